Source: an optimization exercise on an open RTL-to-GDS flow (aim: small area, a short achievable clock period and few clock cycles per item). Production flows keep margins and buffers that such runs may drop. Only simulation tests tie the RTL to the original design; equivalence was not proved. The runs stand in the order in which they began. Some may have run side by side, so a run need not build on the results above it, and the first need not be the original design. Not every run is shown, and edits may drop behaviour that the tests do not exercise. Power figures rest on the tool's default switching activity, not on a simulated workload.

==> design/flow/design.v <==
`timescale 1ns / 1ps
`default_nettype none
package pol_pkg;
    localparam int DEPTH   = 32;
    localparam int IDX_W   = $clog2(DEPTH);
    localparam int CNT_W   = $clog2(DEPTH + 1);
    localparam int INDEX_W = 6;
    localparam int POS_W   = 7;
    localparam int CMP_W   = CNT_W + INDEX_W;
    localparam int ENTRY_W = 32;
    typedef enum logic [1:0] {
        OP_INSERT = 2'd0,
        OP_REMOVE = 2'd1,
        OP_READ   = 2'd2,
        OP_NOP    = 2'd3
    } op_t;
    typedef enum logic [1:0] {
        ST_OK        = 2'd0,
        ST_FULL      = 2'd1,
        ST_NOT_FOUND = 2'd2,
        ST_RANGE     = 2'd3
    } status_t;
    typedef struct packed {
        logic [15:0] sort_key;
        logic [7:0]  prio;
        logic [7:0]  handle;
    } entry_t;
    typedef struct packed {
        op_t                op;
        logic [7:0]         handle;
        logic [7:0]         prio;
        logic [15:0]        sort_key;
        logic [INDEX_W-1:0] index;
    } req_t;
    typedef struct packed {
        status_t          status;
        logic [POS_W-1:0] position;
        logic [7:0]       out_handle;
        logic [7:0]       out_prio;
        logic [15:0]      out_sort_key;
        logic [POS_W-1:0] count;
    } rsp_t;
    typedef struct packed {
        op_t                op;
        logic               ins_en;
        logic               del_en;
        entry_t             probe;
        logic [INDEX_W-1:0] rd_index;
        logic [CNT_W-1:0]   count;
    } cell_ctl_t;
endpackage
`default_nettype wire
`timescale 1ns / 1ps
`default_nettype none
module pol_cell (
    input  wire logic                     clk,
    input  wire pol_pkg::cell_ctl_t       ctl,
    input  wire logic [pol_pkg::IDX_W-1:0] slot,
    input  wire pol_pkg::entry_t          prev_word,
    input  wire pol_pkg::entry_t          next_word,
    input  wire logic                     prev_gt,
    input  wire logic                     prev_hit,
    output pol_pkg::entry_t               word,
    output logic                          gt,
    output logic                          hit,
    output logic                          mark
);
    pol_pkg::entry_t word_reg;
    pol_pkg::entry_t word_next;
    logic            valid;
    logic            match;
    assign valid = (pol_pkg::CNT_W'(slot) < ctl.count);
    assign gt    = !valid ||
                   ({ctl.probe.prio, ctl.probe.sort_key} < {word_reg.prio, word_reg.sort_key});
    assign match = valid && (word_reg.handle == ctl.probe.handle);
    assign hit   = prev_hit || match;
    assign word  = word_reg;
    always_comb
    begin
        case (ctl.op)
            pol_pkg::OP_INSERT: mark = gt && !prev_gt;
            pol_pkg::OP_REMOVE: mark = match && !prev_hit;
            pol_pkg::OP_READ:   mark = valid &&
                (pol_pkg::CMP_W'(slot) == pol_pkg::CMP_W'(ctl.rd_index));
            default:            mark = 1'b0;
        endcase
    end
    always_comb
    begin
        word_next = word_reg;
        if (ctl.ins_en && gt)
        begin
            word_next = prev_gt ? prev_word : ctl.probe;
        end
        else if (ctl.del_en && hit)
        begin
            word_next = next_word;
        end
    end
    always_ff @(posedge clk)
    begin
        word_reg <= word_next;
    end
endmodule
`default_nettype wire
`timescale 1ns / 1ps
`default_nettype none
module pol_select (
    input  wire logic [pol_pkg::DEPTH-1:0]            mark,
    input  wire logic [pol_pkg::DEPTH*pol_pkg::ENTRY_W-1:0] words,
    output logic                                      any,
    output logic [pol_pkg::IDX_W-1:0]                 pos,
    output pol_pkg::entry_t                           word
);
    always_comb
    begin
        pos  = '0;
        word = '0;
        for (int i = 0; i < pol_pkg::DEPTH; i++)
        begin
            if (mark[i])
            begin
                pos  = pos | pol_pkg::IDX_W'(i);
                word = word | words[i*pol_pkg::ENTRY_W +: pol_pkg::ENTRY_W];
            end
        end
    end
    assign any = |mark;
endmodule
`default_nettype wire
`timescale 1ns / 1ps
`default_nettype none
module priority_ordered_list (
    input  wire logic          clk,
    input  wire logic          rst_n,
    input  wire logic          req_valid,
    output logic               req_ready,
    input  wire pol_pkg::req_t req,
    output logic               rsp_valid,
    input  wire logic          rsp_ready,
    output pol_pkg::rsp_t      rsp
);
    typedef enum logic [2:0] {
        S_IDLE  = 3'b001,
        S_EVAL  = 3'b010,
        S_SWEEP = 3'b100
    } state_t;
    state_t                        state_reg;
    state_t                        state_next;
    logic [pol_pkg::CNT_W-1:0]     count_reg;
    logic [pol_pkg::CNT_W-1:0]     count_next;
    pol_pkg::req_t                 req_reg;
    pol_pkg::rsp_t                 rsp_reg;
    pol_pkg::rsp_t                 rsp_data;
    logic                          rsp_valid_reg;
    logic                          rsp_load;
    logic                          can_emit;
    logic                          full;
    logic                          first_load;
    logic [pol_pkg::IDX_W-1:0]     first_pos_reg;
    pol_pkg::entry_t               first_word_reg;
    pol_pkg::cell_ctl_t                   ctl;
    pol_pkg::entry_t                      probe;
    logic [pol_pkg::DEPTH*pol_pkg::ENTRY_W-1:0] words;
    logic [pol_pkg::DEPTH*pol_pkg::ENTRY_W-1:0] prev_words;
    logic [pol_pkg::DEPTH*pol_pkg::ENTRY_W-1:0] next_words;
    logic [pol_pkg::DEPTH-1:0]            gt_vec;
    logic [pol_pkg::DEPTH-1:0]            hit_vec;
    logic [pol_pkg::DEPTH-1:0]            prev_gt_vec;
    logic [pol_pkg::DEPTH-1:0]            prev_hit_vec;
    logic [pol_pkg::DEPTH-1:0]            mark_vec;
    logic                                 sel_any;
    logic [pol_pkg::IDX_W-1:0]            sel_pos;
    pol_pkg::entry_t                      sel_word;
    logic                                 ins_en;
    logic                                 del_en;
    assign req_ready = (state_reg == S_IDLE);
    assign rsp_valid = rsp_valid_reg;
    assign rsp       = rsp_reg;
    assign can_emit  = !rsp_valid_reg || rsp_ready;
    assign full      = (count_reg >= pol_pkg::CNT_W'(pol_pkg::DEPTH));
    assign probe.handle   = req_reg.handle;
    assign probe.prio     = req_reg.prio;
    assign probe.sort_key = req_reg.sort_key;
    assign ctl.op       = req_reg.op;
    assign ctl.ins_en   = ins_en;
    assign ctl.del_en   = del_en;
    assign ctl.probe    = probe;
    assign ctl.rd_index = req_reg.index;
    assign ctl.count    = count_reg;
    for (genvar g = 0; g < pol_pkg::DEPTH; g++)
    begin : g_cell
        if (g == 0)
        begin : g_head
            assign prev_words[(g)*pol_pkg::ENTRY_W +: pol_pkg::ENTRY_W]   = '0;
            assign prev_gt_vec[g]  = 1'b0;
            assign prev_hit_vec[g] = 1'b0;
        end
        else
        begin : g_body
            assign prev_words[(g)*pol_pkg::ENTRY_W +: pol_pkg::ENTRY_W]   = words[(g-1)*pol_pkg::ENTRY_W +: pol_pkg::ENTRY_W];
            assign prev_gt_vec[g]  = gt_vec[g-1];
            assign prev_hit_vec[g] = hit_vec[g-1];
        end
        if (g == pol_pkg::DEPTH - 1)
        begin : g_tail
            assign next_words[(g)*pol_pkg::ENTRY_W +: pol_pkg::ENTRY_W] = words[(g)*pol_pkg::ENTRY_W +: pol_pkg::ENTRY_W];
        end
        else
        begin : g_inner
            assign next_words[(g)*pol_pkg::ENTRY_W +: pol_pkg::ENTRY_W] = words[(g+1)*pol_pkg::ENTRY_W +: pol_pkg::ENTRY_W];
        end
        pol_cell u_cell (
            .clk       (clk),
            .ctl       (ctl),
            .slot      (pol_pkg::IDX_W'(g)),
            .prev_word (prev_words[(g)*pol_pkg::ENTRY_W +: pol_pkg::ENTRY_W]),
            .next_word (next_words[(g)*pol_pkg::ENTRY_W +: pol_pkg::ENTRY_W]),
            .prev_gt   (prev_gt_vec[g]),
            .prev_hit  (prev_hit_vec[g]),
            .word      (words[(g)*pol_pkg::ENTRY_W +: pol_pkg::ENTRY_W]),
            .gt        (gt_vec[g]),
            .hit       (hit_vec[g]),
            .mark      (mark_vec[g])
        );
    end
    pol_select u_select (
        .mark  (mark_vec),
        .words (words),
        .any   (sel_any),
        .pos   (sel_pos),
        .word  (sel_word)
    );
    always_comb
    begin
        state_next = state_reg;
        count_next = count_reg;
        rsp_load   = 1'b0;
        rsp_data   = '0;
        ins_en     = 1'b0;
        del_en     = 1'b0;
        first_load = 1'b0;
        case (state_reg)
            S_IDLE:
            begin
                if (req_valid)
                begin
                    state_next = S_EVAL;
                end
            end
            S_EVAL:
            begin
                case (req_reg.op)
                    pol_pkg::OP_INSERT:
                    begin
                        if (can_emit)
                        begin
                            rsp_load   = 1'b1;
                            state_next = S_IDLE;
                            if (full)
                            begin
                                rsp_data.status     = pol_pkg::ST_FULL;
                                rsp_data.out_handle = req_reg.handle;
                            end
                            else
                            begin
                                ins_en                = 1'b1;
                                count_next            = count_reg + 1'b1;
                                rsp_data.status       = pol_pkg::ST_OK;
                                rsp_data.position     = pol_pkg::POS_W'(sel_pos);
                                rsp_data.out_handle   = probe.handle;
                                rsp_data.out_prio     = probe.prio;
                                rsp_data.out_sort_key = probe.sort_key;
                            end
                        end
                    end
                    pol_pkg::OP_REMOVE:
                    begin
                        if (sel_any)
                        begin
                            del_en     = 1'b1;
                            first_load = 1'b1;
                            count_next = count_reg - 1'b1;
                            state_next = S_SWEEP;
                        end
                        else if (can_emit)
                        begin
                            rsp_load            = 1'b1;
                            rsp_data.status     = pol_pkg::ST_NOT_FOUND;
                            rsp_data.out_handle = req_reg.handle;
                            state_next          = S_IDLE;
                        end
                    end
                    pol_pkg::OP_READ:
                    begin
                        if (can_emit)
                        begin
                            rsp_load          = 1'b1;
                            rsp_data.position = pol_pkg::POS_W'(req_reg.index);
                            state_next        = S_IDLE;
                            if (sel_any)
                            begin
                                rsp_data.status       = pol_pkg::ST_OK;
                                rsp_data.out_handle   = sel_word.handle;
                                rsp_data.out_prio     = sel_word.prio;
                                rsp_data.out_sort_key = sel_word.sort_key;
                            end
                            else
                            begin
                                rsp_data.status = pol_pkg::ST_RANGE;
                            end
                        end
                    end
                    default:
                    begin
                        if (can_emit)
                        begin
                            rsp_load        = 1'b1;
                            rsp_data.status = pol_pkg::ST_OK;
                            state_next      = S_IDLE;
                        end
                    end
                endcase
            end
            S_SWEEP:
            begin
                if (sel_any)
                begin
                    del_en     = 1'b1;
                    count_next = count_reg - 1'b1;
                end
                else if (can_emit)
                begin
                    rsp_load              = 1'b1;
                    rsp_data.status       = pol_pkg::ST_OK;
                    rsp_data.position     = pol_pkg::POS_W'(first_pos_reg);
                    rsp_data.out_handle   = first_word_reg.handle;
                    rsp_data.out_prio     = first_word_reg.prio;
                    rsp_data.out_sort_key = first_word_reg.sort_key;
                    state_next            = S_IDLE;
                end
            end
            default:
            begin
                state_next = S_IDLE;
            end
        endcase
        rsp_data.count = pol_pkg::POS_W'(count_next);
    end
    always_ff @(posedge clk or negedge rst_n)
    begin
        if (!rst_n)
        begin
            state_reg     <= S_IDLE;
            count_reg     <= '0;
            rsp_valid_reg <= 1'b0;
        end
        else
        begin
            state_reg <= state_next;
            count_reg <= count_next;
            if (rsp_load)
            begin
                rsp_valid_reg <= 1'b1;
            end
            else if (rsp_ready)
            begin
                rsp_valid_reg <= 1'b0;
            end
        end
    end
    always_ff @(posedge clk)
    begin
        if (req_valid && req_ready)
        begin
            req_reg <= req;
        end
        if (rsp_load)
        begin
            rsp_reg <= rsp_data;
        end
        if (first_load)
        begin
            first_pos_reg  <= sel_pos;
            first_word_reg <= sel_word;
        end
    end
endmodule
`default_nettype wire
==> design/flow/run.sh <==
#!/bin/bash
# synth_recipe.tcl (not shown) runs the flow's synth.tcl, then flattens the netlist and writes it again
# the make line also repeats each setting of config.mk as NAME=value (left out here)
make -C /OpenROAD-flow-scripts/flow DESIGN_CONFIG=/design/flow/config.mk WORK_HOME=/design/flow/orfs CLKGATE_MAP_FILE= SYNTH_SCRIPT=/design/flow/synth_recipe.tcl finish
==> design/flow/config.mk <==
export PLATFORM = sky130hd
export DESIGN_NAME = priority_ordered_list
export DESIGN_NICKNAME = priority_ordered_list
export VERILOG_FILES = /design/flow/design.v
export SDC_FILE = /design/flow/constraint.sdc
export NUM_CORES = 4
export LEC_CHECK = 0
export CAP_MARGIN = 20
export CORE_MARGIN = 2
export CORE_UTILIZATION = 25
export PLACE_DENSITY = 0.35
export SLEW_MARGIN = 20
==> design/flow/constraint.sdc <==
create_clock -name core_clock -period 7.0 [get_ports {clk}]
set_input_delay 1.4000 -clock core_clock [delete_from_list [all_inputs] [get_ports {clk}]]
set_output_delay 1.4000 -clock core_clock [all_outputs]
set_load 0.01 [all_outputs]
==> impl_results.md, run 1 <==
- Synth cell types: 92
- Antenna-violating nets left: 0
- Critical path arrival: around 7.1 ns
- Async set or reset register ratio after synthesis: 0.864%
- NumNets Final: 9891
- RSZ-0062 raised after global routing: false
- Pre-antenna DRT Iters: 8
- Area leader, netlist: edfxtp_1
- CTS resizes: 0
- Vias in the first global route: between 70000 and 80000
- DR vias/cell: about 5.4
- Vias: around 74000
- # H-tree levels: 4
- Slew @ Worst Pin: approximately 1.2 ns
- Total negative slack: 0 ns
- Clock Skews: 0.0569 ns
- Clock tree sinks: approximately 1200
- First-pass GRT wire length: approximately 620 mm
- Min-delay src: first_pos_reg[2]
- Top-count cell post-synth: edfxtp_1
- Worst min-delay path class: register to register
- CP Capture Type: register
- Die H: between 500 and 600 um
- Num CTS Buffers: 167
- DP Worst Slack: 0.789 ns
- Later-pin clock latency in the skew report: roughly 0.9 ns
- Worst setup path class: register to register
- Synth-to-layout area growth: 16.6%
- CTS Hold Bufs: 0
- Crit path depth: 16
- Top FF cell, synth: edfxtp_1
- Largest net degree at the start of global routing: 65
- 1st-iter DRT viols: 7677
- Antenna violations before repair: 17
- CTS tree: done
- RD Place Congestion: 0.930
- Critical Path Source Type: register
- Fin crit period: ~6.5 ns
- FP Rows: about 210
- Fmax: 155 MHz
- Drt total wl: between 400 and 500 mm
- Fin. Hold Viols: 0
- Critical path startpoint: req_reg[19]
- Max reg flops: 1024
- Core footprint: 0.340 sq mm
- Syn Inst Count: ~9100
- Synth warnings: 3
- Leak: between 40 and 50 nW
- Synth area leaders: edfxtp_1 (40%), ha_1 (11%), mux2i_1 (9.1%)
- Die area: around 0.35 sq mm
- Clk slew on worst S/H paths: approximately 0.06 ns
- Critical Path End: rsp_reg[32]
- Final Max Tran Viols: 0
- Final WS setup: between 0.5 and 0.6 ns
- Most frequent CP cell: buf_4
- Maximum clock path buffer count: 4
- Post-CTS setup buffer count: 0
- Peak fanout along the critical path: 28
- Die X: between 500 and 600 um
- Number of flops mapped to enable cells by yosys: about 1100
- Sequential share of the synthesized area: between 40% and 50%
- Period utilization: around 92%
- Most frequent cells after synthesis: edfxtp_1 (1147), a21oi_1 (926), nor2_1 (863)
- Worst R2R End: rsp_reg[32]
- Setup violators final: 0
- Detailed Place HPWL: 348 mm
- Residual DRC count: 0
- Share of cells above drive strength 1: 9.44%
- CP max-delay cell: a2111oi_0
- Outcome: no timing/DRC/antenna violations
- Synthesis-stage register bit count: about 1200
- PwrDens: between 200 and 300 mW/mm^2
- CP required: roughly 7.6 ns
- Post-synth top area share: between 40% and 50%
- RR Startpoint: req_reg[19]
- Slew margin rel.: 16.5%
- Worst reg2reg setup slack: roughly 0.55 ns
- Worst Reg-to-Reg Cells: 16
- Maximum vdd drop: 0.000172 V
- Ports: between 90 and 100
- Worst-path cell chain: buf_4 > buf_4 > ha_1 > nand4_1 > nor2_1 > o21ai_0 > a31oi_1 > o211ai_1 > and4b_1 > a311o_2 > buf_4 > a22o_1 > a2111oi_0 > nand4_1 > and2_1 > a221o_1
- Mapped Area: roughly 0.086 sq mm
- CP delay by family, top: compound AO/OA/AOI/OAI gates
- Root Driver: clkbuf_16
- Global-route usage over all layers: around a quarter
- Max-Cap Viols: 0
- Initial core utilization: approximately a quarter
- Crit path buf inv count: 3
- Grt ovf: 0
- Synthesized area per cell: approximately 9.5 sq um
- WL/cell: about 33 um
- Critical Path Max Stage Delay: 1.02 ns
- Buffers on Ports: 91
[layout by cell type, fill, tap and decap left out, types with 36 or more instances in the layout]
master,count
nand4_1,187
buf_4,334
ha_1,740
clkdlybuf4s50_1,91
nand2_1,653
inv_1,775
o21ai_0,511
nor4_1,61
a22oi_1,150
mux2_2,64
nor3_1,55
mux2i_1,781
a21o_1,170
and3_1,45
buf_12,89
a21oi_1,924
clkinv_1,36
a221oi_1,71
a222oi_1,119
a31oi_1,45
a22o_1,81
xnor2_1,141
xor2_1,116
edfxtp_1,1147
clkbuf_1,42
clkbuf_16,171
nand3_1,112
nand2b_1,36
nor2_1,849
[final cells by class]
cell class | instances | area, sq um
multi-input cells | 6489 | 46300
fillers | 35600 | 240000
well taps | 4536 | 5680
inverters | 776 | 2920
clock inverters | 83 | 633
repair buffers | 516 | 5210
diodes | 4 | 10.0
flip-flops and latches | 1157 | 34700
clock buffers | 213 | 4440
[layer usage]
metal	vias up	track usage (%)	wire length (um)
li1	33500	-	-
met1	37400	32.9	194000
met2	2706	42.5	214000
met3	675	2.48	22400
met4	0	12.3	25000
met5	-	0	0
[worst min-delay path by stage]
stage | to | slack [ns] | cells past startpoint
CTS | rsp_reg[41] | 0.54 | 2
floorplan | rsp_reg[41] | 0.48 | 2
global placement | rsp_reg[38] | 0.53 | 1
detailed placement | rsp_reg[41] | 0.51 | 2
finish | rsp_reg[41] | 0.54 | 2
global route | rsp_reg[41] | 0.56 | 2
[report_power, final]
group / internal (mW) / switching (mW) / leakage [nW]
clock: 4.76 / 3.66 / 2.47
sequential: 8.02 / 0.489 / 10.5
combinational: 2.93 / 5.79 / 29.7
total: 15.7 / 9.94 / 42.7
[per-stage QoR]
step / util, % / cell area, sq um / std cells / hold slack [ns] / total power [mW]
floorplan: - / 85700 / 9066 / 0.484 / 13.2
global placement: 27.8 / 94700 / 13500 / 0.527 / 17.1
detailed placement: 27.9 / 94800 / 13500 / 0.512 / 17.2
CTS: 29.3 / 99900 / 13800 / 0.537 / 25.7
global route: 29.4 / 99900 / 13800 / 0.560 / 26.5
finish: 29.4 / 99900 / 13800 / 0.542 / 25.6
[worst register-to-register path: cells and delay by family, from the launching register on]
family                     cells  cell delay, ns
buffers and inverters          3            0.88
and+or+nand+nor                5            1.29
adders and majority gates      1            0.32
DFF                            1            0.52
AOI/OAI and AO/OA              7            3.16
[kinds of logic after synthesis]
family / count (synthesis) / share of synthesized area [%]
DFF: 1157 / 40.5
adders and majority gates: 740 / 10.8
muxes: 845 / 9.97
AOI/OAI and AO/OA: 2429 / 17.9
other: 1 / 0.00438
buffers and inverters: 1420 / 6.47
and+or+nand+nor: 2215 / 11.7
xor gates and xnor gates: 258 / 2.65
Testbench counts, summed over its fixed seeds: cycles 27,026, items 12,000.
==> run 2: changes to the inputs <==
==> design/flow/design.v (replaced) <==
`timescale 1ns / 1ps
`default_nettype none
package pol_pkg;
    localparam int DEPTH   = 32;
    localparam int IDX_W   = $clog2(DEPTH);
    localparam int CNT_W   = $clog2(DEPTH + 1);
    localparam int INDEX_W = 6;
    localparam int POS_W   = 7;
    localparam int CMP_W   = CNT_W + INDEX_W;
    localparam int ENTRY_W = 32;
    typedef enum logic [1:0] {
        OP_INSERT = 2'd0,
        OP_REMOVE = 2'd1,
        OP_READ   = 2'd2,
        OP_NOP    = 2'd3
    } op_t;
    typedef enum logic [1:0] {
        ST_OK        = 2'd0,
        ST_FULL      = 2'd1,
        ST_NOT_FOUND = 2'd2,
        ST_RANGE     = 2'd3
    } status_t;
    typedef struct packed {
        logic [15:0] sort_key;
        logic [7:0]  prio;
        logic [7:0]  handle;
    } entry_t;
    typedef struct packed {
        op_t                op;
        logic [7:0]         handle;
        logic [7:0]         prio;
        logic [15:0]        sort_key;
        logic [INDEX_W-1:0] index;
    } req_t;
    typedef struct packed {
        status_t          status;
        logic [POS_W-1:0] position;
        logic [7:0]       out_handle;
        logic [7:0]       out_prio;
        logic [15:0]      out_sort_key;
        logic [POS_W-1:0] count;
    } rsp_t;
    typedef struct packed {
        op_t                op;
        logic               ins_en;
        logic               del_en;
        entry_t             probe;
        logic [INDEX_W-1:0] rd_index;
        logic [CNT_W-1:0]   count;
    } cell_ctl_t;
endpackage
`default_nettype wire
`timescale 1ns / 1ps
`default_nettype none
module priority_ordered_list (
    input  wire logic          clk,
    input  wire logic          rst_n,
    input  wire logic          req_valid,
    output logic               req_ready,
    input  wire pol_pkg::req_t req,
    output logic               rsp_valid,
    input  wire logic          rsp_ready,
    output pol_pkg::rsp_t      rsp
);
    localparam int N  = 32;
    localparam int KW = 24;    
    localparam int HW = 8;     
    logic [N*KW-1:0] keys;
    logic [N*HW-1:0] hnds;
    logic [N-1:0]    valid;
    logic [5:0]      count;
    logic [N-1:0]    fg;
    logic [N-1:0]    fm;
    logic            d_v;
    logic [1:0]      d_op;
    logic [HW-1:0]   d_h;
    logic [KW-1:0]   d_k;
    logic [5:0]      d_idx;
    logic            e_v;
    logic [1:0]      e_op;
    logic [HW-1:0]   e_h;
    logic [KW-1:0]   e_k;
    logic [5:0]      e_idx;
    logic            e_multi;    
    logic            e_first;    
    logic [4:0]      hold_pos;
    logic [KW-1:0]   hold_k;
    logic            hv;
    logic            tv;
    logic [47:0]     h_rsp;
    logic [47:0]     t_rsp;
    logic            exec;
    logic            e_ins;
    logic            e_rem;
    logic            e_rd;
    logic            full;
    logic            ins_go;
    logic            rem_go;
    logic            e_consume;
    logic            d_adv;
    logic [N-1:0]    hit;
    logic [N-1:0]    hit_prev;
    logic [N-1:0]    first;
    logic [N-1:0]    ins_mark;
    logic [N-1:0]    ins_prev;
    logic [N-1:0]    take_prev;
    logic [N-1:0]    take_probe;
    logic [N-1:0]    take_next;
    logic            found;
    assign exec   = e_v && !tv;
    assign e_ins  = (e_op == 2'd0);
    assign e_rem  = (e_op == 2'd1);
    assign e_rd   = (e_op == 2'd2);
    assign full   = valid[N-1];
    assign ins_go = exec && e_ins && !full;
    assign rem_go = exec && e_rem;
    assign e_consume = exec && !(e_rem && e_multi);
    assign d_adv  = !e_v || e_consume;
    always_comb
    begin
        logic [N-1:0] p;
        p = fm;
        for (int s = 0; s < 5; s++)
        begin
            for (int i = 0; i < N; i++)
            begin
                if ((i >> s) & 1)
                begin
                    p[i] = p[i] | p[((i >> s) << s) - 1];
                end
            end
        end
        hit = p;
    end
    assign hit_prev = {hit[N-2:0], 1'b0};
    assign first    = fm & ~hit_prev;
    assign found    = hit[N-1];
    assign ins_prev = {fg[N-2:0], 1'b0};
    assign ins_mark = fg & ~ins_prev;
    always_comb
    begin
        for (int i = 0; i < N; i++)
        begin
            take_prev[i]  = ins_go && ins_prev[i];
            take_probe[i] = ins_go && ins_mark[i];
            take_next[i]  = rem_go && hit[i];
        end
    end
    logic [N-1:0]    cg;
    logic [N-1:0]    cm;
    logic            cg_p;
    logic            cm_p;
    logic [N-1:0]    src_g;
    logic [N-1:0]    src_m;
    always_comb
    begin
        for (int i = 0; i < N; i++)
        begin
            cg[i] = !valid[i] || (d_k < keys[i*KW +: KW]);
            cm[i] = valid[i] && (d_h == hnds[i*HW +: HW]);
        end
    end
    assign cg_p  = (d_k < e_k);
    assign cm_p  = (d_h == e_h);
    assign src_g = d_adv ? cg : fg;
    assign src_m = d_adv ? cm : fm;
    logic [2:0] cm_cnt;
    logic [2:0] fm_cnt;
    always_comb
    begin
        logic [3*N-1:0] c;
        logic [3*N-1:0] f;
        for (int i = 0; i < N; i++)
        begin
            c[3*i +: 3] = {2'b00, cm[i]};
            f[3*i +: 3] = {2'b00, fm[i]};
        end
        for (int s = 1; s < N; s = s * 2)
        begin
            for (int i = 0; i < N; i = i + 2 * s)
            begin
                c[3*i +: 3] = {c[3*i+2] | c[3*(i+s)+2] | (c[3*i+1] & c[3*(i+s)]) | (c[3*i] & c[3*(i+s)+1]),
                               c[3*i+1] | c[3*(i+s)+1] | (c[3*i] & c[3*(i+s)]),
                               c[3*i] | c[3*(i+s)]};
                f[3*i +: 3] = {f[3*i+2] | f[3*(i+s)+2] | (f[3*i+1] & f[3*(i+s)]) | (f[3*i] & f[3*(i+s)+1]),
                               f[3*i+1] | f[3*(i+s)+1] | (f[3*i] & f[3*(i+s)]),
                               f[3*i] | f[3*(i+s)]};
            end
        end
        cm_cnt = c[2:0];
        fm_cnt = f[2:0];
    end
    logic [N*KW-1:0] keys_n;
    logic [N*HW-1:0] hnds_n;
    logic [N-1:0]    valid_n;
    logic [N-1:0]    fg_n;
    logic [N-1:0]    fm_n;
    logic [N*KW-1:0] keys_l;
    logic [N*HW-1:0] hnds_l;
    logic [N-1:0]    valid_l;
    logic [N-1:0]    g_l;
    logic [N-1:0]    m_l;
    logic [N*KW-1:0] keys_r;
    logic [N*HW-1:0] hnds_r;
    logic [N-1:0]    valid_r;
    logic [N-1:0]    g_r;
    logic [N-1:0]    m_r;
    assign keys_l  = {keys[(N-1)*KW-1:0], {KW{1'b0}}};
    assign hnds_l  = {hnds[(N-1)*HW-1:0], {HW{1'b0}}};
    assign valid_l = {valid[N-2:0], 1'b0};
    assign g_l     = {src_g[N-2:0], 1'b0};
    assign m_l     = {src_m[N-2:0], 1'b0};
    assign keys_r  = {{KW{1'b0}}, keys[N*KW-1:KW]};
    assign hnds_r  = {{HW{1'b0}}, hnds[N*HW-1:HW]};
    assign valid_r = {1'b0, valid[N-1:1]};
    assign g_r     = {1'b1, src_g[N-1:1]};
    assign m_r     = {1'b0, src_m[N-1:1]};
    always_comb
    begin
        for (int i = 0; i < N; i++)
        begin
            if (take_prev[i])
            begin
                keys_n[i*KW +: KW] = keys_l[i*KW +: KW];
                hnds_n[i*HW +: HW] = hnds_l[i*HW +: HW];
                valid_n[i]         = valid_l[i];
                fg_n[i]            = g_l[i];
                fm_n[i]            = m_l[i];
            end
            else if (take_probe[i])
            begin
                keys_n[i*KW +: KW] = e_k;
                hnds_n[i*HW +: HW] = e_h;
                valid_n[i]         = 1'b1;
                fg_n[i]            = cg_p;
                fm_n[i]            = cm_p;
            end
            else if (take_next[i])
            begin
                keys_n[i*KW +: KW] = keys_r[i*KW +: KW];
                hnds_n[i*HW +: HW] = hnds_r[i*HW +: HW];
                valid_n[i]         = valid_r[i];
                fg_n[i]            = g_r[i];
                fm_n[i]            = m_r[i];
            end
            else
            begin
                keys_n[i*KW +: KW] = keys[i*KW +: KW];
                hnds_n[i*HW +: HW] = hnds[i*HW +: HW];
                valid_n[i]         = valid[i];
                fg_n[i]            = src_g[i];
                fm_n[i]            = src_m[i];
            end
        end
    end
    logic [N-1:0]    rd_sel;
    logic [N-1:0]    out_sel;
    logic [N-1:0]    pos_sel;
    logic [4:0]      enc;
    logic [HW-1:0]   mux_h;
    logic [KW-1:0]   mux_k;
    logic            in_range;
    logic [5:0]      count_n;
    logic [47:0]     r;
    always_comb
    begin
        for (int i = 0; i < N; i++)
        begin
            rd_sel[i] = valid[i] && (e_idx == 6'(i));
        end
    end
    assign in_range = |rd_sel;
    assign out_sel  = e_rd ? rd_sel : first;
    assign pos_sel  = e_ins ? ins_mark : first;
    always_comb
    begin
        enc   = '0;
        mux_h = '0;
        mux_k = '0;
        for (int i = 0; i < N; i++)
        begin
            if (pos_sel[i])
            begin
                enc = enc | 5'(i);
            end
            mux_h = mux_h | ({HW{out_sel[i]}} & hnds[i*HW +: HW]);
            mux_k = mux_k | ({KW{out_sel[i]}} & keys[i*KW +: KW]);
        end
    end
    assign count_n = count + {5'd0, ins_go} - {5'd0, rem_go && found};
    always_comb
    begin
        r = '0;
        case (e_op)
            2'd0:
            begin
                r[38:31] = e_h;
                if (full)
                begin
                    r[47:46] = 2'd1;
                end
                else
                begin
                    r[45:39] = {2'b00, enc};
                    r[30:7]  = e_k;
                end
            end
            2'd1:
            begin
                r[38:31] = e_h;
                if (e_first)
                begin
                    r[47:46] = found ? 2'd0 : 2'd2;
                    r[45:39] = {2'b00, enc};
                    r[30:7]  = mux_k;
                end
                else
                begin
                    r[45:39] = {2'b00, hold_pos};
                    r[30:7]  = hold_k;
                end
            end
            2'd2:
            begin
                r[47:46] = in_range ? 2'd0 : 2'd3;
                r[45:39] = {1'b0, e_idx};
                r[38:31] = mux_h;
                r[30:7]  = mux_k;
            end
            default:
            begin
            end
        endcase
        r[6:0] = {1'b0, count_n};
    end
    logic pop;
    logic d_load;
    assign req_ready = !d_v || d_adv;
    assign d_load    = req_valid && req_ready;
    assign pop       = hv && rsp_ready;
    assign rsp_valid = hv;
    assign rsp       = h_rsp;
    always_ff @(posedge clk or negedge rst_n)
    begin
        if (!rst_n)
        begin
            valid   <= '0;
            count   <= '0;
            d_v     <= 1'b0;
            e_v     <= 1'b0;
            e_multi <= 1'b0;
            e_first <= 1'b0;
            hv      <= 1'b0;
            tv      <= 1'b0;
        end
        else
        begin
            valid <= valid_n;
            count <= count_n;
            d_v   <= d_load || (d_v && !d_adv);
            if (d_adv)
            begin
                e_v     <= d_v;
                e_first <= 1'b1;
                e_multi <= (d_op == 2'd1) &&
                           (cm_cnt[1] || (ins_go && cm_p && cm_cnt[0]));
            end
            else if (rem_go)
            begin
                e_first <= 1'b0;
                e_multi <= fm_cnt[2];
            end
            if (!hv || pop)
            begin
                hv <= tv || e_consume;
            end
            if (tv)
            begin
                tv <= !pop;
            end
            else
            begin
                tv <= e_consume && hv && !pop;
            end
        end
    end
    always_ff @(posedge clk)
    begin
        keys <= keys_n;
        hnds <= hnds_n;
        fg   <= fg_n;
        fm   <= fm_n;
        if (d_load)
        begin
            d_op  <= req.op;
            d_h   <= req.handle;
            d_k   <= {req.prio, req.sort_key};
            d_idx <= req.index;
        end
        if (d_adv)
        begin
            e_op  <= d_op;
            e_h   <= d_h;
            e_k   <= d_k;
            e_idx <= d_idx;
        end
        if (rem_go && e_first)
        begin
            hold_pos <= enc;
            hold_k   <= mux_k;
        end
        if (!hv || pop)
        begin
            h_rsp <= tv ? t_rsp : r;
        end
        if (e_consume && hv && !pop)
        begin
            t_rsp <= r;
        end
    end
endmodule
`default_nettype wire
==> impl_results.md, run 2 <==
- Total negative slack: 0 ns
- CTS tree: done
- Top-count cell post-synth: edfxtp_1
- Placed standard-cell area: 0.105 sq mm
- Synth warnings: 1
- Vias in the first global route: 93000
- Worst setup path class: register to register
- Fin crit period: 5.44 ns
- RSZ-0062 raised after global routing: false
- Detailed Place HPWL: 540 mm
- Drt total wl: 721 mm
- WL/cell: roughly 46 um
- Setup violators final: 0
- Fmax: 184 MHz
- Clock tree sinks: about 1300
- Largest net degree at the start of global routing: 191
- PwrDens: roughly 410 mW/mm^2
- Maximum vdd drop: between 0.0002 and 0.00025 V
- Num CTS Buffers: roughly 190
- Sequential share of the synthesized area: roughly two fifths
- Post-CTS setup buffer count: 0
- RD Place Congestion: roughly 1.0
- Max-Cap Viols: 0
- Antenna violations before repair: 59
- Clk slew on worst S/H paths: 0.06 ns
- Critical Path Source Type: register
- CP required: 7.65 ns
- First-pass GRT wire length: roughly 940 mm
- Final Max Tran Viols: 0
- Die H: roughly 630 um
- Die X: roughly 630 um
- Pre-antenna DRT Iters: 10
- Outcome: no timing/DRC/antenna violations
- Ports: 94
- Initial core utilization: between 20% and 30%
- Later-pin clock latency in the skew report: 0.95 ns
- Async set or reset register ratio after synthesis: 3.30%
- # H-tree levels: 4
- Antenna-violating nets left: 0
- Max reg flops: 768
- Critical path arrival: around 6.1 ns
- Root Driver: clkbuf_16
- Area leader, netlist: edfxtp_1
- Clock Skews: about 0.052 ns
- Residual DRC count: 0
- Slew @ Worst Pin: ~1.4 ns
- Worst min-delay path class: primary input to asynchronous set/reset pin
- Buffers on Ports: just over 90
- Fin area: about 0.11 sq mm
- Synth area leaders: edfxtp_1 (38%), ha_1 (9.9%), o22ai_1 (6.2%)
- 1st-iter DRT viols: roughly 16000
- Maximum clock path buffer count: 4
- Peak fanout along the critical path: 19
- FP Rows: 228
- Number of flops mapped to enable cells by yosys: about 1200
- M3 GR Usage: approximately 7.3%
- DR vias/cell: around 6.4
- Core footprint: between 0.3 and 0.4 sq mm
- CTS resizes: 0
- Synthesized area per cell: between 9 and 10 sq um
- CTS Hold Bufs: 0
- Mapped Area: slightly below 0.1 sq mm
- Synth cell types: 105
- Share of cells above drive strength 1: approximately a tenth
- Post-synth top area share: a little under two fifths
- Slew margin rel.: ~8.3%
- CP Capture Type: register
- Leak: around 43 nW
- Commonest non-fill, non-tap cell in the layout: edfxtp_1
- Period utilization: between 70% and 80%
- Fin. Hold Viols: 0
- Most frequent cells after synthesis: edfxtp_1 (1225), nand2_1 (998), o22ai_1 (964)
- Synthesis-stage register bit count: 1333
- Vias: roughly 100k
- GR Util met1: 45.9%
- Global-route usage over all layers: between 30% and 40%
- Top FF cell, synth: edfxtp_1
- Grt ovf: 0
- Syn Inst Count: between 10000 and 15000
- Met2 Use GR: 53.5%
- GRT Max-Usage Layer: met2
- Synth-to-layout area growth: 14.6%
- Die area: 0.391 sq mm
- Commonest non-fill, non-tap cells in the layout: edfxtp_1 (1225), o22ai_1 (964), nand2_1 (952), inv_1 (832), o21ai_0 (766)
- NumNets Final: roughly 11000
run 2: changes by cell type after synthesis, sizes merged, moves of 286 or more:
cell / previous run / this run
o21ai: 539 / 825
mux2i: 781 / 53
a22oi: 154 / 756
nor2: 863 / 335
o22ai: 17 / 965
nand2: 667 / 998
run 2: area by class of cell:
| cell class | instances | area (sq um) |
|---|---|---|
| Antenna cell | 41 | 103 |
| Clock inverter | 78 | 599 |
| Timing Repair Buffer | 556 | 4680 |
| Sequential cell | 1333 | 39200 |
| Tap cell | 5060 | 6330 |
| Fill cell | 40600 | 274000 |
| Inverter | 843 | 3180 |
| Multi-Input combinational cell | 7526 | 51400 |
| Clock buffer | 263 | 5150 |
run 2: path summary, 6_finish.rpt:
kind                        endpoint  slack, ns      from  cells past startpoint
setup reg to reg           h_rsp[15]       1.56  e_idx[3]                     12
min in group core_clock          e_v       0.48       d_v                      1
max in group asynchronous         tv       5.57     rst_n                      2
hold / removal              count[4]       0.34     rst_n                      1
setup / recovery           h_rsp[15]       1.56  e_idx[3]                     12
hold reg to reg                  e_v       0.48       d_v                      1
run 2: stage by stage:
stage	power [mW]	setup WS, ns	instances	hold WS (ns)	utilization, %
floorplan	23.3	0.702	10600	0.400	-
detailed placement	34.5	1.75	15300	0.444	27.2
global route	46.2	1.51	15700	0.346	28.7
finish	45.1	1.56	15700	0.339	28.7
global placement	34.4	1.78	15300	0.462	27.1
CTS	44.3	1.69	15700	0.292	28.7
run 2: where the power goes:
part | switching, mW | total (mW) | internal, mW | leakage [nW]
Combinational | 13.9 | 19.6 | 5.76 | 27.9
Clock | 4.39 | 9.74 | 5.34 | 2.80
Sequential | 4.36 | 15.7 | 11.4 | 12.4
Total | 22.6 | 45.1 | 22.5 | 43.0
run 2: metal layers:
| metal | vias up | share of wire [%] |
|---|---|---|
| met5 | - | 0.014 |
| met4 | 16 | 8.0 |
| met3 | 1440 | 8.9 |
| met2 | 6685 | 43 |
| met1 | 51400 | 40 |
| li1 | 40500 | - |
run 2: logic make-up (layout without fill, tap and decap cells):
kind of cell,count (synthesis),after routing,synth area share (%)
compound gates,4180,4180,28.0
simple gates,2201,2201,10.8
buf+inv,1726,1740,7.08
flops,1333,1333,40.6
fa+ha+maj,774,774,10.0
xor+xnor,269,269,2.44
mux,100,100,1.12
other cells,1,43,0.00388
run 2: critical path, cell delays in order, from the launching register on:
cell	delay [ns]
edfxtp_1	0.92
nor2_1	0.11
buf_4	0.24
a32o_2	0.40
buf_4	0.27
buf_4	0.30
a22o_1	0.32
a221oi_1	0.94
nand4_1	0.21
nor3_1	0.51
nand4_1	0.43
a22oi_1	0.31
o221ai_1	0.15
Testbench counts for the RTL of run 2, summed over its fixed seeds: cycles 12,272, items 12,000.
==> run 3: changes to the inputs <==
--- a/design/flow/design.v
+++ b/design/flow/design.v
@@ -73,2 +73,3 @@
     logic [N-1:0]    fm;
+    logic [N-1:0]    fh;
     logic            d_v;
@@ -83,2 +84,3 @@
     logic [5:0]      e_idx;
+    logic [N-1:0]    e_oh;       
     logic            e_multi;    
@@ -91,2 +93,3 @@
     logic [47:0]     t_rsp;
+    logic            rr_dv;      
     logic            exec;
@@ -100,4 +103,2 @@
     logic            d_adv;
-    logic [N-1:0]    hit;
-    logic [N-1:0]    hit_prev;
     logic [N-1:0]    first;
@@ -108,16 +109,39 @@
     logic [N-1:0]    take_next;
+    logic [N-1:0]    take_hold;
     logic            found;
-    assign exec   = e_v && !tv;
-    assign e_ins  = (e_op == 2'd0);
-    assign e_rem  = (e_op == 2'd1);
-    assign e_rd   = (e_op == 2'd2);
-    assign full   = valid[N-1];
-    assign ins_go = exec && e_ins && !full;
-    assign rem_go = exec && e_rem;
-    assign e_consume = exec && !(e_rem && e_multi);
-    assign d_adv  = !e_v || e_consume;
-    always_comb
-    begin
+    assign exec      = e_v && !tv;
+    assign e_ins     = (e_op == 2'd0);
+    assign e_rem     = (e_op == 2'd1);
+    assign e_rd      = (e_op == 2'd2);
+    assign full      = valid[N-1];
+    assign ins_go    = exec && e_ins && !full;
+    assign rem_go    = exec && e_rem;
+    assign e_consume = exec && !e_multi;
+    assign d_adv     = !e_v || e_consume;
+    assign first     = fh & ~{fh[N-2:0], 1'b0};
+    assign found     = fh[N-1];
+    assign ins_prev  = {fg[N-2:0], 1'b0};
+    assign ins_mark  = fg & ~ins_prev;
+    assign take_prev  = {N{ins_go}} & ins_prev;
+    assign take_probe = {N{ins_go}} & ins_mark;
+    assign take_next  = {N{rem_go}} & fh;
+    assign take_hold  = ~(take_prev | take_probe | take_next);
+    function automatic logic lt24(input logic [KW-1:0] a, input logic [KW-1:0] b);
+        logic [KW-1:0] g;
+        logic [KW-1:0] p;
+        g = ~a & b;
+        p = ~a | b;
+        for (int s = 1; s < KW; s = s * 2)
+        begin
+            for (int j = 0; j + s < KW; j = j + 2 * s)
+            begin
+                g[j] = g[j+s] | (p[j+s] & g[j]);
+                p[j] = p[j+s] & p[j];
+            end
+        end
+        lt24 = g[0];
+    endfunction
+    function automatic logic [N-1:0] prefix_or(input logic [N-1:0] v);
         logic [N-1:0] p;
-        p = fm;
+        p = v;
         for (int s = 0; s < 5; s++)
@@ -132,24 +156,14 @@
         end
-        hit = p;
-    end
-    assign hit_prev = {hit[N-2:0], 1'b0};
-    assign first    = fm & ~hit_prev;
-    assign found    = hit[N-1];
-    assign ins_prev = {fg[N-2:0], 1'b0};
-    assign ins_mark = fg & ~ins_prev;
-    always_comb
-    begin
-        for (int i = 0; i < N; i++)
-        begin
-            take_prev[i]  = ins_go && ins_prev[i];
-            take_probe[i] = ins_go && ins_mark[i];
-            take_next[i]  = rem_go && hit[i];
-        end
-    end
+        prefix_or = p;
+    endfunction
     logic [N-1:0]    cg;
     logic [N-1:0]    cm;
+    logic [N-1:0]    ch;
     logic            cg_p;
     logic            cm_p;
+    logic [N-1:0]    e_rest;
+    logic [N-1:0]    e_rest_h;
     logic [N-1:0]    src_g;
     logic [N-1:0]    src_m;
+    logic [N-1:0]    src_h;
     always_comb
@@ -158,3 +172,3 @@
         begin
-            cg[i] = !valid[i] || (d_k < keys[i*KW +: KW]);
+            cg[i] = !valid[i] || lt24(d_k, keys[i*KW +: KW]);
             cm[i] = valid[i] && (d_h == hnds[i*HW +: HW]);
@@ -162,11 +176,16 @@
     end
-    assign cg_p  = (d_k < e_k);
+    assign ch    = prefix_or(cm);
+    assign cg_p  = lt24(d_k, e_k);
     assign cm_p  = (d_h == e_h);
+    assign e_rest   = fm & ~first;
+    assign e_rest_h = prefix_or(e_rest);
     assign src_g = d_adv ? cg : fg;
     assign src_m = d_adv ? cm : fm;
-    logic [2:0] cm_cnt;
-    logic [2:0] fm_cnt;
+    assign src_h = d_adv ? ch : (rem_go ? e_rest_h : fh);
+    logic cm_1;
+    logic cm_2;
+    logic fm_3;
     always_comb
     begin
-        logic [3*N-1:0] c;
+        logic [2*N-1:0] c;
         logic [3*N-1:0] f;
@@ -174,3 +193,3 @@
         begin
-            c[3*i +: 3] = {2'b00, cm[i]};
+            c[2*i +: 2] = {1'b0, cm[i]};
             f[3*i +: 3] = {2'b00, fm[i]};
@@ -181,5 +200,4 @@
             begin
-                c[3*i +: 3] = {c[3*i+2] | c[3*(i+s)+2] | (c[3*i+1] & c[3*(i+s)]) | (c[3*i] & c[3*(i+s)+1]),
-                               c[3*i+1] | c[3*(i+s)+1] | (c[3*i] & c[3*(i+s)]),
-                               c[3*i] | c[3*(i+s)]};
+                c[2*i +: 2] = {c[2*i+1] | c[2*(i+s)+1] | (c[2*i] & c[2*(i+s)]),
+                               c[2*i] | c[2*(i+s)]};
                 f[3*i +: 3] = {f[3*i+2] | f[3*(i+s)+2] | (f[3*i+1] & f[3*(i+s)]) | (f[3*i] & f[3*(i+s)+1]),
@@ -189,4 +207,5 @@
         end
-        cm_cnt = c[2:0];
-        fm_cnt = f[2:0];
+        cm_1 = c[0];
+        cm_2 = c[1];
+        fm_3 = f[2];
     end
@@ -197,2 +216,3 @@
     logic [N-1:0]    fm_n;
+    logic [N-1:0]    fh_n;
     logic [N*KW-1:0] keys_l;
@@ -202,2 +222,3 @@
     logic [N-1:0]    m_l;
+    logic [N-1:0]    h_l;
     logic [N*KW-1:0] keys_r;
@@ -207,2 +228,4 @@
     logic [N-1:0]    m_r;
+    logic [N-1:0]    h_r;
+    logic            h_kill;
     assign keys_l  = {keys[(N-1)*KW-1:0], {KW{1'b0}}};
@@ -212,2 +235,3 @@
     assign m_l     = {src_m[N-2:0], 1'b0};
+    assign h_l     = {src_h[N-2:0], 1'b0} | {N{cm_p}};
     assign keys_r  = {{KW{1'b0}}, keys[N*KW-1:KW]};
@@ -217,2 +241,4 @@
     assign m_r     = {1'b0, src_m[N-1:1]};
+    assign h_r     = {src_h[N-1], src_h[N-1:1]};
+    assign h_kill  = d_adv && rem_go && cm_p;
     always_comb
@@ -221,34 +247,18 @@
         begin
-            if (take_prev[i])
-            begin
-                keys_n[i*KW +: KW] = keys_l[i*KW +: KW];
-                hnds_n[i*HW +: HW] = hnds_l[i*HW +: HW];
-                valid_n[i]         = valid_l[i];
-                fg_n[i]            = g_l[i];
-                fm_n[i]            = m_l[i];
-            end
-            else if (take_probe[i])
-            begin
-                keys_n[i*KW +: KW] = e_k;
-                hnds_n[i*HW +: HW] = e_h;
-                valid_n[i]         = 1'b1;
-                fg_n[i]            = cg_p;
-                fm_n[i]            = cm_p;
-            end
-            else if (take_next[i])
-            begin
-                keys_n[i*KW +: KW] = keys_r[i*KW +: KW];
-                hnds_n[i*HW +: HW] = hnds_r[i*HW +: HW];
-                valid_n[i]         = valid_r[i];
-                fg_n[i]            = g_r[i];
-                fm_n[i]            = m_r[i];
-            end
-            else
-            begin
-                keys_n[i*KW +: KW] = keys[i*KW +: KW];
-                hnds_n[i*HW +: HW] = hnds[i*HW +: HW];
-                valid_n[i]         = valid[i];
-                fg_n[i]            = src_g[i];
-                fm_n[i]            = src_m[i];
-            end
+            keys_n[i*KW +: KW] = ({KW{take_prev[i]}}  & keys_l[i*KW +: KW]) |
+                                 ({KW{take_probe[i]}} & e_k) |
+                                 ({KW{take_next[i]}}  & keys_r[i*KW +: KW]) |
+                                 ({KW{take_hold[i]}}  & keys[i*KW +: KW]);
+            hnds_n[i*HW +: HW] = ({HW{take_prev[i]}}  & hnds_l[i*HW +: HW]) |
+                                 ({HW{take_probe[i]}} & e_h) |
+                                 ({HW{take_next[i]}}  & hnds_r[i*HW +: HW]) |
+                                 ({HW{take_hold[i]}}  & hnds[i*HW +: HW]);
+            valid_n[i] = (take_prev[i] & valid_l[i]) | take_probe[i] |
+                         (take_next[i] & valid_r[i]) | (take_hold[i] & valid[i]);
+            fg_n[i]    = (take_prev[i] & g_l[i]) | (take_probe[i] & cg_p) |
+                         (take_next[i] & g_r[i]) | (take_hold[i] & src_g[i]);
+            fm_n[i]    = (take_prev[i] & m_l[i]) | (take_probe[i] & cm_p) |
+                         (take_next[i] & m_r[i]) | (take_hold[i] & src_m[i]);
+            fh_n[i]    = ((take_prev[i] | take_probe[i]) & h_l[i]) |
+                         (take_next[i] & h_r[i] & !h_kill) | (take_hold[i] & src_h[i]);
         end
@@ -262,14 +272,10 @@
     logic            in_range;
+    logic [5:0]      count_p1;
+    logic [5:0]      count_m1;
     logic [5:0]      count_n;
     logic [47:0]     r;
-    always_comb
-    begin
-        for (int i = 0; i < N; i++)
-        begin
-            rd_sel[i] = valid[i] && (e_idx == 6'(i));
-        end
-    end
+    assign rd_sel   = e_oh & valid;
     assign in_range = |rd_sel;
-    assign out_sel  = e_rd ? rd_sel : first;
-    assign pos_sel  = e_ins ? ins_mark : first;
+    assign out_sel  = rd_sel | first;
+    assign pos_sel  = ins_mark | first;
     always_comb
@@ -289,3 +295,5 @@
     end
-    assign count_n = count + {5'd0, ins_go} - {5'd0, rem_go && found};
+    assign count_p1 = count + 6'd1;
+    assign count_m1 = count - 6'd1;
+    assign count_n  = ins_go ? count_p1 : ((rem_go && found) ? count_m1 : count);
     always_comb
@@ -337,3 +345,9 @@
     logic d_load;
-    assign req_ready = !d_v || d_adv;
+    logic d_v_n;
+    logic e_v_n;
+    logic e_multi_n;
+    logic tv_n;
+    logic nx_ins;
+    logic nx_rem;
+    assign req_ready = rr_dv || (!tv && !e_multi);
     assign d_load    = req_valid && req_ready;
@@ -342,2 +356,19 @@
     assign rsp       = h_rsp;
+    assign d_v_n  = d_load || (d_v && !d_adv);
+    assign nx_ins = d_adv ? (d_op == 2'd0) : e_ins;
+    assign nx_rem = d_adv ? (d_op == 2'd1) : e_rem;
+    assign e_v_n = d_adv ? d_v : e_v;
+    assign tv_n  = tv ? !pop : (e_consume && hv && !pop);
+    always_comb
+    begin
+        e_multi_n = e_multi;
+        if (d_adv)
+        begin
+            e_multi_n = (d_op == 2'd1) && (cm_2 || (ins_go && cm_p && cm_1));
+        end
+        else if (rem_go)
+        begin
+            e_multi_n = fm_3;
+        end
+    end
     always_ff @(posedge clk or negedge rst_n)
@@ -354,2 +385,3 @@
             tv      <= 1'b0;
+            rr_dv   <= 1'b1;
         end
@@ -357,11 +389,12 @@
         begin
-            valid <= valid_n;
-            count <= count_n;
-            d_v   <= d_load || (d_v && !d_adv);
+            valid   <= valid_n;
+            count   <= count_n;
+            d_v     <= d_v_n;
+            e_v     <= e_v_n;
+            e_multi <= e_multi_n;
+            rr_dv   <= !d_v_n || !e_v_n;
+            tv      <= tv_n;
             if (d_adv)
             begin
-                e_v     <= d_v;
                 e_first <= 1'b1;
-                e_multi <= (d_op == 2'd1) &&
-                           (cm_cnt[1] || (ins_go && cm_p && cm_cnt[0]));
             end
@@ -370,3 +403,2 @@
                 e_first <= 1'b0;
-                e_multi <= fm_cnt[2];
             end
@@ -376,10 +408,2 @@
             end
-            if (tv)
-            begin
-                tv <= !pop;
-            end
-            else
-            begin
-                tv <= e_consume && hv && !pop;
-            end
         end
@@ -390,4 +414,5 @@
         hnds <= hnds_n;
-        fg   <= fg_n;
+        fg   <= fg_n & {N{nx_ins}};
         fm   <= fm_n;
+        fh   <= fh_n & {N{nx_rem}};
         if (d_load)
@@ -405,2 +430,6 @@
             e_idx <= d_idx;
+            for (int i = 0; i < N; i++)
+            begin
+                e_oh[i] <= (d_op == 2'd2) && (d_idx == 6'(i));
+            end
         end
--- a/design/flow/config.mk
+++ b/design/flow/config.mk
@@ -9,4 +9,5 @@
 export CORE_MARGIN = 2
-export CORE_UTILIZATION = 25
-export PLACE_DENSITY = 0.35
+export CORE_UTILIZATION = 40
+export PLACE_DENSITY = 0.55
+export SETUP_SLACK_MARGIN = 4.3
 export SLEW_MARGIN = 20
==> impl_results.md, run 3 <==
- Most frequent cells after synthesis: nand2_1 (1998), dfxtp_1 (1120), a222oi_1 (994)
- Clock tree sinks: about 1400
- Die H: between 400 and 500 um
- Area leader, netlist: dfxtp_1
- Syn Inst Count: just under 10000
- Mapped Area: roughly 0.08 sq mm
- Root Driver: clkbuf_16
- Largest net degree at the start of global routing: 48
- Async set or reset register ratio after synthesis: 3.22%
- First Err: [ERROR GRT-0232] Routing congestion too high. Check the congestion heatmap in the GUI.
- Synth area leaders: dfxtp_1 (28%), a222oi_1 (12%), nand2_1 (9.4%)
- Synthesized area per cell: 8.30 sq um
- Grt ovf: 1
- Synthesis-stage register bit count: ~1400
- Last stage: global routing
- Num CTS Buffers: around 170
- Die X: around 450 um
- Global-route usage over all layers: approximately three quarters
- Sequential share of the synthesized area: between 30% and 40%
- Maximum clock path buffer count: 3
- DP Worst Slack: roughly 1.3 ns
- Synth warnings: 1
- Top-count cell post-synth: nand2_1
- Synth cell types: about 100
- Number of flops mapped to enable cells by yosys: between 200 and 250
- Detailed Place HPWL: 445 mm
- Top FF cell, synth: dfxtp_1
- RD Place Congestion: 1.15
- Buffers on Ports: approximately 90
- Initial core utilization: between 40% and 50%
- Outcome: did not finish
- Post-synth top area share: roughly 28%
- # H-tree levels: 4
- FP Rows: about 160
- Ports: 94
run 3: repair_timing:
item	4_1_cts
setup buffers	603
endpoints found under the setup margin	1465
pin swaps	530
hold buffers	0
gates cloned	68
gates resized for setup	1957
run 3: metal layers:
metal | GRT overflow | track usage [%]
met5 | 0 | 50.8
met4 | 0 | 69.5
met3 | 0 | 65.0
met2 | 1 | 85.8
met1 | 0 | 77.2
run 3: power by group through the flow:
stage,registers [mW],clock network [mW],logic [mW]
after floorplan,15.3,0,11.2
after global placement,19.4,0,20.5
after detailed placement,19.4,0,20.6
after CTS,19.3,9.33,26.1
run 3: worst max path at each step:
| stage | from | end | slack (ns) |
|---|---|---|---|
| 2_1_floorplan | rsp_ready | t_rsp[0] | 3.57 |
| 3_3_place_gp | d_k[0] | fg[20] | 0.57 |
| 3_5_place_dp | d_k[0] | fg[24] | 1.35 |
| 4_1_cts | fh[0] | h_rsp[29] | 3.41 |
run 3: metrics by stage:
step                instance area, sq um  cells  utilization [%]  power (mW)  hold WS, ns
floorplan                          80100   9654                -        26.5        0.421
global placement                   84500  11900             42.4        39.9        0.463
detailed placement                 84700  11900             42.5        40.0        0.479
CTS                               105000  12900             52.4        54.8        0.492
run 3: cell families after synthesis:
family	Yosys count	synth area share, %
buf+inv	1346	6.66
fa+ha+maj	180	2.29
mux	65	0.900
compound gates	3301	32.4
flops	1398	38.1
simple gates	3093	16.6
xor+xnor	269	2.94
other cells	1	0.00468
Testbench counts for the RTL of run 3, summed over its fixed seeds: cycles 12,272, items 12,000.
==> run 4: changes to the inputs <==
--- a/design/flow/design.v
+++ b/design/flow/design.v
@@ -165,3 +165,2 @@
     logic [N-1:0]    e_rest_h;
-    logic [N-1:0]    src_g;
     logic [N-1:0]    src_m;
@@ -181,3 +180,2 @@
     assign e_rest_h = prefix_or(e_rest);
-    assign src_g = d_adv ? cg : fg;
     assign src_m = d_adv ? cm : fm;
@@ -233,3 +231,3 @@
     assign valid_l = {valid[N-2:0], 1'b0};
-    assign g_l     = {src_g[N-2:0], 1'b0};
+    assign g_l     = {cg[N-2:0], 1'b0};
     assign m_l     = {src_m[N-2:0], 1'b0};
@@ -239,3 +237,3 @@
     assign valid_r = {1'b0, valid[N-1:1]};
-    assign g_r     = {1'b1, src_g[N-1:1]};
+    assign g_r     = {1'b1, cg[N-1:1]};
     assign m_r     = {1'b0, src_m[N-1:1]};
@@ -258,3 +256,3 @@
             fg_n[i]    = (take_prev[i] & g_l[i]) | (take_probe[i] & cg_p) |
-                         (take_next[i] & g_r[i]) | (take_hold[i] & src_g[i]);
+                         (take_next[i] & g_r[i]) | (take_hold[i] & cg[i]);
             fm_n[i]    = (take_prev[i] & m_l[i]) | (take_probe[i] & cm_p) |
@@ -349,3 +347,2 @@
     logic tv_n;
-    logic nx_ins;
     logic nx_rem;
@@ -357,3 +354,2 @@
     assign d_v_n  = d_load || (d_v && !d_adv);
-    assign nx_ins = d_adv ? (d_op == 2'd0) : e_ins;
     assign nx_rem = d_adv ? (d_op == 2'd1) : e_rem;
@@ -414,3 +410,6 @@
         hnds <= hnds_n;
-        fg   <= fg_n & {N{nx_ins}};
+        if (d_adv)
+        begin
+            fg <= fg_n & {N{d_op == 2'd0}};
+        end
         fm   <= fm_n;
--- a/design/flow/config.mk
+++ b/design/flow/config.mk
@@ -7,7 +7,8 @@
 export LEC_CHECK = 0
-export CAP_MARGIN = 20
+export CAP_MARGIN = 25
 export CORE_MARGIN = 2
-export CORE_UTILIZATION = 40
-export PLACE_DENSITY = 0.55
-export SETUP_SLACK_MARGIN = 4.3
-export SLEW_MARGIN = 20
+export CORE_UTILIZATION = 30
+export PLACE_DENSITY = 0.42
+export SETUP_SLACK_MARGIN = 4.0
+export SLEW_MARGIN = 30
+export TNS_END_PERCENT = 0
==> impl_results.md, run 4 <==
- Outcome: no timing/DRC/antenna violations
- Top FF cell, synth: dfxtp_1
- Area leader, netlist: dfxtp_1
- Maximum clock path buffer count: 4
- Later-pin clock latency in the skew report: around 0.95 ns
- Total negative slack: 0 ns
- Max-Cap Viols: 0
- Worst-path cell chain: nand2b_1 > nand2_4 > buf_4 > a22oi_1 > nand4_1 > or4_1 > a222oi_1 > buf_4 > inv_1 > mux2_2
- NumNets Final: 9476
- PwrDens: 555 mW/mm^2
- Multi-input gate area: around 0.045 sq mm
- Syn Inst Count: around 9600
- Residual DRC count: 0
- Synth cell types: 86
- Critical Path Max Stage Delay: 0.78 ns
- CP Capture Type: register
- Metal-1 WL: around 260 mm
- Critical path arrival: 5.30 ns
- Setup violators final: 0
- Crit path buf inv count: 3
- Global-route usage over all layers: 49.3%
- Pwr Total: around 52 mW
- Core footprint: 0.263 sq mm
- Vias: about 100k
- Maximum vdd drop: 0.000298 V
- Antenna violations before repair: 96
- Async set or reset register ratio after synthesis: 3.22%
- Fin crit period: approximately 4.7 ns
- Buffers on Ports: between 90 and 100
- Fin. Hold Viols: 0
- Most frequent cells after synthesis: nand2_1 (2128), dfxtp_1 (1088), a222oi_1 (1024)
- Root Driver: clkbuf_16
- Top Layer Used: met5
- Leak: between 30 and 40 nW
- Number of flops mapped to enable cells by yosys: approximately 270
- Slew @ Worst Pin: 1.23 ns
- # H-tree levels: 4
- Synth warnings: 1
- Int Pwr: between 20 and 25 mW
- Most frequent CP cell: buf_4
- Routed wl met2: between 200 and 300 mm
- Final Max Tran Viols: 0
- Grt ovf: 0
- Power share of the clock group: between 10% and 20%
- WL/cell: approximately 53 um
- Net Sw Frac: 54.3%
- Critical Path Source Type: register
- Register area: approximately 0.031 sq mm
- Psw: about 28 mW
- First-pass GRT wire length: a little under 900 mm
- Commonest non-fill, non-tap cells in the layout: nand2_1 (2092), dfxtp_1 (1088), a222oi_1 (1024), buf_4 (462), a22oi_1 (424)
- Max reg flops: 768
- Clock tree sinks: approximately 1400
- Drt total wl: about 700 mm
- Wire length on met3: ~120 mm
- RD Place Congestion: 1.10
- Num CTS Buffers: 186
- Clock Skews: ~0.086 ns
- RSZ-0062 raised after global routing: true
- Gate power share: around 44%
- Top-count cell post-synth: nand2_1
- CP delay by family, top: simple AND/OR/NAND/NOR gates
- Die X: between 500 and 600 um
- Vias in the first global route: roughly 89000
- Synthesized area per cell: 8.27 sq um
- Fillers: 27300
- Clk slew on worst S/H paths: roughly 0.060 ns
- Worst min-delay path class: primary input to asynchronous set/reset pin
- CP required: approximately 7.6 ns
- Synth-to-layout area growth: 17.5%
- CP max-delay cell: a222oi_1
- Fmax: between 200 and 250 MHz
- Slew margin rel.: between 10% and 20%
- FP Rows: 188
- Sequential power share: between 30% and 40%
- Antenna-violating nets left: 0
- Synthesis-stage register bit count: around 1400
- Pre-antenna DRT Iters: 14
- End-of-flow core utilization: 35.5%
- DR vias/cell: roughly 7.7
- 1st-iter DRT viols: ~27000
- Worst setup path class: register to register
- Initial core utilization: between 30% and 40%
- Peak fanout along the critical path: 14
- Die H: between 500 and 600 um
- Commonest non-fill, non-tap cell in the layout: nand2_1
- Sequential share of the synthesized area: 39.0%
- Ports: 94
- Share of cells above drive strength 1: between 10% and 20%
- Largest net degree at the start of global routing: 59
- Period utilization: 66.7%
- CTS tree: done
- Die area: 0.268 sq mm
- Mapped Area: 0.0792 sq mm
- Detailed Place HPWL: between 400 and 500 mm
- Synth area leaders: dfxtp_1 (27%), a222oi_1 (13%), nand2_1 (10%)
- CTS Hold Bufs: 0
- Post-synth top area share: between 20% and 30%
-- run 4: worst reg2reg max path, delay by kind of cell, from the launching register on --
family                 cells  cell delay, ns
AND/OR/NAND/NOR            4            1.71
AO/OA/AOI/OAI              2            1.14
buffers and inverters      3            0.89
flip-flops                 1            0.44
multiplexers               1            0.25
-- run 4: final cells by class --
class / instances / area share [%]
Multi-Input combinational cell: 6857 / 48.2
Timing Repair inverter: 1 / 0.00538
Clock buffer: 260 / 5.70
Inverter: 386 / 1.61
Sequential cell: 1398 / 33.2
Tap cell: 3515 / 4.73
Clock inverter: 73 / 0.807
Timing Repair Buffer: 600 / 5.59
Antenna cell: 74 / 0.199
-- run 4: power by group through the flow --
stage / Sequential [mW] / Clock (mW) / Combinational, mW
2_1_floorplan: 14.7 / 0 / 10.0
3_3_place_gp: 18.3 / 0 / 20.1
3_5_place_dp: 18.3 / 0 / 20.2
4_1_cts: 18.2 / 9.97 / 20.7
5_1_grt: 18.7 / 10.3 / 22.5
6_report: 18.9 / 10.0 / 22.8
-- run 4: metrics by stage --
step / instance area [sq um] / setup WS (ns) / cells / hold WS, ns
after floorplan: 79300 / 3.54 / 9579 / 0.421
after global placement: 85100 / 1.35 / 12700 / 0.471
after detailed placement: 85500 / 1.47 / 12700 / 0.470
after CTS: 92600 / 2.64 / 13100 / 0.476
after global routing: 92900 / 2.50 / 13100 / 0.481
final: 93100 / 2.33 / 13200 / 0.470
-- run 4: cell families (layout without fill, tap and decap cells) --
kind of cell,after synthesis,in the layout,share of synthesized area [%]
AOI/OAI and AO/OA,3180,3182,31.6
xor gates and xnor gates,269,269,2.97
adders and majority gates,175,175,2.23
buffers and inverters,1327,1320,6.38
DFF,1398,1398,39.0
muxes,58,58,0.818
other,1,76,0.00473
and+or+nand+nor,3170,3171,17.0
-- run 4: routing by layer --
layer	global-route usage [%]	vias to the layer above
met3	26.9	2777
met2	64.2	11000
li1	-	36900
met1	60.1	50100
met4	35.7	56
met5	0.942	-
-- run 4: repair_timing --
item                                    in CTS  in global routing
endpoints found under the setup margin    1388               1401
resized for setup                          120                 40
gates cloned                                 5                  0
pin swaps                                   24                 19
setup buffers                               42                  5
-- run 4: worst paths after layout --
path,from,endpoint,slack [ns],cells after the start
min in group core_clock,count[5],count[5],0.49,1
setup / recovery,fh[29],h_rsp[21],2.33,10
hold reg to reg,count[5],count[5],0.49,1
setup reg to reg,fh[29],h_rsp[21],2.33,10
max in group asynchronous,rst_n,valid[7],5.34,2
hold / removal,rst_n,count[1],0.47,1
Testbench counts for the RTL of run 4, summed over its fixed seeds: cycles 12,272, items 12,000.
==> run 5: changes to the inputs <==
--- a/design/flow/design.v
+++ b/design/flow/design.v
@@ -74,2 +74,7 @@
     logic [N-1:0]    fh;
+    logic            a_v;
+    logic [1:0]      a_op;
+    logic [HW-1:0]   a_h;
+    logic [KW-1:0]   a_k;
+    logic [5:0]      a_idx;
     logic            d_v;
@@ -94,2 +99,4 @@
     logic            rr_dv;      
+    logic            xg;         
+    logic            xm;         
     logic            exec;
@@ -176,4 +183,4 @@
     assign ch    = prefix_or(cm);
-    assign cg_p  = lt24(d_k, e_k);
-    assign cm_p  = (d_h == e_h);
+    assign cg_p  = xg;
+    assign cm_p  = xm;
     assign e_rest   = fm & ~first;
@@ -342,3 +349,5 @@
     logic pop;
-    logic d_load;
+    logic a_load;
+    logic a_v_n;
+    logic d_take;
     logic d_v_n;
@@ -349,3 +358,3 @@
     assign req_ready = rr_dv || (!tv && !e_multi);
-    assign d_load    = req_valid && req_ready;
+    assign a_load    = req_valid && req_ready;
     assign pop       = hv && rsp_ready;
@@ -353,3 +362,5 @@
     assign rsp       = h_rsp;
-    assign d_v_n  = d_load || (d_v && !d_adv);
+    assign d_take = !d_v || d_adv;
+    assign a_v_n  = a_load || (a_v && !d_take);
+    assign d_v_n  = d_take ? a_v : d_v;
     assign nx_rem = d_adv ? (d_op == 2'd1) : e_rem;
@@ -375,2 +386,3 @@
             count   <= '0;
+            a_v     <= 1'b0;
             d_v     <= 1'b0;
@@ -387,2 +399,3 @@
             count   <= count_n;
+            a_v     <= a_v_n;
             d_v     <= d_v_n;
@@ -390,3 +403,3 @@
             e_multi <= e_multi_n;
-            rr_dv   <= !d_v_n || !e_v_n;
+            rr_dv   <= !a_v_n || !d_v_n || !e_v_n;
             tv      <= tv_n;
@@ -416,8 +429,20 @@
         fh   <= fh_n & {N{nx_rem}};
-        if (d_load)
+        if (a_load)
         begin
-            d_op  <= req.op;
-            d_h   <= req.handle;
-            d_k   <= {req.prio, req.sort_key};
-            d_idx <= req.index;
+            a_op  <= req.op;
+            a_h   <= req.handle;
+            a_k   <= {req.prio, req.sort_key};
+            a_idx <= req.index;
+        end
+        if (d_take)
+        begin
+            d_op  <= a_op;
+            d_h   <= a_h;
+            d_k   <= a_k;
+            d_idx <= a_idx;
+        end
+        if (d_take)
+        begin
+            xg <= d_adv ? (a_k < d_k) : (a_k < e_k);
+            xm <= d_adv ? (a_h == d_h) : (a_h == e_h);
         end
--- a/design/flow/config.mk
+++ b/design/flow/config.mk
@@ -11,4 +11,3 @@
 export PLACE_DENSITY = 0.42
-export SETUP_SLACK_MARGIN = 4.0
+export SETUP_SLACK_MARGIN = 3.2
 export SLEW_MARGIN = 30
-export TNS_END_PERCENT = 0
==> impl_results.md, run 5 <==
- Outcome: no timing/DRC/antenna violations
- NumNets Final: 9785
- PwrDens: between 600 and 700 mW/mm^2
- Share of cells above drive strength 1: ~16%
- Detailed Place HPWL: around 500 mm
- Leak: slightly below 40 nW
- Cells after DPL: between 10000 and 15000
- Worst R2R End: fg[6]
- Initial core utilization: between 30% and 40%
- Fin. Hold Viols: 0
- Later-pin clock latency in the skew report: about 0.97 ns
- Worst Reg-to-Reg Cells: 12
- Num CTS Buffers: about 190
- Vias: 102000
- Fmax: between 200 and 250 MHz
- Global-route usage over all layers: 49.7%
- Clk slew on worst S/H paths: roughly 0.06 ns
- Clock Skews: about 0.08 ns
- Total negative slack: 0 ns
- GRT Max-Usage Layer: met2
- Worst reg2reg setup slack: between 2 and 3 ns
- First-pass GRT wire length: between 900 and 1000 mm
- Ports: 94
- Clock tree sinks: approximately 1400
- Critical Path Source Type: register
- Synthesized area per cell: about 8.4 sq um
- CTS Hold Bufs: 0
- Synth area leaders: dfxtp_1 (27%), a222oi_1 (13%), edfxtp_1 (11%)
- WL/cell: 53.5 um
- CTS tree: done
- FP Rows: 191
- 1st-iter DRT viols: 26600
- Critical path arrival: 4.91 ns
- GR Util met1: 60.7%
- CP required: 7.63 ns
- Commonest non-fill, non-tap cell in the layout: nand2_1
- Grt ovf: 0
- Number of flops mapped to enable cells by yosys: a little over 300
- Die area: 0.276 sq mm
- Commonest non-fill, non-tap cells in the layout: nand2_1 (2089), dfxtp_1 (1087), a222oi_1 (1030), buf_4 (538), a22oi_1 (406)
- Maximum clock path buffer count: 4
- Sequential power share: about a third
- Psw: between 30 and 40 mW
- Gate power share: approximately 49%
- RD Place Congestion: between 1 and 1.5
- Peak fanout along the critical path: 5
- RR Startpoint: d_k[1]
- Power share of the clock group: approximately 17%
- Drt total wl: roughly 720 mm
- Synthesis-stage register bit count: around 1400
- Syn Inst Count: between 9000 and 10000
- CP Capture Type: register
- M3 GR Usage: between 20% and 30%
- Met2 Use GR: 65.5%
- Fin crit period: 4.28 ns
- Area leader, netlist: dfxtp_1
- # H-tree levels: 4
- Synth-to-layout area growth: 20.9%
- Synth cell types: 94
- Sequential share of the synthesized area: around 39%
- Placed standard-cell area: 0.0883 sq mm
- Maximum vdd drop: 0.000265 V
- DR vias/cell: around 7.5
- Net Sw Frac: ~56%
- Top FF cell, synth: dfxtp_1
- Period utilization: around three fifths
- Buffers on Ports: slightly above 90
- Final Max Tran Viols: 0
- Die H: between 500 and 600 um
- Worst min-delay path class: primary input to asynchronous set/reset pin
- Slew @ Worst Pin: roughly 1.2 ns
- Async set or reset register ratio after synthesis: under 10%
- Int Pwr: about 27 mW
- Largest net degree at the start of global routing: 71
- Pre-antenna DRT Iters: 17
- Antenna-violating nets left: 0
- Residual DRC count: 0
- Cell Count, Final, Fillers Out: about 13000
- Antenna violations before repair: about 100
- Root Driver: clkbuf_16
- Most frequent cells after synthesis: nand2_1 (2132), dfxtp_1 (1088), a222oi_1 (1030)
- Setup violators final: 0
- Mapped Area: 0.0816 sq mm
- Slew margin rel.: 17.4%
- Top-count cell post-synth: nand2_1
- Fin area: 0.0986 sq mm
- Die X: around 530 um
- Vias in the first global route: approximately 90000
- RSZ-0062 raised after global routing: true
- Post-synth top area share: approximately a quarter
- Synth warnings: 1
- Max-Cap Viols: 0
- Worst setup path class: register to register
- Core footprint: 0.271 sq mm
- Max reg flops: 768
[run 5: changes by cell type in the layout (fill, tap and decap cells not counted), sizes merged, moves of 37 or more]
| cell | before | now |
|---|---|---|
| buf | 508 | 652 |
| a21oi | 408 | 333 |
| o21ai | 363 | 428 |
| xnor2 | 103 | 158 |
| xor2 | 166 | 111 |
| maj3 | 173 | 221 |
| ha | 2 | 48 |
| edfxtp | 265 | 307 |
| and2 | 52 | 14 |
| mux2i | 4 | 41 |
[run 5: worst max-delay path, stage by stage, from the launching register on]
cell,delay (ns)
edfxtp_1,0.44
bufinv_16,0.22
maj3_2,0.31
maj3_2,0.33
maj3_2,0.34
maj3_2,0.33
maj3_2,0.35
a31oi_4,0.41
maj3_2,0.31
a31o_4,0.21
nand3_4,0.23
a222oi_1,0.40
a21oi_1,0.11
[run 5: routing by layer]
metal	vias up	share of wire [%]
li1	37600	-
met1	50800	37
met2	10600	38
met3	2714	16
met4	54	8.5
met5	-	0.16
[run 5: through the flow]
stage	total power [mW]	utilization (%)	hold slack (ns)	setup slack [ns]
floorplan	28.3	-	0.400	3.22
global placement	45.2	32.5	0.406	0.519
detailed placement	45.4	32.6	0.405	1.33
CTS	57.0	35.9	0.377	2.75
global route	60.6	36.4	0.412	2.69
finish	60.8	36.4	0.395	2.72
[run 5: layout make-up]
cell class | instances | area, sq um
clock inverters | 78 | 796
diodes | 65 | 163
repair inverters | 2 | 22.5
fillers | 27800 | 172000
inverters | 381 | 1520
well taps | 3570 | 4470
multi-input cells | 6930 | 47400
clock buffers | 271 | 5380
flip-flops and latches | 1441 | 32200
repair buffers | 748 | 6740
[run 5: power groups by stage]
stage | Combinational (mW) | Sequential (mW) | Clock [mW]
finish | 30.1 | 20.4 | 10.3
global route | 29.9 | 20.2 | 10.6
CTS | 27.1 | 19.7 | 10.3
detailed placement | 25.5 | 19.9 | 0
global placement | 25.2 | 20.0 | 0
floorplan | 12.7 | 15.6 | 0
[run 5: how the worst max path moves through the flow]
stage / slack, ns / start / endpoint
global placement: 0.52 / d_k[1] / fg[6]
CTS: 2.75 / d_k[1] / fg[21]
global route: 2.69 / d_k[0] / fg[21]
detailed placement: 1.33 / d_k[1] / fg[2]
finish: 2.72 / d_k[1] / fg[6]
floorplan: 3.22 / rsp_ready / t_rsp[0]
[run 5: timing repair]
action                                  CTS  global route
gates resized for setup                 401           165
setup buffers                           111            43
pin swaps                               184           106
endpoints found under the setup margin  605           190
cloned                                    9             2
[run 5: cell families after synthesis]
logic type / after synthesis / share of synthesized area [%]
AND/OR/NAND/NOR: 3190 / 16.7
AO/OA/AOI/OAI: 3102 / 30.1
flip-flops: 1441 / 39.4
buffers and inverters: 1320 / 6.17
adder cells (fa/ha/maj): 269 / 3.50
XOR/XNOR: 269 / 2.89
multiplexers: 95 / 1.25
other: 1 / 0.00460
Testbench counts for the RTL of run 5, summed over its fixed seeds: cycles 12,280, items 12,000.
==> run 6: changes to the inputs <==
--- a/design/flow/design.v
+++ b/design/flow/design.v
@@ -74,7 +74,2 @@
     logic [N-1:0]    fh;
-    logic            a_v;
-    logic [1:0]      a_op;
-    logic [HW-1:0]   a_h;
-    logic [KW-1:0]   a_k;
-    logic [5:0]      a_idx;
     logic            d_v;
@@ -99,4 +94,2 @@
     logic            rr_dv;      
-    logic            xg;         
-    logic            xm;         
     logic            exec;
@@ -183,4 +176,4 @@
     assign ch    = prefix_or(cm);
-    assign cg_p  = xg;
-    assign cm_p  = xm;
+    assign cg_p  = lt24(d_k, e_k);
+    assign cm_p  = (d_h == e_h);
     assign e_rest   = fm & ~first;
@@ -349,5 +342,3 @@
     logic pop;
-    logic a_load;
-    logic a_v_n;
-    logic d_take;
+    logic d_load;
     logic d_v_n;
@@ -358,3 +349,3 @@
     assign req_ready = rr_dv || (!tv && !e_multi);
-    assign a_load    = req_valid && req_ready;
+    assign d_load    = req_valid && req_ready;
     assign pop       = hv && rsp_ready;
@@ -362,5 +353,3 @@
     assign rsp       = h_rsp;
-    assign d_take = !d_v || d_adv;
-    assign a_v_n  = a_load || (a_v && !d_take);
-    assign d_v_n  = d_take ? a_v : d_v;
+    assign d_v_n  = d_load || (d_v && !d_adv);
     assign nx_rem = d_adv ? (d_op == 2'd1) : e_rem;
@@ -386,3 +375,2 @@
             count   <= '0;
-            a_v     <= 1'b0;
             d_v     <= 1'b0;
@@ -399,3 +387,2 @@
             count   <= count_n;
-            a_v     <= a_v_n;
             d_v     <= d_v_n;
@@ -403,3 +390,3 @@
             e_multi <= e_multi_n;
-            rr_dv   <= !a_v_n || !d_v_n || !e_v_n;
+            rr_dv   <= !d_v_n || !e_v_n;
             tv      <= tv_n;
@@ -429,20 +416,8 @@
         fh   <= fh_n & {N{nx_rem}};
-        if (a_load)
+        if (d_load)
         begin
-            a_op  <= req.op;
-            a_h   <= req.handle;
-            a_k   <= {req.prio, req.sort_key};
-            a_idx <= req.index;
-        end
-        if (d_take)
-        begin
-            d_op  <= a_op;
-            d_h   <= a_h;
-            d_k   <= a_k;
-            d_idx <= a_idx;
-        end
-        if (d_take)
-        begin
-            xg <= d_adv ? (a_k < d_k) : (a_k < e_k);
-            xm <= d_adv ? (a_h == d_h) : (a_h == e_h);
+            d_op  <= req.op;
+            d_h   <= req.handle;
+            d_k   <= {req.prio, req.sort_key};
+            d_idx <= req.index;
         end
--- a/design/flow/config.mk
+++ b/design/flow/config.mk
@@ -11,3 +11,3 @@
 export PLACE_DENSITY = 0.42
-export SETUP_SLACK_MARGIN = 3.2
+export SETUP_SLACK_MARGIN = 3.0
 export SLEW_MARGIN = 30
==> impl_results.md, run 6 <==
- Outcome: no timing/DRC/antenna violations
- Top FF cell, synth: dfxtp_1
- Worst min-delay path class: register to register
- Antenna-violating nets left: 0
- Fin crit period: ~4.3 ns
- Post-synth top area share: 27.5%
- Period utilization: just over 60%
- Async set or reset register ratio after synthesis: between 3 and 4%
- Total negative slack: 0 ns
- Main combinational cell family by area after synthesis: compound AO/OA/AOI/OAI gates
- Peak fanout along the critical path: 14
- First-pass GRT wire length: approximately 870 mm
- Synthesized area per cell: around 8.3 sq um
- Ports: between 90 and 100
- FP Rows: approximately 190
- Compound-Gate Fraction of Synth Area: a little under a third
- Residual DRC count: 0
- Top-count cell post-synth: nand2_1
- Commonest non-fill, non-tap cell in the layout: nand2_1
- WL/cell: 51.3 um
- Mapped Area: between 0.07 and 0.08 sq mm
- Critical path arrival: 5.01 ns
- Antenna violations before repair: 72
- Die area: around 0.27 sq mm
- Area leader, netlist: dfxtp_1
- Worst setup path class: register to register
- Synthesized-area fraction occupied by adder cells: roughly 2.2%
- Critical Path Source Type: register
- Num CTS Buffers: roughly 180
- Synth cell types: 86
- Most frequent cells after synthesis: nand2_1 (2128), dfxtp_1 (1088), a222oi_1 (1024)
- Buffers on Ports: between 90 and 100
- RR Startpoint: d_k[10]
- Simple-Gate Fraction of Synth Area: ~17%
- XOR/XNOR Fraction of Synth Area: about 3%
- Synth area leaders: dfxtp_1 (27%), a222oi_1 (13%), nand2_1 (10%)
- Later-pin clock latency in the skew report: approximately 0.92 ns
- Core footprint: between 0.2 and 0.3 sq mm
- Min-delay src: count[5]
- Maximum vdd drop: between 0.0002 and 0.0003 V
- Global-route usage over all layers: 47.9%
- Vias in the first global route: around 89000
- Setup violators final: 0
- Pwr Total: 51.5 mW
- Die X: ~520 um
- Worst Reg-to-Reg Cells: 13
- Post-synthesis mux area share: less than 1%
- 1st-iter DRT viols: around 25000
- WHS Path Cells: 1
- Slew @ Worst Pin: ~1.2 ns
- Synthesis-stage register bit count: ~1400
- Commonest non-fill, non-tap cells in the layout: nand2_1 (2071), dfxtp_1 (1081), a222oi_1 (1024), buf_4 (466), a22oi_1 (416)
- Sequential share of the synthesized area: about two fifths
- Clock Skews: 0.0667 ns
- CTS tree: done
- Pre-antenna DRT Iters: 15
- Grt ovf: 0
- Number of flops mapped to enable cells by yosys: roughly 270
- Vias: around 99000
- Fin area: 0.0943 sq mm
- Slew margin rel.: approximately a fifth
- Hold EP: count[5]
- # H-tree levels: 4
- Share of cells above drive strength 1: between 10% and 20%
- Drt total wl: around 680 mm
- Synth warnings: 1
- Worst R2R End: fg[5]
- Die H: slightly above 500 um
- Maximum clock path buffer count: 4
- Final Max Tran Viols: 0
- Clk slew on worst S/H paths: around 0.060 ns
- Root Driver: clkbuf_16
- PwrDens: ~550 mW/mm^2
- DR vias/cell: about 7.5
- CP required: between 7 and 8 ns
- Max reg flops: roughly 770
- Detailed Place HPWL: ~460 mm
- Synth-to-layout area growth: 19.0%
- CP Capture Type: register
- Initial core utilization: a little under a third
- CTS Hold Bufs: 0
- RSZ-0062 raised after global routing: true
- Clock tree sinks: approximately 1400
- Placed standard-cell area: about 0.085 sq mm
- RD Place Congestion: about 1.1
- Worst reg2reg setup slack: between 2 and 3 ns
- Largest net degree at the start of global routing: 56
- Fin. Hold Viols: 0
- Max-Cap Viols: 0
- Fmax: around 230 MHz
- Leak: 36.9 nW
- NumNets Final: 9513
- Syn Inst Count: around 9600
[run 6: cell types whose count changed after synthesis, sizes merged, moves of 42 or more]
cell,previous run,this run
a21oi,333,408
edfxtp,307,265
ha,48,2
maj3,221,173
o21ai,428,363
xnor2,158,103
xor2,111,166
[run 6: how the worst max path moves through the flow]
stage               startpoint  slack (ns)        to
finish                 d_k[10]        2.72     fg[5]
global route            d_k[1]        2.70    fg[23]
CTS                     d_k[1]        2.86     fg[7]
detailed placement      d_k[1]        1.13     fg[5]
global placement        d_k[0]        0.99    fg[20]
floorplan            rsp_ready        3.24  t_rsp[0]
[run 6: layer usage]
metal | up-vias | global-route usage, % | share of wire (%)
met1 | 49100 | 58.6 | 36
met3 | 2634 | 25.1 | 17
met5 | - | 0.907 | 0.14
met2 | 10300 | 62.1 | 37
met4 | 44 | 36.9 | 9.2
li1 | 37000 | - | -
[run 6: power breakdown]
part	switching, mW	total [mW]	leakage [nW]	internal (mW)
sequential	6.96	18.7	12.2	11.7
combinational	16.5	23.0	21.8	6.50
clock	4.21	9.82	2.89	5.61
[run 6: critical path, cell delays in order (launching register included)]
cell,delay [ns]
edfxtp_1,0.44
inv_1,0.44
o221ai_2,0.37
a2111oi_4,0.78
buf_4,0.25
o21ai_4,0.10
maj3_1,0.39
o21ai_0,0.11
a21oi_1,0.11
maj3_1,0.41
o221ai_4,0.18
buf_12,0.16
a222oi_1,0.10
a21oi_1,0.23
[run 6: cell families after synthesis]
logic type                 Yosys count
AOI/OAI and AO/OA                 3180
and+or+nand+nor                   3170
muxes                               58
other                                1
DFF                               1398
adders and majority gates          175
buffers and inverters             1327
xor gates and xnor gates           269
[run 6: final cells by class]
type	instances	area, sq um
fill	27200	168000
clock buffer	254	5200
inverter	386	1490
multi-input combinational	6858	45700
sequential	1398	30900
antenna	59	148
timing repair buffer	638	5700
timing repair inverter	1	7.51
clock inverter	74	699
tap	3515	4400
[run 6: what timing repair did]
action / CTS / global route
setup endpoints to repair: 815 / 90
setup buffers: 65 / 35
pin swaps: 87 / 61
gates cloned: 9 / 0
gates resized for setup: 299 / 123
[run 6: stage by stage]
step                setup slack [ns]  hold WS [ns]  utilization, %  instances
floorplan                       3.24         0.421               -       9579
global placement               0.985         0.476            32.4      12700
detailed placement              1.13         0.481            32.5      12700
CTS                             2.86         0.492            35.5      13100
global route                    2.70         0.516            35.9      13100
finish                          2.72         0.482            35.9      13200
Testbench counts for the RTL of run 6, summed over its fixed seeds: cycles 12,272, items 12,000.
==> run 7: changes to the inputs <==
--- a/design/flow/design.v
+++ b/design/flow/design.v
@@ -72,4 +72,15 @@
     logic [N-1:0]    fg;
+    logic [N-1:0]    fgr;
+    logic            sh_ins;     
+    logic            sh_rem;     
+    logic [4:0]      sh_pos;
+    logic            sh_gp;      
+    logic            sh_top;     
     logic [N-1:0]    fm;
     logic [N-1:0]    fh;
+    logic            a_v;
+    logic [1:0]      a_op;
+    logic [HW-1:0]   a_h;
+    logic [KW-1:0]   a_k;
+    logic [5:0]      a_idx;
     logic            d_v;
@@ -94,2 +105,4 @@
     logic            rr_dv;      
+    logic            xg;         
+    logic            xm;         
     logic            exec;
@@ -122,2 +135,26 @@
     assign found     = fh[N-1];
+    always_comb
+    begin
+        logic [N:0] up;
+        up = {sh_top, fgr};
+        for (int i = 0; i < N; i++)
+        begin
+            if (sh_ins && (5'(i) > sh_pos))
+            begin
+                fg[i] = (i > 0) ? up[(i > 0) ? i-1 : 0] : 1'b0;
+            end
+            else if (sh_ins && (5'(i) == sh_pos))
+            begin
+                fg[i] = sh_gp;
+            end
+            else if (sh_rem && (5'(i) >= sh_pos))
+            begin
+                fg[i] = up[i+1];
+            end
+            else
+            begin
+                fg[i] = up[i];
+            end
+        end
+    end
     assign ins_prev  = {fg[N-2:0], 1'b0};
@@ -176,4 +213,4 @@
     assign ch    = prefix_or(cm);
-    assign cg_p  = lt24(d_k, e_k);
-    assign cm_p  = (d_h == e_h);
+    assign cg_p  = xg;
+    assign cm_p  = xm;
     assign e_rest   = fm & ~first;
@@ -212,3 +249,2 @@
     logic [N-1:0]    valid_n;
-    logic [N-1:0]    fg_n;
     logic [N-1:0]    fm_n;
@@ -218,3 +254,2 @@
     logic [N-1:0]    valid_l;
-    logic [N-1:0]    g_l;
     logic [N-1:0]    m_l;
@@ -224,3 +259,2 @@
     logic [N-1:0]    valid_r;
-    logic [N-1:0]    g_r;
     logic [N-1:0]    m_r;
@@ -231,3 +265,2 @@
     assign valid_l = {valid[N-2:0], 1'b0};
-    assign g_l     = {cg[N-2:0], 1'b0};
     assign m_l     = {src_m[N-2:0], 1'b0};
@@ -237,3 +270,2 @@
     assign valid_r = {1'b0, valid[N-1:1]};
-    assign g_r     = {1'b1, cg[N-1:1]};
     assign m_r     = {1'b0, src_m[N-1:1]};
@@ -255,4 +287,2 @@
                          (take_next[i] & valid_r[i]) | (take_hold[i] & valid[i]);
-            fg_n[i]    = (take_prev[i] & g_l[i]) | (take_probe[i] & cg_p) |
-                         (take_next[i] & g_r[i]) | (take_hold[i] & cg[i]);
             fm_n[i]    = (take_prev[i] & m_l[i]) | (take_probe[i] & cm_p) |
@@ -342,3 +372,5 @@
     logic pop;
-    logic d_load;
+    logic a_load;
+    logic a_v_n;
+    logic d_take;
     logic d_v_n;
@@ -349,3 +381,3 @@
     assign req_ready = rr_dv || (!tv && !e_multi);
-    assign d_load    = req_valid && req_ready;
+    assign a_load    = req_valid && req_ready;
     assign pop       = hv && rsp_ready;
@@ -353,3 +385,5 @@
     assign rsp       = h_rsp;
-    assign d_v_n  = d_load || (d_v && !d_adv);
+    assign d_take = !d_v || d_adv;
+    assign a_v_n  = a_load || (a_v && !d_take);
+    assign d_v_n  = d_take ? a_v : d_v;
     assign nx_rem = d_adv ? (d_op == 2'd1) : e_rem;
@@ -375,2 +409,3 @@
             count   <= '0;
+            a_v     <= 1'b0;
             d_v     <= 1'b0;
@@ -387,2 +422,3 @@
             count   <= count_n;
+            a_v     <= a_v_n;
             d_v     <= d_v_n;
@@ -390,3 +426,3 @@
             e_multi <= e_multi_n;
-            rr_dv   <= !d_v_n || !e_v_n;
+            rr_dv   <= !a_v_n || !d_v_n || !e_v_n;
             tv      <= tv_n;
@@ -412,3 +448,8 @@
         begin
-            fg <= fg_n & {N{d_op == 2'd0}};
+            fgr    <= cg & {N{d_op == 2'd0}};
+            sh_ins <= ins_go;
+            sh_rem <= rem_go && found;
+            sh_pos <= enc;
+            sh_gp  <= cg_p && (d_op == 2'd0);
+            sh_top <= (d_op == 2'd0);
         end
@@ -416,8 +457,20 @@
         fh   <= fh_n & {N{nx_rem}};
-        if (d_load)
+        if (a_load)
+        begin
+            a_op  <= req.op;
+            a_h   <= req.handle;
+            a_k   <= {req.prio, req.sort_key};
+            a_idx <= req.index;
+        end
+        if (d_take)
+        begin
+            d_op  <= a_op;
+            d_h   <= a_h;
+            d_k   <= a_k;
+            d_idx <= a_idx;
+        end
+        if (d_take)
         begin
-            d_op  <= req.op;
-            d_h   <= req.handle;
-            d_k   <= {req.prio, req.sort_key};
-            d_idx <= req.index;
+            xg <= d_adv ? (a_k < d_k) : (a_k < e_k);
+            xm <= d_adv ? (a_h == d_h) : (a_h == e_h);
         end
--- a/design/flow/config.mk
+++ b/design/flow/config.mk
@@ -7,3 +7,3 @@
 export LEC_CHECK = 0
-export CAP_MARGIN = 25
+export CAP_MARGIN = 50
 export CORE_MARGIN = 2
@@ -12,2 +12,2 @@
 export SETUP_SLACK_MARGIN = 3.0
-export SLEW_MARGIN = 30
+export SLEW_MARGIN = 65
==> impl_results.md, run 7 <==
- Outcome: no timing/DRC/antenna violations
- Min-delay src: a_idx[1]
- Final Max Tran Viols: 0
- Die area: roughly 0.28 sq mm
- Worst-path cell chain: nand2_1 > nand2_4 > buf_4 > a22o_1 > a221oi_1 > nand4_1 > or3_1 > a222oi_1 > buf_1 > buf_2 > inv_1 > mux2_2
- Period utilization: about 60%
- WHS Path Cells: 0
- Synthesis-stage register bit count: approximately 1500
- Vias in the first global route: roughly 90000
- Mapped Area: a little over 0.08 sq mm
- CP required: 7.67 ns
- Clock tree sinks: ~1500
- CTS Hold Bufs: 0
- Die H: approximately 530 um
- Ports: 94
- FP Rows: between 150 and 200
- Maximum vdd drop: 0.000235 V
- 1st-iter DRT viols: ~27000
- Global-route usage over all layers: approximately 45%
- Num CTS Buffers: approximately 190
- Hold WS: 0.409 ns
- Commonest non-fill, non-tap cells in the layout: nand2_1 (2026), dfxtp_1 (1074), a222oi_1 (1012), inv_1 (361), a22oi_1 (350)
- Critical Path Max Stage Delay: about 0.6 ns
- Async set or reset register ratio after synthesis: 3.17%
- Worst setup path class: register to register
- Setup violators final: 0
- Top-count cell post-synth: nand2_1
- RR Startpoint: e_oh[7]
- Area leader, netlist: dfxtp_1
- Worst Reg-to-Reg Cells: 12
- Fillers: ~28000
- CP max-delay cell: or3_1
- Residual DRC count: 0
- Synth area leaders: dfxtp_1 (26%), a222oi_1 (12%), edfxtp_1 (11%)
- Slew margin rel.: between 50% and 60%
- Fin crit period: about 4.2 ns
- Antenna-violating nets left: 0
- Leak: 40.0 nW
- Core footprint: roughly 0.27 sq mm
- RSZ-0062 raised after global routing: true
- Fmax: around 240 MHz
- RD Place Congestion: 1.09
- Commonest non-fill, non-tap cell in the layout: nand2_1
- Critical Path Source Type: register
- Top FF cell, synth: dfxtp_1
- Largest net degree at the start of global routing: 71
- Later-pin clock latency in the skew report: about 0.94 ns
- # H-tree levels: 4
- Max reg flops: approximately 770
- Slew @ Worst Pin: a little under 0.7 ns
- NumNets Final: 9874
- Worst min-delay path class: register to register
- Pre-antenna DRT Iters: 14
- Hold EP: d_idx[1]
- Max-Cap Viols: 0
- Total negative slack: 0 ns
- DR vias/cell: 7.42
- Synth cell types: 89
- Clk slew on worst S/H paths: ~0.070 ns
- Buffers on Ports: 91
- WL/cell: 48.3 um
- Vias: 101000
- Most frequent cells after synthesis: nand2_1 (2068), dfxtp_1 (1088), a222oi_1 (1012)
- Syn Inst Count: ~9800
- Share of cells above drive strength 1: 16.4%
- Worst reg2reg setup slack: 2.78 ns
- Maximum clock path buffer count: 4
- Synth warnings: 1
- Number of flops mapped to enable cells by yosys: about 320
- Clock Skews: between 0.06 and 0.07 ns
- Die X: 529 um
- CP delay by family, top: simple AND/OR/NAND/NOR gates
- PwrDens: approximately 580 mW/mm^2
- Synthesized area per cell: around 8.5 sq um
- Detailed Place HPWL: 465 mm
- Initial core utilization: a little under a third
- Fin. Hold Viols: 0
- Grt ovf: 0
- Critical path arrival: around 4.9 ns
- Root Driver: clkbuf_16
- CTS tree: done
- Peak fanout along the critical path: 7
- Worst R2R End: h_rsp[25]
- Crit path buf inv count: 4
- Sequential share of the synthesized area: about two fifths
- First-pass GRT wire length: roughly 860 mm
- Drt total wl: between 600 and 700 mm
- Post-synth top area share: a little over a quarter
- CP Capture Type: register
- Synth-to-layout area growth: 22.6%
- Antenna violations before repair: 59
==> run 7: cell types whose count changed in the layout (fill, tap and decap cells not counted), moves of 50 or more <==
cell,delta
buf_4,-117
buf_6,+79
a22oi_1,-66
a21oi_1,-65
maj3_2,+65
o21ai_0,-57
edfxtp_1,+51
xor2_1,-50
==> run 7: how the worst max path moves through the flow <==
stage	startpoint	endpoint	slack, ns	cells past startpoint
2_1_floorplan	rsp_ready	t_rsp[0]	3.22	2
3_3_place_gp	d_k[16]	fgr[30]	1.58	12
3_5_place_dp	d_k[0]	fgr[8]	2.39	12
4_1_cts	d_k[0]	fgr[8]	2.87	13
5_1_grt	d_k[0]	fgr[15]	2.87	13
6_report	e_oh[7]	h_rsp[25]	2.78	12
==> run 7: routing by layer <==
layer	GRT usage [%]	up-vias	routed length [um]
met5	0.519	-	391
met4	33.2	32	59400
met3	22.9	2800	111000
met2	58.6	10500	248000
met1	55.2	50100	241000
li1	-	37900	-
==> run 7: stage by stage <==
stage | utilization [%] | area, sq um | total power, mW | instances | setup slack, ns
floorplan | - | 82800 | 28.1 | 9778 | 3.22
global placement | 32.3 | 88600 | 42.9 | 13000 | 1.58
detailed placement | 33.9 | 92900 | 44.2 | 13200 | 2.39
CTS | 36.5 | 100000 | 54.9 | 13600 | 2.87
global route | 37.0 | 101000 | 58.5 | 13600 | 2.87
finish | 37.1 | 102000 | 58.4 | 13700 | 2.78
==> run 7: cells by family (layout without fill, tap and decap cells) <==
group / Yosys count / in the layout / share of synthesized area [%]
and+or+nand+nor: 3221 / 3221 / 16.8
AOI/OAI and AO/OA: 3052 / 3052 / 29.5
DFF: 1450 / 1450 / 39.1
buffers and inverters: 1356 / 1511 / 6.22
adders and majority gates: 326 / 326 / 4.15
xor gates and xnor gates: 269 / 269 / 2.84
muxes: 102 / 102 / 1.32
other: 1 / 52 / 0.00453
==> run 7: repair_timing <==
action	CTS	global route
setup buffers	6	6
gates resized for setup	135	138
pin swaps	48	89
cloned	2	1
endpoints found under the setup margin	52	124
==> run 7: final cells by class <==
class / instances / area, sq um / area share (%)
Timing Repair Buffer: 780 / 8240 / 8.11
Tap cell: 3686 / 4610 / 4.54
Clock inverter: 56 / 652 / 0.642
Sequential cell: 1450 / 32500 / 32.0
Inverter: 389 / 1530 / 1.51
Multi-Input combinational cell: 6972 / 48300 / 47.5
Antenna cell: 50 / 125 / 0.123
Clock buffer: 286 / 5700 / 5.61
==> run 7: report_power, final <==
group / total [mW] / internal [mW] / switching, mW
Clock: 10.4 / 6.01 / 4.39
Sequential: 20.1 / 12.5 / 7.56
Combinational: 28.0 / 8.49 / 19.5
Total: 58.4 / 27.0 / 31.4
Testbench counts for the RTL of run 7, summed over its fixed seeds: cycles 12,280, items 12,000.
==> run 8: changes to the inputs <==
--- a/design/flow/design.v
+++ b/design/flow/design.v
@@ -80,7 +80,2 @@
     logic [N-1:0]    fh;
-    logic            a_v;
-    logic [1:0]      a_op;
-    logic [HW-1:0]   a_h;
-    logic [KW-1:0]   a_k;
-    logic [5:0]      a_idx;
     logic            d_v;
@@ -105,4 +100,2 @@
     logic            rr_dv;      
-    logic            xg;         
-    logic            xm;         
     logic            exec;
@@ -213,4 +206,4 @@
     assign ch    = prefix_or(cm);
-    assign cg_p  = xg;
-    assign cm_p  = xm;
+    assign cg_p  = lt24(d_k, e_k);
+    assign cm_p  = (d_h == e_h);
     assign e_rest   = fm & ~first;
@@ -372,5 +365,3 @@
     logic pop;
-    logic a_load;
-    logic a_v_n;
-    logic d_take;
+    logic d_load;
     logic d_v_n;
@@ -381,3 +372,3 @@
     assign req_ready = rr_dv || (!tv && !e_multi);
-    assign a_load    = req_valid && req_ready;
+    assign d_load    = req_valid && req_ready;
     assign pop       = hv && rsp_ready;
@@ -385,5 +376,3 @@
     assign rsp       = h_rsp;
-    assign d_take = !d_v || d_adv;
-    assign a_v_n  = a_load || (a_v && !d_take);
-    assign d_v_n  = d_take ? a_v : d_v;
+    assign d_v_n  = d_load || (d_v && !d_adv);
     assign nx_rem = d_adv ? (d_op == 2'd1) : e_rem;
@@ -409,3 +398,2 @@
             count   <= '0;
-            a_v     <= 1'b0;
             d_v     <= 1'b0;
@@ -422,3 +410,2 @@
             count   <= count_n;
-            a_v     <= a_v_n;
             d_v     <= d_v_n;
@@ -426,3 +413,3 @@
             e_multi <= e_multi_n;
-            rr_dv   <= !a_v_n || !d_v_n || !e_v_n;
+            rr_dv   <= !d_v_n || !e_v_n;
             tv      <= tv_n;
@@ -457,20 +444,8 @@
         fh   <= fh_n & {N{nx_rem}};
-        if (a_load)
+        if (d_load)
         begin
-            a_op  <= req.op;
-            a_h   <= req.handle;
-            a_k   <= {req.prio, req.sort_key};
-            a_idx <= req.index;
-        end
-        if (d_take)
-        begin
-            d_op  <= a_op;
-            d_h   <= a_h;
-            d_k   <= a_k;
-            d_idx <= a_idx;
-        end
-        if (d_take)
-        begin
-            xg <= d_adv ? (a_k < d_k) : (a_k < e_k);
-            xm <= d_adv ? (a_h == d_h) : (a_h == e_h);
+            d_op  <= req.op;
+            d_h   <= req.handle;
+            d_k   <= {req.prio, req.sort_key};
+            d_idx <= req.index;
         end
==> impl_results.md, run 8 <==
- Outcome: no timing/DRC/antenna violations
- # H-tree levels: 4
- WL/cell: just under 50 um
- Synthesis-stage register bit count: approximately 1400
- Residual DRC count: 0
- Synthesized area per cell: approximately 8.3 sq um
- Synth cell types: 103
- Pre-antenna DRT Iters: 14
- RD Place Congestion: about 1.1
- Antenna violations before repair: 57
- Drt total wl: 660 mm
- Leak: approximately 40 nW
- Peak fanout along the critical path: 11
- Slew @ Worst Pin: 0.622 ns
- Clock tree sinks: approximately 1400
- Mapped Area: between 0.08 and 0.09 sq mm
- CTS Hold Bufs: 0
- Grt ovf: 0
- Period utilization: roughly 60%
- Syn Inst Count: slightly below 10000
- Pwr Total: between 50 and 60 mW
- Worst setup path class: register to register
- Max-Cap Viols: 0
- Num CTS Buffers: about 180
- Core footprint: between 0.2 and 0.3 sq mm
- Fmax: 241 MHz
- Die area: 0.279 sq mm
- Global-route usage over all layers: roughly 45%
- CP Capture Type: register
- Post-synth top area share: a little over a quarter
- Synth area leaders: dfxtp_1 (26%), a222oi_1 (11%), edfxtp_1 (10%)
- DR vias/cell: roughly 7.4
- Critical Path Source Type: register
- PwrDens: 539 mW/mm^2
- Total negative slack: 0 ns
- Root Driver: clkbuf_16
- Detailed Place HPWL: 470 mm
- FP Rows: 192
- CTS tree: done
- Maximum clock path buffer count: 4
- Slew margin rel.: between 50% and 60%
- Antenna-violating nets left: 0
- First-pass GRT wire length: about 860 mm
- Commonest non-fill, non-tap cells in the layout: nand2_1 (1931), dfxtp_1 (1073), a222oi_1 (899), a22oi_1 (426), buf_4 (388)
- RSZ-0062 raised after global routing: true
- Critical path arrival: approximately 4.9 ns
- Most frequent cells after synthesis: nand2_1 (1970), dfxtp_1 (1088), a222oi_1 (899)
- Setup violators final: 0
- End-of-flow core utilization: between 30% and 40%
- Ports: 94
- Fin. Hold Viols: 0
- Fin crit period: roughly 4.2 ns
- Sequential share of the synthesized area: between 30% and 40%
- NumNets Final: ~10000
- Synth warnings: 1
- Top FF cell, synth: dfxtp_1
- Die H: between 500 and 600 um
- Die X: 528 um
- Later-pin clock latency in the skew report: approximately 0.96 ns
- Final Max Tran Viols: 0
- Commonest non-fill, non-tap cell in the layout: nand2_1
- Initial core utilization: a little under a third
- Vias in the first global route: just over 90000
- Buffers on Ports: 91
- Clk slew on worst S/H paths: around 0.06 ns
- Hold WS: ~0.35 ns
- Clock Skews: between 0.07 and 0.08 ns
- Vias: 102000
- Synth-to-layout area growth: 21.5%
- Number of flops mapped to enable cells by yosys: roughly 270
- Largest net degree at the start of global routing: 69
- Worst min-delay path class: primary input to asynchronous set/reset pin
- Top-count cell post-synth: nand2_1
- Async set or reset register ratio after synthesis: 3.20%
- Area leader, netlist: dfxtp_1
- Maximum vdd drop: 0.000223 V
- Max reg flops: 768
- CP required: approximately 7.7 ns
- Share of cells above drive strength 1: ~16%
- 1st-iter DRT viols: around 24000
[run 8: cell count changes in the layout (fill, tap and decap cells not counted), sizes merged, moves of 49 or more]
cell / change
nor2: +62
nand2: -98
o221ai: +49
a22oi: +74
a22o: +65
a221o: +84
maj3: -139
a222oi: -113
[run 8: routing by layer]
layer  up-vias  global-route usage (%)  routed length, um
met3      2489                    19.9             104000
met5         -                   0.121                247
met1     50200                    56.1             243000
met4        32                    34.4              60300
met2     10100                    60.5             253000
li1      38700                       -                  -
[run 8: cell type report]
type                    instances  area [sq um]
repair buffers                792          8150
inverters                     348          1350
clock inverters                75           877
clock buffers                 266          5370
fillers                     28000        173000
multi-input cells            7184         48700
flip-flops and latches       1407         31200
well taps                    3589          4490
diodes                         40           100
[run 8: what timing repair did]
| action | 4_1_cts | 5_1_grt |
|---|---|---|
| setup endpoints to repair | 42 | 37 |
| cloned | 0 | 1 |
| resized for setup | 33 | 63 |
| hold endpoints to repair | 0 | 0 |
| setup buffers | 20 | 26 |
| pin swaps | 3 | 13 |
[run 8: metrics by stage]
step	area [sq um]	setup WS (ns)	cells
6_report	100000	2.84	13700
3_3_place_gp	88000	1.99	13100
4_1_cts	98900	2.92	13600
5_1_grt	100000	2.93	13700
2_1_floorplan	82500	3.24	9945
3_5_place_dp	92400	2.51	13200
[run 8: worst paths after layout]
check / startpoint / to / slack [ns] / cells after the start
min: rst_n / count[5] / 0.35 / 1
max: valid[29] / h_rsp[24] / 2.84 / 11
max in group asynchronous: rst_n / valid[23] / 5.75 / 4
min reg2reg: count[5] / count[5] / 0.49 / 1
max reg2reg: valid[29] / h_rsp[24] / 2.84 / 11
min in group core_clock: count[5] / count[5] / 0.49 / 1
[run 8: critical path, cell delays in order, from the launching register on]
cell and delay, ns:
dfrtp_1 0.59, nand2_1 0.30, nand2_4 0.29, buf_4 0.38, a22o_1 0.33, a221oi_1 0.45
nand4_1 0.15, or3_1 0.59, a22oi_1 0.22, o21ai_0 0.11, buf_4 0.22, mux2_2 0.27
[run 8: kinds of logic (layout without fill, tap and decap cells)]
logic type / count (synthesis) / in the layout / synth area share, %
simple gates: 3342 / 3342 / 17.9
compound gates: 3326 / 3326 / 32.1
flops: 1407 / 1407 / 37.8
buf+inv: 1354 / 1481 / 6.29
xor+xnor: 269 / 269 / 2.86
fa+ha+maj: 141 / 141 / 1.72
mux: 104 / 104 / 1.35
other cells: 1 / 42 / 0.00455
[run 8: power breakdown]
| group | internal [mW] | switching [mW] |
|---|---|---|
| registers | 12.0 | 7.13 |
| logic | 7.39 | 17.2 |
| clock network | 5.90 | 4.38 |
Testbench counts for the RTL of run 8, summed over its fixed seeds: cycles 12,272, items 12,000.
==> run 9: changes to the inputs <==
--- a/design/flow/config.mk
+++ b/design/flow/config.mk
@@ -7,3 +7,3 @@
 export LEC_CHECK = 0
-export CAP_MARGIN = 50
+export CAP_MARGIN = 25
 export CORE_MARGIN = 2
@@ -12,2 +12,2 @@
 export SETUP_SLACK_MARGIN = 3.0
-export SLEW_MARGIN = 65
+export SLEW_MARGIN = 30
==> impl_results.md, run 9 <==
- Share of cells above drive strength 1: 13.2%
- Maximum clock path buffer count: 4
- WL/cell: 48.8 um
- Commonest non-fill, non-tap cells in the layout: nand2_1 (1932), dfxtp_1 (1088), a222oi_1 (899), buf_4 (498), a22oi_1 (426)
- Register area: about 0.031 sq mm
- Global-route usage over all layers: between 40% and 50%
- DR vias/cell: about 7.4
- Psw: approximately 28 mW
- RD Place Congestion: around 1.1
- Ports: 94
- Area leader, netlist: dfxtp_1
- Max-Cap Viols: 0
- Largest net degree at the start of global routing: between 60 and 70
- Die X: about 530 um
- Synth warnings: 1
- Worst Reg-to-Reg Cells: 10
- First-pass GRT wire length: 860 mm
- Fin crit period: between 4 and 5 ns
- CP max-delay cell: o22ai_1
- Max reg flops: 768
- Core footprint: ~0.27 sq mm
- Worst min-delay path class: primary input to asynchronous set/reset pin
- Gate power share: 44.6%
- Commonest non-fill, non-tap cell in the layout: nand2_1
- Buffers on Ports: about 90
- Post-synthesis mux area share: 1.35%
- 1st-iter DRT viols: about 25000
- # H-tree levels: 4
- FP Rows: 192
- Worst-path cell chain: buf_4 > inv_1 > buf_4 > o22ai_1 > a21oi_1 > nor4b_2 > a221oi_1 > o311ai_0 > o21ai_0 > a21oi_4
- CTS tree: done
- PwrDens: roughly 550 mW/mm^2
- CP Capture Type: register
- XOR/XNOR Fraction of Synth Area: about 2.9%
- Pwr Total: around 53 mW
- Fin. Hold Viols: 0
- Critical Path Max Stage Delay: around 0.66 ns
- Initial core utilization: a little under a third
- Fillers: roughly 28000
- Simple-Gate Fraction of Synth Area: 17.9%
- Top FF cell, synth: dfxtp_1
- Critical Path Source Type: register
- Critical path arrival: 4.81 ns
- Mapped Area: roughly 0.082 sq mm
- Leak: between 30 and 40 nW
- Multi-input gate area: ~0.048 sq mm
- Grt ovf: 0
- CP required: about 7.7 ns
- Maximum vdd drop: roughly 0.00024 V
- NumNets Final: just under 10000
- Residual DRC count: 0
- Drt total wl: about 660 mm
- Worst reg2reg setup slack: about 2.8 ns
- Clock tree sinks: about 1400
- Later-pin clock latency in the skew report: ~0.94 ns
- Num CTS Buffers: about 180
- Fmax: ~240 MHz
- Number of flops mapped to enable cells by yosys: between 200 and 300
- Synthesis-stage register bit count: about 1400
- Worst setup path class: register to register
- Vias: 100000
- Antenna violations before repair: 67
- Vias in the first global route: approximately 90000
- Sequential share of the synthesized area: 37.8%
- Async set or reset register ratio after synthesis: 3.20%
- Root Driver: clkbuf_16
- Setup violators final: 0
- Outcome: no timing/DRC/antenna violations
- Sequential power share: a little over a third
- Detailed Place HPWL: ~450 mm
- Worst R2R End: fgr[19]
- Power share of the clock group: 19.3%
- Pre-antenna DRT Iters: 14
- Net Sw Frac: between 50% and 60%
- Int Pwr: roughly 25 mW
- Synth area leaders: dfxtp_1 (26%), a222oi_1 (11%), edfxtp_1 (10%)
- Synth-to-layout area growth: 17.5%
- Clk slew on worst S/H paths: around 0.060 ns
- Period utilization: 59.3%
- Die area: around 0.28 sq mm
- Synth cell types: 103
- Peak fanout along the critical path: 39
- Slew @ Worst Pin: approximately 1.2 ns
- Post-synth top area share: between 20% and 30%
- Top-count cell post-synth: nand2_1
- Main combinational cell family by area after synthesis: compound AO/OA/AOI/OAI gates
- Clock Skews: 0.0630 ns
- Slew margin rel.: between 10% and 20%
- Syn Inst Count: slightly below 10000
- Synthesized-area fraction occupied by adder cells: 1.72%
- Total negative slack: 0 ns
- Antenna-violating nets left: 0
- RR Startpoint: d_k[22]
- Compound-Gate Fraction of Synth Area: about 32%
- Most frequent CP cell: buf_4
- Final Max Tran Viols: 0
- RSZ-0062 raised after global routing: true
- Synthesized area per cell: ~8.3 sq um
- Most frequent cells after synthesis: nand2_1 (1970), dfxtp_1 (1088), a222oi_1 (899)
- Die H: 528 um
==> run 9: cell types whose count changed in the layout (fill, tap and decap cells not counted), sizes merged <==
cell / before / now
clkinv: 57 / 45
buf: 682 / 546
inv: 346 / 341
clkdlybuf4s18: 3 / 0
bufinv: 15 / 12
and2: 54 / 57
clkbuf: 277 / 287
dlymetal6s2s: 2 / 0
diode: 40 / 58
clkdlybuf4s15: 4 / 0
clkinvlp: 5 / 9
==> run 9: critical path: cells and delay by family (launching register included) <==
kind | cells | cell delay [ns]
DFF | 1 | 0.32
and+or+nand+nor | 1 | 0.24
AOI/OAI and AO/OA | 6 | 2.45
buffers and inverters | 3 | 0.83
==> run 9: layout make-up <==
| class | instances | share of cell area (%) |
|---|---|---|
| clock inverter | 59 | 0.704 |
| sequential | 1407 | 32.2 |
| tap | 3589 | 4.64 |
| timing repair buffer | 642 | 5.63 |
| inverter | 348 | 1.39 |
| multi-input combinational | 7187 | 49.6 |
| antenna | 58 | 0.150 |
| clock buffer | 281 | 5.76 |
==> run 9: timing repair <==
item / 4_1_cts / 5_1_grt
pin swaps: 8 / 28
resized for setup: 126 / 145
endpoints found under the setup margin: 789 / 344
hold buffers: 0 / 0
setup buffers: 59 / 44
cloned: 0 / 4
==> run 9: kinds of logic after synthesis <==
logic type / count (synthesis)
adder cells (fa/ha/maj): 141
XOR/XNOR: 269
multiplexers: 104
other: 1
buffers and inverters: 1354
flip-flops: 1407
AO/OA/AOI/OAI: 3326
AND/OR/NAND/NOR: 3342
==> run 9: metrics by stage <==
step                area, sq um  worst slack, ns  hold WS (ns)  std cells  utilization, %
floorplan                 82500             3.24         0.424       9945               -
global placement          88000             1.99         0.472      13100            32.2
detailed placement        88200             2.07         0.485      13100            32.3
CTS                       95500             2.84         0.324      13500            34.9
global route              96700             2.84         0.366      13500            35.4
finish                    96800             2.85         0.346      13600            35.4
==> run 9: routing by layer <==
| metal | GRT usage [%] | vias up | wire length, um |
|---|---|---|---|
| met1 | 55.3 | 49400 | 239000 |
| met3 | 20.4 | 2519 | 106000 |
| met2 | 60.6 | 10200 | 254000 |
| met4 | 34.4 | 46 | 62600 |
| met5 | 0.260 | - | 437 |
| li1 | - | 38300 | - |
==> run 9: power by group through the flow <==
stage	Clock, mW	Combinational (mW)	Sequential [mW]
6_report	10.3	23.7	19.3
3_3_place_gp	0	20.7	18.9
2_1_floorplan	0	11.1	15.1
5_1_grt	10.5	23.8	19.1
3_5_place_dp	0	20.9	18.9
4_1_cts	10.2	21.4	18.6
==> run 9: how the worst max path moves through the flow <==
| stage | start | end | slack (ns) |
|---|---|---|---|
| floorplan | rsp_ready | t_rsp[0] | 3.24 |
| global placement | d_k[18] | fgr[2] | 1.99 |
| detailed placement | d_k[1] | fgr[19] | 2.07 |
| CTS | fh[1] | h_rsp[28] | 2.84 |
| global route | d_k[1] | fgr[0] | 2.84 |
| finish | d_k[22] | fgr[19] | 2.85 |
==> run 10: changes to the inputs <==
--- a/design/flow/design.v
+++ b/design/flow/design.v
@@ -72,8 +72,2 @@
     logic [N-1:0]    fg;
-    logic [N-1:0]    fgr;
-    logic            sh_ins;     
-    logic            sh_rem;     
-    logic [4:0]      sh_pos;
-    logic            sh_gp;      
-    logic            sh_top;     
     logic [N-1:0]    fm;
@@ -128,26 +122,2 @@
     assign found     = fh[N-1];
-    always_comb
-    begin
-        logic [N:0] up;
-        up = {sh_top, fgr};
-        for (int i = 0; i < N; i++)
-        begin
-            if (sh_ins && (5'(i) > sh_pos))
-            begin
-                fg[i] = (i > 0) ? up[(i > 0) ? i-1 : 0] : 1'b0;
-            end
-            else if (sh_ins && (5'(i) == sh_pos))
-            begin
-                fg[i] = sh_gp;
-            end
-            else if (sh_rem && (5'(i) >= sh_pos))
-            begin
-                fg[i] = up[i+1];
-            end
-            else
-            begin
-                fg[i] = up[i];
-            end
-        end
-    end
     assign ins_prev  = {fg[N-2:0], 1'b0};
@@ -242,2 +212,3 @@
     logic [N-1:0]    valid_n;
+    logic [N-1:0]    fg_n;
     logic [N-1:0]    fm_n;
@@ -247,2 +218,3 @@
     logic [N-1:0]    valid_l;
+    logic [N-1:0]    g_l;
     logic [N-1:0]    m_l;
@@ -252,2 +224,3 @@
     logic [N-1:0]    valid_r;
+    logic [N-1:0]    g_r;
     logic [N-1:0]    m_r;
@@ -258,2 +231,3 @@
     assign valid_l = {valid[N-2:0], 1'b0};
+    assign g_l     = {cg[N-2:0], 1'b0};
     assign m_l     = {src_m[N-2:0], 1'b0};
@@ -263,2 +237,3 @@
     assign valid_r = {1'b0, valid[N-1:1]};
+    assign g_r     = {1'b1, cg[N-1:1]};
     assign m_r     = {1'b0, src_m[N-1:1]};
@@ -280,2 +255,4 @@
                          (take_next[i] & valid_r[i]) | (take_hold[i] & valid[i]);
+            fg_n[i]    = (take_prev[i] & g_l[i]) | (take_probe[i] & cg_p) |
+                         (take_next[i] & g_r[i]) | (take_hold[i] & cg[i]);
             fm_n[i]    = (take_prev[i] & m_l[i]) | (take_probe[i] & cm_p) |
@@ -435,8 +412,3 @@
         begin
-            fgr    <= cg & {N{d_op == 2'd0}};
-            sh_ins <= ins_go;
-            sh_rem <= rem_go && found;
-            sh_pos <= enc;
-            sh_gp  <= cg_p && (d_op == 2'd0);
-            sh_top <= (d_op == 2'd0);
+            fg <= fg_n & {N{d_op == 2'd0}};
         end
--- a/design/flow/config.mk
+++ b/design/flow/config.mk
@@ -11,3 +11,3 @@
 export PLACE_DENSITY = 0.42
-export SETUP_SLACK_MARGIN = 3.0
+export SETUP_SLACK_MARGIN = 3.3
 export SLEW_MARGIN = 30
==> impl_results.md, run 10 <==
- Outcome: no timing/DRC/antenna violations
- Critical path startpoint: d_k[8]
- Peak fanout along the critical path: 31
- Max-Cap Viols: 0
- Sequential power share: between 30% and 40%
- Initial core utilization: just over 30%
- Metal-1 WL: between 200 and 300 mm
- Power share of the clock group: 18.9%
- Antenna-violating nets left: 0
- Clock tree sinks: roughly 1400
- Ports: 94
- WL/cell: around 52 um
- Synthesized area per cell: around 8.3 sq um
- Worst reg2reg setup slack: roughly 2.3 ns
- Slew margin rel.: 4.57%
- Mapped Area: between 0.07 and 0.08 sq mm
- CTS Hold Bufs: 0
- Maximum vdd drop: approximately 0.00028 V
- Worst Reg-to-Reg Cells: 13
- Commonest non-fill, non-tap cell in the layout: nand2_1
- Synth cell types: 86
- Share of cells above drive strength 1: between 10% and 20%
- RD Place Congestion: 1.07
- Syn Inst Count: ~9600
- Grt ovf: 0
- Max reg flops: between 700 and 800
- Critical path arrival: roughly 5.4 ns
- Antenna violations before repair: between 80 and 90
- Fmax: roughly 210 MHz
- Synth area leaders: dfxtp_1 (27%), a222oi_1 (13%), nand2_1 (10%)
- DR vias/cell: between 7 and 8
- Leak: between 30 and 40 nW
- CP Capture Type: register
- Fin crit period: 4.71 ns
- Area leader, netlist: dfxtp_1
- Psw: 28.7 mW
- Async set or reset register ratio after synthesis: 3.22%
- Top-count cell post-synth: nand2_1
- Worst min-delay path class: primary input to asynchronous set/reset pin
- Critical Path Source Type: register
- Int Pwr: approximately 25 mW
- Final Max Tran Viols: 0
- Worst R2R End: fg[1]
- 1st-iter DRT viols: roughly 27000
- Clock Skews: between 0.05 and 0.06 ns
- End-of-flow core utilization: 36.7%
- Later-pin clock latency in the skew report: 0.95 ns
- CP required: 7.66 ns
- Root Driver: clkbuf_16
- Residual DRC count: 0
- Vias: roughly 100k
- PwrDens: ~560 mW/mm^2
- Setup violators final: 0
- Die X: approximately 520 um
- Wire length on met3: between 100 and 150 mm
- Clk slew on worst S/H paths: 0.06 ns
- RSZ-0062 raised after global routing: true
- RR Startpoint: d_k[8]
- Period utilization: around 67%
- Buffers on Ports: 91
- FP Rows: ~190
- Top FF cell, synth: dfxtp_1
- Slew @ Worst Pin: 1.43 ns
- Critical Path End: fg[1]
- Most frequent cells after synthesis: nand2_1 (2128), dfxtp_1 (1088), a222oi_1 (1024)
- Core footprint: 0.263 sq mm
- Routed wl met2: 258 mm
- Num CTS Buffers: ~180
- Number of flops mapped to enable cells by yosys: around 270
- First-pass GRT wire length: just under 900 mm
- Top Layer Used: met5
- Die area: ~0.27 sq mm
- Commonest non-fill, non-tap cells in the layout: nand2_1 (2059), dfxtp_1 (1066), a222oi_1 (1024), buf_4 (533), a22oi_1 (408)
- NumNets Final: around 9600
- Synth warnings: 1
- Fin. Hold Viols: 0
- Worst setup path class: register to register
- Net Sw Frac: a little over half
- # H-tree levels: 4
- Vias in the first global route: 88800
- Synthesis-stage register bit count: 1398
- Largest net degree at the start of global routing: 60
- Total negative slack: 0 ns
- Pre-antenna DRT Iters: 22
- Detailed Place HPWL: 467 mm
- Sequential share of the synthesized area: 39.0%
- Synth-to-layout area growth: 21.4%
- Post-synth top area share: a little over a quarter
- Maximum clock path buffer count: 4
- Drt total wl: between 600 and 700 mm
- Die H: around 520 um
- Gate power share: 46.0%
- Global-route usage over all layers: around half
- CTS tree: done
[run 10: changes by cell type after synthesis, moves of 66 or more]
cell	previous run	this run
xor2_1	100	166
nand3_1	152	83
nand2_1	1970	2128
a222oi_1	899	1024
nor2b_1	122	46
a221o_1	144	51
a22o_1	245	141
xnor2_1	169	103
[run 10: worst min path at each step]
stage / endpoint / slack, ns
4_1_cts: count[4] / 0.32
5_1_grt: valid[31] / 0.34
6_report: valid[31] / 0.30
3_5_place_dp: e_idx[4] / 0.47
3_3_place_gp: e_v / 0.47
2_1_floorplan: e_k[16] / 0.42
[run 10: power by group through the flow]
stage	clock [mW]	combinational, mW	sequential, mW
global route	10.3	24.2	18.6
floorplan	0	10.0	14.7
global placement	0	20.0	18.3
CTS	10.1	21.8	18.0
detailed placement	0	20.1	18.2
finish	10.1	24.6	18.7
[run 10: worst max-delay path, stage by stage (launching register included)]
cell,delay [ns]
edfxtp_1,0.33
buf_4,0.42
clkinvlp_4,0.26
buf_4,0.29
a22oi_1,0.44
o22ai_1,0.20
nor2_2,0.54
o2111ai_1,0.23
nand2_1,0.22
a221oi_1,0.08
o211ai_1,0.71
nand2_1,0.23
a221oi_2,0.32
o22ai_1,0.11
[run 10: cell families after synthesis]
| group | share of synthesized area, % |
|---|---|
| AO/OA/AOI/OAI | 31.6 |
| AND/OR/NAND/NOR | 17.0 |
| flip-flops | 39.0 |
| buffers and inverters | 6.38 |
| XOR/XNOR | 2.97 |
| adder cells (fa/ha/maj) | 2.23 |
| multiplexers | 0.818 |
| other | 0.00473 |
[run 10: through the flow]
step | hold WS, ns | power (mW) | instances | setup WS (ns) | instance area, sq um
after CTS | 0.319 | 49.9 | 13200 | 2.57 | 94600
after detailed placement | 0.468 | 38.4 | 12700 | 1.57 | 85400
after global placement | 0.471 | 38.3 | 12700 | 1.44 | 85100
after floorplan | 0.421 | 24.7 | 9579 | 3.42 | 79300
final | 0.302 | 53.4 | 13300 | 2.29 | 96200
after global routing | 0.340 | 53.1 | 13300 | 2.33 | 96000
[run 10: repair_timing]
item | in CTS | in global routing
resized for setup | 402 | 163
gates cloned | 9 | 4
setup endpoints to repair | 1114 | 182
setup buffers | 138 | 57
pin swaps | 85 | 70
[run 10: final cells by class]
type	count	area, sq um
Clock inverter	60	678
Tap cell	3515	4400
Fill cell	26900	166000
Timing Repair inverter	1	5.00
Antenna cell	91	228
Timing Repair Buffer	756	7140
Clock buffer	270	5440
Multi-Input combinational cell	6858	45900
Inverter	386	1480
Sequential cell	1398	31000
[run 10: per-layer routing]
layer  global-route usage [%]  vias to the layer above
li1                         -                    37200
met3                     28.5                     2826
met2                     62.8                    11300
met5                     2.04                        -
met4                     35.0                       64
met1                     59.6                    50100
Testbench counts for the RTL of run 10, summed over its fixed seeds: cycles 12,272, items 12,000.

[afterwards: timing with drivers on the ports]
No port has a modelled driver above. Below, the same layouts with a new extraction and two added sets of constraints. Step 1 (the two cells are an assumption about what drives the block):
set clk [get_ports {clk}]
set_driving_cell -lib_cell sky130_fd_sc_hd__clkbuf_16 $clk
set_driving_cell -lib_cell sky130_fd_sc_hd__buf_2 [delete_from_list [all_inputs] $clk]
Step 2 also shifts input and output timing later by t, the mid clock arrival at the registers, as if the neighbouring blocks saw the same clock. Three values: ideal ports, drivers, drivers and shift; two values: the first two.
run	t, ns	setup slack, ns	worst hold slack (ns)	worst register clock-pin slew, ns	worst slew at a driven data input, ns
run 1	0.988	0.548 / 0.548 / 0.548	0.542 / 0.542 / 0.542	0.07 / 0.07	0.15
run 2	1.046	1.556 / 1.556 / 1.556	0.339 / 0.242 / 0.477	0.07 / 0.07	0.08
run 4	1.006	2.332 / 2.332 / 2.332	0.470 / 0.398 / 0.491	0.07 / 0.07	0.08
run 5	1.034	2.717 / 2.717 / 2.717	0.395 / 0.321 / 0.416	0.08 / 0.08	0.11
run 6	0.987	2.723 / 2.723 / 2.723	0.482 / 0.482 / 0.482	0.07 / 0.07	0.09
run 7	1.006	2.779 / 2.779 / 2.779	0.409 / 0.366 / 0.409	0.07 / 0.07	0.05
run 8	1.028	2.843 / 2.843 / 2.843	0.351 / 0.270 / 0.492	0.07 / 0.07	0.08
run 9	1.016	2.847 / 2.847 / 2.690	0.346 / 0.264 / 0.487	0.07 / 0.07	0.09
run 10	1.018	2.292 / 2.292 / 2.292	0.302 / 0.232 / 0.486	0.07 / 0.07	0.08
After both steps every run listed still meets setup and hold. For run 9, which loses most, drivers alone change the setup slack by 0.000 ns; drivers and shift together by -0.157 ns.
